What follows belongs to an exercise in optimizing a design on an open flow for small area; a production flow would make more cautious choices.
In this exercise RTL edits were held to simulation tests only and were not proved equivalent to the original.
Order is by start time. A run may have started before the one above it ended, and the first run may already hold edits.
Not every run is shown, and edits may drop behaviour that the tests do not exercise.
Power and IR drop assume default switching activity. The flow treats the clock pin as an ideal source, which a real chip does not have.

==> flow/design.v <==
package switch_cfg_pkg;
	parameter int WORD_W = 10;   
	parameter int DEST_W = 2;    
	parameter int NPORTS = 4;    
	parameter int DEPTH_DEFAULT = 8;    
	parameter int AF_THR_DEFAULT = 6;   
endpackage
package switch_types_pkg;
	parameter int WORD_W = 10;
	parameter int DEST_W = 2;
	parameter int NPORTS = 4;
	typedef logic [WORD_W-1:0] word_t;       
	typedef logic [DEST_W-1:0] dest_t;       
	typedef logic [NPORTS-1:0] port_vec_t;   
	typedef logic [7:0]        thr_t;        
	typedef enum logic [1:0] {
		ST_RESET,    
		ST_INIT,     
		ST_IDLE,     
		ST_ACTIVE    
	} ctrl_state_t;
	typedef struct packed {
		word_t [NPORTS-1:0] head;    
		port_vec_t          empty;   
	} ingress_stat_t;
	typedef struct packed {
		port_vec_t push;   
		word_t     word;   
	} xfer_t;
endpackage
`timescale 1ns/100ps
module fifo_sync #(
	parameter int FIFO_DEPTH = switch_cfg_pkg::DEPTH_DEFAULT   
) (
	input  logic                    clk,
	input  logic                    arst_n,
	input  logic                    push,          
	input  logic                    pop,           
	input  switch_types_pkg::word_t wdata,
	input  switch_types_pkg::thr_t  af_thr,        
	output switch_types_pkg::word_t rdata,         
	output logic                    empty,
	output logic                    full,
	output logic                    almost_full
);
	localparam int PTR_W = (FIFO_DEPTH > 1) ? $clog2(FIFO_DEPTH) : 1;
	localparam int CNT_W = $clog2(FIFO_DEPTH + 1);   
	switch_types_pkg::word_t            mem [FIFO_DEPTH];   
	logic [PTR_W-1:0] wr_ptr;
	logic [PTR_W-1:0] rd_ptr;
	logic [CNT_W-1:0] count;              
	logic             do_push;
	logic             do_pop;
	function automatic logic [PTR_W-1:0] ptr_inc(input logic [PTR_W-1:0] p);
		if (p == PTR_W'(FIFO_DEPTH - 1)) begin
			ptr_inc = '0;
		end else begin
			ptr_inc = p + 1'b1;
		end
	endfunction
	assign do_push = push && !full;    
	assign do_pop  = pop && !empty;    
	always_ff @(posedge clk) begin
		if (do_push) begin
			mem[wr_ptr] <= wdata;
		end
	end
	always_ff @(posedge clk or negedge arst_n) begin
		if (!arst_n) begin
			wr_ptr <= '0;
			rd_ptr <= '0;
			count  <= '0;
		end else begin
			if (do_push) wr_ptr <= ptr_inc(wr_ptr);
			if (do_pop) rd_ptr <= ptr_inc(rd_ptr);
			case ({do_push, do_pop})
				2'b10:   count <= count + 1'b1;
				2'b01:   count <= count - 1'b1;
				default: count <= count;   
			endcase
		end
	end
	assign rdata = mem[rd_ptr];
	assign empty       = (count == '0);
	assign full        = (count == CNT_W'(FIFO_DEPTH));
	assign almost_full = (switch_types_pkg::thr_t'(count) >= af_thr);   
endmodule
`timescale 1ns/100ps
module ingress_queues #(
	parameter int FIFO_DEPTH = switch_cfg_pkg::DEPTH_DEFAULT
) (
	input  logic                                                 clk,
	input  logic                                                 arst_n,
	input  switch_types_pkg::port_vec_t                          in_push,
	input  switch_types_pkg::word_t [switch_cfg_pkg::NPORTS-1:0] in_word,
	input  switch_types_pkg::port_vec_t                          pop,
	input  switch_types_pkg::thr_t                               af_thr,
	output switch_types_pkg::ingress_stat_t                      stat,
	output switch_types_pkg::port_vec_t                          in_full    
);
	switch_types_pkg::word_t [switch_cfg_pkg::NPORTS-1:0] head;    
	switch_types_pkg::port_vec_t          empty;   
	for (genvar i = 0; i < switch_cfg_pkg::NPORTS; i++) begin : g_in_q
		fifo_sync #(
			.FIFO_DEPTH(FIFO_DEPTH)
		) u_fifo (
			.clk         (clk),
			.arst_n      (arst_n),
			.push        (in_push[i]),
			.pop         (pop[i]),       
			.wdata       (in_word[i]),
			.af_thr      (af_thr),
			.rdata       (head[i]),
			.empty       (empty[i]),
			.full        (in_full[i]),
			.almost_full ()              
		);
	end
	assign stat.head  = head;
	assign stat.empty = empty;
endmodule
`timescale 1ns/100ps
module route_arbiter (
	input  logic                            arb_en,     
	input  switch_types_pkg::ingress_stat_t stat,       
	input  switch_types_pkg::port_vec_t     eg_afull,   
	output switch_types_pkg::port_vec_t     pop,        
	output switch_types_pkg::xfer_t         xfer        
);
	logic  go;         
	switch_types_pkg::word_t mux_word;   
	switch_types_pkg::dest_t dest;       
	assign go = arb_en && !(|eg_afull);
	always_comb begin
		pop = '0;
		if (go) begin
			if (!stat.empty[0]) begin
				pop[0] = 1'b1;
			end else if (!stat.empty[1]) begin
				pop[1] = 1'b1;
			end else if (!stat.empty[2]) begin
				pop[2] = 1'b1;
			end else if (!stat.empty[3]) begin
				pop[3] = 1'b1;
			end
		end
	end
	always_comb begin
		mux_word = '0;   
		if (pop[0]) begin
			mux_word = stat.head[0];
		end else if (pop[1]) begin
			mux_word = stat.head[1];
		end else if (pop[2]) begin
			mux_word = stat.head[2];
		end else if (pop[3]) begin
			mux_word = stat.head[3];
		end
	end
	assign dest = mux_word[switch_cfg_pkg::WORD_W-1 -: switch_cfg_pkg::DEST_W];
	always_comb begin
		xfer = '0;
		if (|pop) begin
			xfer.word = mux_word;   
			case (dest)
				2'd0:    xfer.push[0] = 1'b1;
				2'd1:    xfer.push[1] = 1'b1;
				2'd2:    xfer.push[2] = 1'b1;
				default: xfer.push[3] = 1'b1;
			endcase
		end
	end
endmodule
`timescale 1ns/100ps
module egress_queues #(
	parameter int FIFO_DEPTH = switch_cfg_pkg::DEPTH_DEFAULT
) (
	input  logic                                                 clk,
	input  logic                                                 arst_n,
	input  switch_types_pkg::xfer_t                              xfer,
	input  switch_types_pkg::port_vec_t                          out_pop,
	input  switch_types_pkg::thr_t                               af_thr,
	output switch_types_pkg::word_t [switch_cfg_pkg::NPORTS-1:0] out_word,   
	output switch_types_pkg::port_vec_t                          out_empty,
	output switch_types_pkg::port_vec_t                          eg_afull    
);
	switch_types_pkg::port_vec_t push;    
	switch_types_pkg::word_t     wdata;   
	assign push  = xfer.push;
	assign wdata = xfer.word;
	for (genvar i = 0; i < switch_cfg_pkg::NPORTS; i++) begin : g_out_q
		fifo_sync #(
			.FIFO_DEPTH(FIFO_DEPTH)
		) u_fifo (
			.clk         (clk),
			.arst_n      (arst_n),
			.push        (push[i]),
			.pop         (out_pop[i]),   
			.wdata       (wdata),
			.af_thr      (af_thr),
			.rdata       (out_word[i]),
			.empty       (out_empty[i]),
			.full        (),             
			.almost_full (eg_afull[i])
		);
	end
endmodule
`timescale 1ns/100ps
module flow_ctrl_fsm (
	input  logic                          clk,
	input  logic                          arst_n,
	input  logic                          init,        
	input  switch_types_pkg::thr_t        thr_in,      
	input  switch_types_pkg::port_vec_t   in_empty,    
	input  switch_types_pkg::port_vec_t   out_empty,   
	output logic                          arb_en,
	output switch_types_pkg::thr_t        af_thr,      
	output switch_types_pkg::ctrl_state_t state
);
	switch_types_pkg::ctrl_state_t state_nxt;
	logic        in_all_empty;    
	logic        out_all_empty;   
	assign in_all_empty  = &in_empty;
	assign out_all_empty = &out_empty;
	always_comb begin
		state_nxt = state;
		case (state)
			switch_types_pkg::ST_RESET:  state_nxt = switch_types_pkg::ST_INIT;   
			switch_types_pkg::ST_INIT: begin
				if (!init) state_nxt = switch_types_pkg::ST_IDLE;
			end
			switch_types_pkg::ST_IDLE: begin
				if (!in_all_empty) state_nxt = switch_types_pkg::ST_ACTIVE;   
			end
			switch_types_pkg::ST_ACTIVE: begin
				if (in_all_empty && out_all_empty) begin
					state_nxt = switch_types_pkg::ST_IDLE;   
				end
			end
			default:   state_nxt = switch_types_pkg::ST_RESET;
		endcase
		if (init) begin
			state_nxt = switch_types_pkg::ST_INIT;
		end
	end
	always_ff @(posedge clk or negedge arst_n) begin
		if (!arst_n) begin
			state <= switch_types_pkg::ST_RESET;
		end else begin
			state <= state_nxt;
		end
	end
	always_ff @(posedge clk or negedge arst_n) begin
		if (!arst_n) begin
			af_thr <= switch_types_pkg::thr_t'(switch_cfg_pkg::AF_THR_DEFAULT);
		end else if (state == switch_types_pkg::ST_INIT && init) begin
			af_thr <= thr_in;   
		end
	end
	assign arb_en = (state == switch_types_pkg::ST_IDLE) || (state == switch_types_pkg::ST_ACTIVE);
endmodule
`timescale 1ns/100ps
module switch_top #(
	parameter int FIFO_DEPTH = switch_cfg_pkg::DEPTH_DEFAULT   
) (
	input  logic                                                 clk,
	input  logic                                                 arst_n,
	input  logic                                                 init,
	input  switch_types_pkg::thr_t                               thr_in,
	input  switch_types_pkg::port_vec_t                          in_push,
	input  switch_types_pkg::word_t [switch_cfg_pkg::NPORTS-1:0] in_word,
	output switch_types_pkg::port_vec_t                          in_full,
	input  switch_types_pkg::port_vec_t                          out_pop,
	output switch_types_pkg::word_t [switch_cfg_pkg::NPORTS-1:0] out_word,
	output switch_types_pkg::port_vec_t                          out_empty,
	output switch_types_pkg::port_vec_t                          eg_afull,
	output switch_types_pkg::ctrl_state_t                        state
);
	switch_types_pkg::ingress_stat_t in_stat;   
	switch_types_pkg::port_vec_t     in_pop;    
	switch_types_pkg::xfer_t         xfer;      
	logic          arb_en;
	switch_types_pkg::thr_t          af_thr;    
	ingress_queues #(
		.FIFO_DEPTH(FIFO_DEPTH)
	) u_ingress (
		.clk     (clk),
		.arst_n  (arst_n),
		.in_push (in_push),
		.in_word (in_word),
		.pop     (in_pop),
		.af_thr  (af_thr),
		.stat    (in_stat),
		.in_full (in_full)
	);
	route_arbiter u_arbiter (
		.arb_en   (arb_en),
		.stat     (in_stat),
		.eg_afull (eg_afull),
		.pop      (in_pop),
		.xfer     (xfer)
	);
	egress_queues #(
		.FIFO_DEPTH(FIFO_DEPTH)
	) u_egress (
		.clk       (clk),
		.arst_n    (arst_n),
		.xfer      (xfer),
		.out_pop   (out_pop),
		.af_thr    (af_thr),
		.out_word  (out_word),
		.out_empty (out_empty),
		.eg_afull  (eg_afull)
	);
	flow_ctrl_fsm u_ctrl (
		.clk       (clk),
		.arst_n    (arst_n),
		.init      (init),
		.thr_in    (thr_in),
		.in_empty  (in_stat.empty),
		.out_empty (out_empty),
		.arb_en    (arb_en),
		.af_thr    (af_thr),
		.state     (state)
	);
endmodule
==> flow/run.sh <==
#!/bin/bash
# synth_recipe.tcl (not shown) runs the flow's synth.tcl, then flattens the netlist and writes it again
# the make line also repeats each setting of config.mk as NAME=value (left out here)
make -C /OpenROAD-flow-scripts/flow DESIGN_CONFIG=/design/flow/config.mk WORK_HOME=/design/flow/orfs CLKGATE_MAP_FILE= SYNTH_SCRIPT=/design/flow/synth_recipe.tcl finish
==> flow/config.mk <==
export PLATFORM = sky130hd
export DESIGN_NAME = switch_top
export DESIGN_NICKNAME = switch_top
export VERILOG_FILES = /design/flow/design.v
export SDC_FILE = /design/flow/constraint.sdc
export NUM_CORES = 4
export LEC_CHECK = 0
export CAP_MARGIN = 20
export CORE_MARGIN = 2
export CORE_UTILIZATION = 40
export SLEW_MARGIN = 20
==> flow/constraint.sdc <==
create_clock -name core_clock -period 4.5 [get_ports {clk}]
set_input_delay 0.9000 -clock core_clock [delete_from_list [all_inputs] [get_ports {clk}]]
set_output_delay 0.9000 -clock core_clock [all_outputs]
set_load 0.01 [all_outputs]
==> flow_summary_export.csv, run 1 <==
group,metric,value,unit
status,status,"timing/DRC/antenna clean",
logic_synthesis,post_synth_instance_area,0.03008,mm²
final_layout,area_growth_syn_to_layout,18.02,%
logic_synthesis,synth_async_sr_flop_share,0.1233,
sta,minimum_clock_period,4.078,ns
clock_tree,clock_buffer_count_from_cts,74,
sta,rsz0062_at_grt,"no",
power,seq_power_share,0.433,
global_routing,grt_pass1_wl,95790,µm
power,power.share.combinational,0.298,
routing,wire_per_inst,22.34,µm
global_routing,via_count_of_the_first_global_routing_pass,15700,
routing,drt-pass1-iter-count,5,
clock_tree,cts_tree,"built",
clock_tree,clk_path_buf_depth,3,
logic_synthesis,synth.avg_cell_area,19.01,µm²
critical_path,worst_setup_sp_type,"flip-flop",
placement,placedCellCount,2687,
routing,postRouteWirelength,63110,µm
logic_synthesis,register_bit_total_from_synthesis,730,
critical_path,cp.required,4.99,ns
sta,timing.final.ws_setup,0.4224,ns
logic_synthesis,synth_cells,1582,
sta,maxSlewHeadroom,0.3116,
critical_path,crit_path_cell_trace,"or4_1 -> or4_4 -> o22a_1 -> and3_4 -> or4_4 -> ha_1 -> xor2_1 -> ha_1 -> a21oi_1 -> xor2_1 -> nor2_1 -> xor2_1",
placement,dp_worst_setup_slack,0.4838,ns
sta,hold_ws,0.2721,ns
final_layout,post_layout_nonfiller_instances,2825,
routing,detailroute.via_count,14920,
run,maxCapViolations,0,
clock_tree,clock_tree.root_cell,"sky130_fd_sc_hd__clkbuf_16",
logic_synthesis,yosysSeqAreaShare,0.7140,
sta,timing_hold_violations_final,0,
critical_path,timing.rr.start,"u_ingress.g_in_q[0].u_fifo.count[0]",
floorplan,num_rows,100,
final_layout,antenna_diode_count,0,
logic_synthesis,synth.distinct_cells,51,
floorplan,die_y,278.2,µm
logic_synthesis,yosysWarningCount,3,
floorplan,die_area,0.07740,mm²
power,internal-power,15610,µW
placement,detailed_place_hpwl,40910,µm
global_routing,grt_start_max_net_pins,37,
power,cellLeakagePower,0.01206,µW
floorplan,io-pin-count,113,
worst_hold_path,min_path_type,"in2async",
sta,clock.fmax,0.2452,GHz
critical_path,cp_slowest_cell,"sky130_fd_sc_hd__or4_4",
critical_path,crit_type,"reg2reg",
clock_tree,post_cts_setup_buffer_count,0,
power,power.density,634.9,mW/mm²
placement,io_buffer_count,112,
sta,skew,0.02469,ns
critical_path,crit_path_end_kind,"flip-flop",
clock_tree,numClockSinks,730,
final_layout,most_common_cell_after_layout_fill_and_taps_aside,"sky130_fd_sc_hd__edfxtp_1",
global_routing,gr-total-overflow,0,
clock_tree,post_cts_resized,0,
critical_path,timing.critical_path.buf_inv,0,
floorplan,initial_utilization,0.4040,
sta,setup_total_negative_slack,0,ns
logic_synthesis,synth_enable_flop_cells,640,
routing,detail_route.vias_per_cell,5.281,
final_layout,final.fill_count,6165,
global_routing,globalRouteTotalUtil,0.1651,
sta,final_worst_path_cycle_share,0.9061,
final_layout,layout-drive-gt1-share,0.2613,
critical_path,dominant_delay_contributor_by_cell_family_on_the_critical_path,"simple AND/OR/NAND/NOR gates",
final_layout,number_of_nets_in_the_final_layout,1929,
critical_path,critical_path_arrival,4.57,ns
routing,drc_markers,0,
floorplan,die_x,278.2,µm
critical_path,cpPeakStageDelay,0.64,ns
critical_path,timing.critical_path.from,"u_ingress.g_in_q[0].u_fifo.count[0]",
final_layout,commonest_cells_after_routing_fill_and_taps_aside,"640 x sky130_fd_sc_hd__edfxtp_1, 156 x sky130_fd_sc_hd__mux4_2, 111 x sky130_fd_sc_hd__clkdlybuf4s50_1, 95 x sky130_fd_sc_hd__buf_4, 88 x sky130_fd_sc_hd__dfrtp_1",
routing,remaining_antenna_violation_count,0,
placement,gp_congestion,0.7959,
clock_tree,clkLatencyLatePin,0.63,ns
power,power.share.clock,0.269,
power,swShare,0.3071,
sta,tightest_slew,1.029,ns
clock_tree,clk_pin_slew_worst_paths,0.06,ns
critical_path,timing.critical_path.mode_cell,"sky130_fd_sc_hd__xor2_1",
sta,slew_violations,0,
clock_tree,h-tree-depth,3,
critical_path,peak_fanout_along_the_critical_path,13,
global_routing,antenna_found_initial,3,
floorplan,placeableCoreArea,0.07445,mm²
power,power_switching,6921,µW
power,design_power_total,22540,µW
sta,timing.final.setup_violations,0,
routing,drt_iter0_markers,1021,
logic_synthesis,synth_top_flop_cell,"sky130_fd_sc_hd__edfxtp_1",
clock_tree,cts_hold_repair.buffers,0,
power,ir_drop,0.3069,mV
[synth_stat cells (24+ instances only)]
| master | instances | area share |
|---|---|---|
| sky130_fd_sc_hd__clkbuf_1 | 36 | 0.0045 |
| sky130_fd_sc_hd__dfrtp_1 | 88 | 0.073 |
| sky130_fd_sc_hd__edfxtp_1 | 640 | 0.64 |
| sky130_fd_sc_hd__ha_1 | 72 | 0.030 |
| sky130_fd_sc_hd__inv_1 | 36 | 0.0045 |
| sky130_fd_sc_hd__mux2_2 | 79 | 0.030 |
| sky130_fd_sc_hd__mux2i_1 | 48 | 0.016 |
| sky130_fd_sc_hd__mux4_2 | 156 | 0.12 |
| sky130_fd_sc_hd__nand2_1 | 59 | 0.0074 |
| sky130_fd_sc_hd__nor2_1 | 55 | 0.0069 |
| sky130_fd_sc_hd__nor3_1 | 59 | 0.0098 |
| sky130_fd_sc_hd__xor2_1 | 24 | 0.0070 |
[cell type report]
cell class / instances / area, µm² / share of cell area
Sequential cell: 730 / 21470 / 0.6049
Multi-Input combinational cell: 745 / 8412 / 0.2370
Clock buffer: 99 / 1996 / 0.05622
Timing Repair Buffer: 207 / 1844 / 0.05196
Tap cell: 969 / 1212 / 0.03416
Clock inverter: 39 / 424.2 / 0.01195
Inverter: 36 / 135.1 / 0.003807
[cells by family (layout without fill, tap and decap cells)]
logic type      Yosys count  after routing  synth area share
compound gates           76             76           0.01660
flops                   730            730            0.7140
buf+inv                 107            381           0.01572
xor+xnor                 36             36           0.01048
mux                     285            285            0.1634
fa+ha+maj                76             76           0.03261
simple gates            272            272           0.04726
[layer usage]
metal  share of wire  up-vias  global-route usage
li1                -     6774                   -
met1            0.43     7744              0.2134
met2            0.50      296              0.2791
met3           0.048      100             0.03719
met4           0.026        6             0.04920
met5         0.00055        -                   0
[state kept, by name, indices dropped and copies added, names as in the netlist, 12 cells and up]
signal / count
u_egress.g_out_q.u_fifo.count: 16
u_egress.g_out_q.u_fifo.mem: 320
u_egress.g_out_q.u_fifo.rd_ptr: 12
u_egress.g_out_q.u_fifo.wr_ptr: 12
u_ingress.g_in_q.u_fifo.count: 16
u_ingress.g_in_q.u_fifo.mem: 320
u_ingress.g_in_q.u_fifo.rd_ptr: 12
u_ingress.g_in_q.u_fifo.wr_ptr: 12
[worst reg2reg max path: stages (launching register included)]
cell                      delay, ns
sky130_fd_sc_hd__dfrtp_1       0.45
sky130_fd_sc_hd__or4_1         0.60
sky130_fd_sc_hd__or4_4         0.64
sky130_fd_sc_hd__o22a_1        0.23
sky130_fd_sc_hd__and3_4        0.22
sky130_fd_sc_hd__or4_4         0.61
sky130_fd_sc_hd__ha_1          0.33
sky130_fd_sc_hd__xor2_1        0.17
sky130_fd_sc_hd__ha_1          0.19
sky130_fd_sc_hd__a21oi_1       0.15
sky130_fd_sc_hd__xor2_1        0.17
sky130_fd_sc_hd__nor2_1        0.07
sky130_fd_sc_hd__xor2_1        0.14
[stage by stage]
stage	instance area [µm²]	util
global placement	33070	0.4442
floorplan	30080	-
finish	35500	0.4768
global route	35500	0.4768
detailed placement	33070	0.4442
CTS	35490	0.4767
[worst paths after layout]
kind / cells past startpoint / slack, ns / end
worst min-delay path: 1 / 0.27 / u_egress.g_out_q[3].u_fifo.rd_ptr[0]
worst max-delay path: 12 / 0.42 / u_egress.g_out_q[2].u_fifo.count[2]
max in group asynchronous: 2 / 3.35 / u_ingress.g_in_q[0].u_fifo.wr_ptr[0]
min in group core_clock: 1 / 0.48 / u_ingress.g_in_q[2].u_fifo.count[3]
worst max register to register: 12 / 0.42 / u_egress.g_out_q[2].u_fifo.count[2]
worst min register to register: 1 / 0.48 / u_ingress.g_in_q[2].u_fifo.count[3]
[power groups by stage]
stage	clock network (µW)	logic (µW)	registers [µW]
floorplan	0	4510	9440
global placement	0	6700	9820
detailed placement	0	6870	9900
CTS	6230	6890	9760
global route	6480	7350	9890
finish	6070	6720	9750
==> inputs of run 2 (changes only) <==
==> flow/design.v (replaced) <==
package switch_cfg_pkg;
	parameter int WORD_W = 10;   
	parameter int DEST_W = 2;    
	parameter int NPORTS = 4;    
	parameter int DEPTH_DEFAULT = 8;    
	parameter int AF_THR_DEFAULT = 6;   
endpackage
package switch_types_pkg;
	parameter int WORD_W = 10;
	parameter int DEST_W = 2;
	parameter int NPORTS = 4;
	typedef logic [WORD_W-1:0] word_t;       
	typedef logic [DEST_W-1:0] dest_t;       
	typedef logic [NPORTS-1:0] port_vec_t;   
	typedef logic [7:0]        thr_t;        
	typedef enum logic [1:0] {
		ST_RESET,    
		ST_INIT,     
		ST_IDLE,     
		ST_ACTIVE    
	} ctrl_state_t;
	typedef struct packed {
		word_t [NPORTS-1:0] head;    
		port_vec_t          empty;   
	} ingress_stat_t;
	typedef struct packed {
		port_vec_t push;   
		word_t     word;   
	} xfer_t;
endpackage
`timescale 1ns/100ps
module switch_top (
	input  logic        clk,
	input  logic        arst_n,
	input  logic        init,
	input  logic [7:0]  thr_in,
	input  logic [3:0]  in_push,
	input  logic [39:0] in_word,
	output logic [3:0]  in_full,
	input  logic [3:0]  out_pop,
	output logic [39:0] out_word,
	output logic [3:0]  out_empty,
	output logic [3:0]  eg_afull,
	output logic [1:0]  state
);
	localparam logic [1:0] ST_RESET  = 2'd0;
	localparam logic [1:0] ST_INIT   = 2'd1;
	localparam logic [1:0] ST_IDLE   = 2'd2;
	localparam logic [1:0] ST_ACTIVE = 2'd3;
	logic [9:0] imem [4][8];
	logic [3:0] icnt [4];
	logic [2:0] irp  [4];
	logic [3:0] iempty;
	logic [3:0] ipop;
	logic [9:0] ihead [4];
	for (genvar i = 0; i < 4; i++) begin : g_in
		logic [2:0] wp;
		logic       wr;
		assign wp        = irp[i] + icnt[i][2:0];
		assign wr        = in_push[i] && !icnt[i][3];
		assign iempty[i] = (icnt[i] == 4'd0);
		assign in_full[i] = icnt[i][3];
		assign ihead[i]  = imem[i][irp[i]];
		always_ff @(posedge clk) begin
			if (wr) imem[i][wp] <= in_word[10*i +: 10];
		end
		always_ff @(posedge clk) begin
			if (ipop[i]) irp[i] <= irp[i] + 3'd1;
		end
		always_ff @(posedge clk or negedge arst_n) begin
			if (!arst_n) begin
				icnt[i] <= 4'd0;
			end else if (wr && !ipop[i]) begin
				icnt[i] <= icnt[i] + 4'd1;
			end else if (ipop[i] && !wr) begin
				icnt[i] <= icnt[i] - 4'd1;
			end
		end
	end
	logic       go;
	logic [9:0] xword;
	logic [3:0] xpush;
	assign go = state[1] && !(|eg_afull);   
	assign ipop[0] = go && !iempty[0];
	assign ipop[1] = go && iempty[0] && !iempty[1];
	assign ipop[2] = go && iempty[0] && iempty[1] && !iempty[2];
	assign ipop[3] = go && iempty[0] && iempty[1] && iempty[2] && !iempty[3];
	always_comb begin
		if (!iempty[0])      xword = ihead[0];
		else if (!iempty[1]) xword = ihead[1];
		else if (!iempty[2]) xword = ihead[2];
		else                 xword = ihead[3];
	end
	for (genvar e = 0; e < 4; e++) begin : g_xp
		assign xpush[e] = (|ipop) && (xword[9:8] == 2'(e));
	end
	logic [7:0] emem [4][8];
	logic [3:0] ecnt [4];
	logic [2:0] erp  [4];
	logic [3:0] thr;
	for (genvar e = 0; e < 4; e++) begin : g_eg
		logic [2:0] wp;
		logic       wr;
		logic       rd;
		assign wp           = erp[e] + ecnt[e][2:0];
		assign wr           = xpush[e] && !ecnt[e][3];
		assign rd           = out_pop[e] && !out_empty[e];
		assign out_empty[e] = (ecnt[e] == 4'd0);
		assign eg_afull[e]  = (ecnt[e] >= thr);
		assign out_word[10*e +: 10] = {2'(e), emem[e][erp[e]]};
		always_ff @(posedge clk) begin
			if (wr) emem[e][wp] <= xword[7:0];
		end
		always_ff @(posedge clk) begin
			if (rd) erp[e] <= erp[e] + 3'd1;
		end
		always_ff @(posedge clk or negedge arst_n) begin
			if (!arst_n) begin
				ecnt[e] <= 4'd0;
			end else if (wr && !rd) begin
				ecnt[e] <= ecnt[e] + 4'd1;
			end else if (rd && !wr) begin
				ecnt[e] <= ecnt[e] - 4'd1;
			end
		end
	end
	logic [1:0] state_nxt;
	always_comb begin
		case (state)
			ST_RESET:  state_nxt = ST_INIT;
			ST_INIT:   state_nxt = ST_IDLE;   
			ST_IDLE:   state_nxt = (&iempty) ? ST_IDLE : ST_ACTIVE;
			default:   state_nxt = ((&iempty) && (&out_empty)) ? ST_IDLE : ST_ACTIVE;
		endcase
		if (init) state_nxt = ST_INIT;
	end
	always_ff @(posedge clk or negedge arst_n) begin
		if (!arst_n) begin
			state <= ST_RESET;
		end else begin
			state <= state_nxt;
		end
	end
	always_ff @(posedge clk or negedge arst_n) begin
		if (!arst_n) begin
			thr <= 4'd6;
		end else if (state == ST_INIT && init) begin
			thr <= (thr_in > 8'd9) ? 4'd9 : thr_in[3:0];
		end
	end
endmodule
==> run 2 against run 1 <==
  * Sequential share of layout area down 0.55 points
  * Via count down 9.7%
  * Cell count down 9.0%
  * Synthesized area down 11%
  * Critical path depth up 4
==> flow_summary_export.csv, run 2 <==
group,metric,value,unit
status,status,"timing/DRC/antenna clean",
logic_synthesis,synth_largest_type_area_fraction,0.6703,
logic_synthesis,cell_type_contributing_the_most_total_cell_area_after_synthesis,"sky130_fd_sc_hd__edfxtp_1",
clock_tree,h-tree-depth,3,
critical_path,dominant_delay_contributor_by_cell_family_on_the_critical_path,"compound AO/OA/AOI/OAI gates",
clock_tree,numClockSinks,644,
floorplan,io-pin-count,113,
routing,drc_markers,0,
logic_synthesis,post-synth-top-count-cell,"sky130_fd_sc_hd__edfxtp_1",
final_layout,largest_registers,"imem x320, emem x256",
sta,minimum_clock_period,4.209,ns
final_layout,area_growth_syn_to_layout,18.47,%
routing,remaining_antenna_violation_count,0,
routing,detail_route.vias_per_cell,5.240,
clock_tree,post_cts_setup_buffer_count,0,
final_layout,final.fill_count,5582,
logic_synthesis,register_bit_total_from_synthesis,644,
global_routing,globalRouteTotalUtil,0.1665,
logic_synthesis,ys_top_cells_by_area,"sky130_fd_sc_hd__edfxtp_1 67%, sky130_fd_sc_hd__mux4_2 11%, sky130_fd_sc_hd__dfrtp_1 3.4%",
final_layout,commonest_cells_after_routing_fill_and_taps_aside,"600 x sky130_fd_sc_hd__edfxtp_1, 137 x sky130_fd_sc_hd__mux4_2, 119 x sky130_fd_sc_hd__buf_4, 103 x sky130_fd_sc_hd__clkdlybuf4s50_1, 68 x sky130_fd_sc_hd__clkbuf_16",
global_routing,grt_pass1_wl,86830,µm
global_routing,grt_start_max_net_pins,39,
critical_path,peak_fanout_along_the_critical_path,10,
sta,maxSlewHeadroom,0.2832,
final_layout,regArea,0.01909,mm²
routing,drt_iter0_markers,865,
final_layout,largest_reg_flops,320,
sta,slew_violations,0,
placement,detailed_place_hpwl,37960,µm
sta,skew,0.02699,ns
floorplan,die_x,263.2,µm
global_routing,via_count_of_the_first_global_routing_pass,14290,
sta,setup_total_negative_slack,0,ns
critical_path,crit_path_cell_trace,"mux2i_1 -> mux4_2 -> a222oi_1 -> buf_4 -> a21oi_1 -> or3_4 -> or3_1 -> inv_1 -> ha_1 -> inv_1 -> ha_1 -> a21o_1 -> a21oi_1 -> xnor2_1 -> nor2_1 -> xor2_1",
clock_tree,clock_buffer_count_from_cts,68,
logic_synthesis,post_synth_instance_area,0.02688,mm²
clock_tree,cts_hold_repair.buffers,0,
floorplan,die_y,263.2,µm
sta,final_worst_path_cycle_share,0.9352,
critical_path,crit_path_end_kind,"flip-flop",
logic_synthesis,synth_top_flop_cell,"sky130_fd_sc_hd__edfxtp_1",
routing,detailroute.via_count,13470,
sta,timing.final.setup_violations,0,
worst_hold_path,min_path_type,"in2async",
logic_synthesis,synth_cells,1415,
final_layout,top_register,"imem",
logic_synthesis,synth_enable_flop_cells,600,
logic_synthesis,yosysSeqAreaShare,0.7102,
final_layout,antenna_diode_count,0,
sta,rsz0062_at_grt,"no",
logic_synthesis,synth.distinct_cells,60,
sta,clock.fmax,0.2376,GHz
critical_path,cpPeakStageDelay,0.67,ns
routing,postRouteWirelength,56250,µm
final_layout,multi_input_comb_area,0.007396,mm²
final_layout,layout-drive-gt1-share,0.2521,
sta,tightest_slew,1.065,ns
clock_tree,clk_pin_slew_worst_paths,0.06,ns
critical_path,timing.critical_path.buf_inv,3,
logic_synthesis,synth_async_sr_flop_share,0.05901,
power,power.density,631.1,mW/mm²
logic_synthesis,synth.avg_cell_area,19.00,µm²
routing,wire_per_inst,21.88,µm
power,cellLeakagePower,0.01073,µW
logic_synthesis,synth_top_cells_by_count,"600 x sky130_fd_sc_hd__edfxtp_1, 137 x sky130_fd_sc_hd__mux4_2, 56 x sky130_fd_sc_hd__ha_1",
floorplan,num_rows,95,
floorplan,placeableCoreArea,0.06680,mm²
floorplan,die_area,0.06929,mm²
final_layout,final_core_util,0.4767,
critical_path,cp.required,4.99,ns
floorplan,initial_utilization,0.4024,
placement,io_buffer_count,104,
global_routing,antenna_found_initial,2,
routing,drt-pass1-iter-count,7,
logic_synthesis,yosysWarningCount,6,
clock_tree,clock_tree.root_cell,"sky130_fd_sc_hd__clkbuf_16",
critical_path,cp_slowest_cell,"sky130_fd_sc_hd__edfxtp_1",
run,maxCapViolations,0,
clock_tree,cts_tree,"built",
power,ir_drop,0.5096,mV
clock_tree,clkLatencyLatePin,0.61,ns
critical_path,r2r_setup_slack,0.29,ns
critical_path,worst_setup_sp_type,"flip-flop",
clock_tree,clk_path_buf_depth,3,
sta,timing_hold_violations_final,0,
critical_path,critical_path_arrival,4.70,ns
global_routing,gr-total-overflow,0,
placement,gp_congestion,0.8213,
final_layout,number_of_nets_in_the_final_layout,1777,
critical_path,crit_type,"reg2reg",
final_layout,most_common_cell_after_layout_fill_and_taps_aside,"sky130_fd_sc_hd__edfxtp_1",
run 2: cell count changes after synthesis, moves of 16 or more:
| cell | previous run | this run |
|---|---|---|
| sky130_fd_sc_hd__edfxtp_1 | 640 | 600 |
| sky130_fd_sc_hd__o21ai_0 | 14 | 32 |
| sky130_fd_sc_hd__mux2_2 | 79 | 43 |
| sky130_fd_sc_hd__nand2_1 | 59 | 36 |
| sky130_fd_sc_hd__xnor2_1 | 12 | 40 |
| sky130_fd_sc_hd__ha_1 | 72 | 56 |
| sky130_fd_sc_hd__mux4_2 | 156 | 137 |
| sky130_fd_sc_hd__dfrtp_1 | 88 | 36 |
run 2: power by group:
group	switching, µW	internal, µW
clock	2230	3270
sequential	581	8060
combinational	3460	2490
total	6280	13800
run 2: repair_timing:
item / CTS / global route
resized for setup: 0 / 3
hold endpoints to repair: 0 / 0
setup endpoints to repair: 0 / 62
run 2: area by class of cell:
cell class	count	share of cell area
Multi-Input combinational cell	670	0.2322
Inverter	40	0.004715
Sequential cell	644	0.5995
Clock buffer	84	0.05563
Timing Repair Buffer	222	0.06043
Clock inverter	38	0.01324
Tap cell	873	0.03430
run 2: logic make-up after synthesis:
| logic type | share of synthesized area |
|---|---|
| xor gates and xnor gates | 0.02085 |
| and+or+nand+nor | 0.04078 |
| buffers and inverters | 0.01741 |
| DFF | 0.7102 |
| other | 0.0002794 |
| AOI/OAI and AO/OA | 0.02295 |
| muxes | 0.1496 |
| adders and majority gates | 0.03798 |
run 2: final timing paths:
| path | cells past startpoint | startpoint | end |
|---|---|---|---|
| setup reg to reg | 16 | irp[2][1] | ecnt[3][3] |
| hold / removal | 1 | arst_n | state[0] |
| setup / recovery | 16 | irp[2][1] | ecnt[3][3] |
| max in group asynchronous | 1 | arst_n | icnt[3][2] |
| min in group core_clock | 1 | icnt[0][3] | icnt[0][3] |
| hold reg to reg | 1 | icnt[0][3] | icnt[0][3] |
run 2: worst register-to-register path: cells and delay by family, from the launching register on:
family | cells | cell delay [ns]
flops | 1 | 0.67
xor+xnor | 2 | 0.28
mux | 2 | 0.66
simple gates | 3 | 0.82
buf+inv | 3 | 0.36
compound gates | 4 | 0.86
fa+ha+maj | 2 | 0.46
run 2: routing by layer:
layer | vias up | track usage | wire length [µm]
met5 | - | 0 | 27
met3 | 100 | 0.03526 | 2786
met1 | 6933 | 0.2150 | 23650
met4 | 4 | 0.05359 | 1571
met2 | 303 | 0.2822 | 28210
li1 | 6131 | - | -
run 2: stage by stage:
stage | power [µW] | hold slack (ns) | std cells | setup slack [ns] | cell area [µm²]
floorplan | 12200 | 0.4858 | 1421 | 0.2973 | 26900
finish | 20100 | 0.2844 | 2571 | 0.2914 | 31850
global route | 21100 | 0.2972 | 2571 | 0.02891 | 31850
detailed placement | 14790 | 0.5401 | 2449 | 0.2096 | 29640
CTS | 20330 | 0.4794 | 2571 | 0.1682 | 31830
global placement | 14610 | 0.5363 | 2449 | 0.2065 | 29640
==> inputs of run 3 (changes only) <==
--- a/flow/design.v
+++ b/flow/design.v
@@ -47,7 +47,7 @@
 	localparam logic [1:0] ST_INIT   = 2'd1;
 	localparam logic [1:0] ST_IDLE   = 2'd2;
 	localparam logic [1:0] ST_ACTIVE = 2'd3;
-	logic [9:0] imem [4][8];
+	logic [7:0][9:0] imem [4];
 	logic [3:0] icnt [4];
 	logic [2:0] irp  [4];
 	logic [3:0] iempty;
@@ -60,9 +60,16 @@
 		assign wr        = in_push[i] && !icnt[i][3];
 		assign iempty[i] = (icnt[i] == 4'd0);
 		assign in_full[i] = icnt[i][3];
-		assign ihead[i]  = imem[i][irp[i]];
+		logic [7:0] rsel;
+		assign rsel = 8'd1 << irp[i];
+		always_comb begin
+			ihead[i] = 10'd0;
+			for (int k = 0; k < 8; k++) ihead[i] = ihead[i] | ({10{rsel[k]}} & imem[i][k]);
+		end
 		always_ff @(posedge clk) begin
-			if (wr) imem[i][wp] <= in_word[10*i +: 10];
+			for (int k = 0; k < 8; k++) begin
+				if (wr && wp == 3'(k)) imem[i][k] <= in_word[10*i +: 10];
+			end
 		end
 		always_ff @(posedge clk) begin
 			if (ipop[i]) irp[i] <= irp[i] + 3'd1;
@@ -94,7 +101,7 @@
 	for (genvar e = 0; e < 4; e++) begin : g_xp
 		assign xpush[e] = (|ipop) && (xword[9:8] == 2'(e));
 	end
-	logic [7:0] emem [4][8];
+	logic [7:0][7:0] emem [4];
 	logic [3:0] ecnt [4];
 	logic [2:0] erp  [4];
 	logic [3:0] thr;
@@ -107,9 +114,18 @@
 		assign rd           = out_pop[e] && !out_empty[e];
 		assign out_empty[e] = (ecnt[e] == 4'd0);
 		assign eg_afull[e]  = (ecnt[e] >= thr);
-		assign out_word[10*e +: 10] = {2'(e), emem[e][erp[e]]};
+		logic [7:0] rsel;
+		logic [7:0] head;
+		assign rsel = 8'd1 << erp[e];
+		always_comb begin
+			head = 8'd0;
+			for (int k = 0; k < 8; k++) head = head | ({8{rsel[k]}} & emem[e][k]);
+		end
+		assign out_word[10*e +: 10] = {2'(e), head};
 		always_ff @(posedge clk) begin
-			if (wr) emem[e][wp] <= xword[7:0];
+			for (int k = 0; k < 8; k++) begin
+				if (wr && wp == 3'(k)) emem[e][k] <= xword[7:0];
+			end
 		end
 		always_ff @(posedge clk) begin
 			if (rd) erp[e] <= erp[e] + 3'd1;
==> flow/flow/run.sh (new file) <==
#!/bin/bash
# Layout flow: the standard ORFS flow (standard.sh, unchanged synthesis),
# with three layout options changed:
#  - port buffers use the smallest buffer, sky130_fd_sc_hd__buf_1;
#  - CTS clusters up to 30 sinks within 80 um and inserts no dummy loads.
# The full make output goes to flow_make.log in this folder.
set -euo pipefail
bash standard.sh \
	"BUFFER_PORTS_ARGS=-buffer_cell sky130_fd_sc_hd__buf_1" \
	"CTS_ARGS=-sink_clustering_enable -repair_clock_nets -dont_use_dummy_load -sink_clustering_size 30 -sink_clustering_max_diameter 80" \
	finish > flow_make.log 2>&1
==> flow/standard.sh (new file) <==
#!/bin/bash
# synth_recipe.tcl (not shown) runs the flow's synth.tcl, then flattens the netlist and writes it again
# the make line also repeats each setting of config.mk as NAME=value (left out here)
make -C /OpenROAD-flow-scripts/flow DESIGN_CONFIG=/design/flow/config.mk WORK_HOME=/design/flow/orfs CLKGATE_MAP_FILE= SYNTH_SCRIPT=/design/flow/synth_recipe.tcl "${@:-finish}"
--- a/flow/config.mk
+++ b/flow/config.mk
@@ -5,7 +5,7 @@
 export SDC_FILE = /design/flow/constraint.sdc
 export NUM_CORES = 4
 export LEC_CHECK = 0
-export CAP_MARGIN = 20
+export CAP_MARGIN = 0
 export CORE_MARGIN = 2
 export CORE_UTILIZATION = 40
-export SLEW_MARGIN = 20
+export SLEW_MARGIN = 0
removed: flow/run.sh
==> run 3 against run 2 <==
  * Synthesized cell count increased by 12%
  * Clock skew increased by 0.025 ns
  * Fmax increased by 1.6%
  * Synthesized area decreased by 2.5%
  * Critical path depth increased by 1
  * Via count increased by 9.3%
  * Largest cell class unchanged
  * Highest routed layer unchanged
==> flow_summary_export.csv, run 3 <==
group,metric,value,unit
critical_path,crit_path_end_kind,"flip-flop",
final_layout,largest_reg_flops,320,
final_layout,multi_input_comb_area,0.006773,mm²
sta,tightest_slew,1.137,ns
routing,remaining_antenna_violation_count,0,
sta,slew_violations,0,
global_routing,grt_start_max_net_pins,39,
status,status,"timing/DRC/antenna clean",
logic_synthesis,ys_top_cells_by_area,"sky130_fd_sc_hd__edfxtp_1 69%, sky130_fd_sc_hd__ha_1 4.6%, sky130_fd_sc_hd__a222oi_1 4.3%",
final_layout,most_common_cell_after_layout_fill_and_taps_aside,"sky130_fd_sc_hd__edfxtp_1",
clock_tree,cts_hold_repair.buffers,0,
final_layout,fin_area,0.02882,mm²
critical_path,cp.required,4.95,ns
sta,setup_total_negative_slack,0,ns
final_layout,number_of_nets_in_the_final_layout,1902,
logic_synthesis,synth.distinct_cells,61,
sta,skew,0.05152,ns
global_routing,globalRouteTotalUtil,0.1720,
logic_synthesis,synth_async_sr_flop_share,0.05956,
final_layout,top_register,"imem",
floorplan,placeableCoreArea,0.06458,mm²
logic_synthesis,yosysWarningCount,8,
sta,timing.final.setup_violations,0,
floorplan,die_y,260.0,µm
sta,minimum_clock_period,4.143,ns
sta,rsz0062_at_grt,"no",
final_layout,commonest_cells_after_routing_fill_and_taps_aside,"600 x sky130_fd_sc_hd__edfxtp_1, 113 x sky130_fd_sc_hd__a222oi_1, 103 x sky130_fd_sc_hd__buf_1, 96 x sky130_fd_sc_hd__ha_1, 86 x sky130_fd_sc_hd__buf_4",
sta,clock.fmax,0.2414,GHz
logic_synthesis,synth_cells,1582,
logic_synthesis,post_synth_instance_area,0.02621,mm²
routing,detail_route.vias_per_cell,5.699,
sta,maxSlewHeadroom,0.2392,
final_layout,final_core_util,0.4463,
global_routing,grt_pass1_wl,89810,µm
floorplan,die_area,0.06758,mm²
floorplan,io-pin-count,113,
floorplan,initial_utilization,0.4058,
logic_synthesis,post-synth-top-count-cell,"sky130_fd_sc_hd__edfxtp_1",
power,ir_drop,0.3237,mV
clock_tree,post_cts_setup_buffer_count,0,
placement,io_buffer_count,104,
logic_synthesis,synth.avg_cell_area,16.57,µm²
global_routing,gr-total-overflow,0,
logic_synthesis,synth_top_flop_cell,"sky130_fd_sc_hd__edfxtp_1",
routing,top_layer_used,"met5",
clock_tree,clkLatencyLatePin,0.62,ns
critical_path,r2r_setup_slack,0.36,ns
routing,dr_wl_met3,3549,µm
sta,timing_hold_violations_final,0,
logic_synthesis,yosysSeqAreaShare,0.7239,
sta,final_worst_path_cycle_share,0.9207,
sta,timing.final.ws_setup,0.3567,ns
power,cellLeakagePower,0.009548,µW
logic_synthesis,synth_enable_flop_cells,600,
final_layout,layout-drive-gt1-share,0.1047,
routing,drc_markers,0,
placement,placed_cell_area,0.02807,mm²
clock_tree,numClockSinks,638,
global_routing,antenna_found_initial,7,
final_layout,largest_registers,"imem x320, emem x256",
logic_synthesis,synth_top_cells_by_count,"600 x sky130_fd_sc_hd__edfxtp_1, 113 x sky130_fd_sc_hd__a222oi_1, 96 x sky130_fd_sc_hd__ha_1",
critical_path,critical_path_arrival,4.59,ns
clock_tree,clk_path_buf_depth,3,
final_layout,antenna_diode_count,0,
critical_path,worst_setup_sp_type,"flip-flop",
clock_tree,clk_pin_slew_worst_paths,0.10,ns
sta,hold_ws,0.3746,ns
placement,detailed_place_hpwl,39570,µm
power,power.density,560.5,mW/mm²
clock_tree,clock_tree.root_cell,"sky130_fd_sc_hd__clkbuf_16",
clock_tree,clock_buffer_count_from_cts,30,
floorplan,die_x,260.0,µm
global_routing,via_count_of_the_first_global_routing_pass,14890,
routing,postRouteWirelength,58500,µm
final_layout,area_growth_syn_to_layout,9.983,%
routing,met2WireLength,28020,µm
routing,detailroute.via_count,14730,
routing,drt_iter0_markers,1801,
placement,dp_worst_setup_slack,0.3738,ns
critical_path,peak_fanout_along_the_critical_path,6,
final_layout,regArea,0.01897,mm²
routing,drt-pass1-iter-count,9,
final_layout,final.fill_count,5656,
floorplan,num_rows,93,
logic_synthesis,cell_type_contributing_the_most_total_cell_area_after_synthesis,"sky130_fd_sc_hd__edfxtp_1",
logic_synthesis,register_bit_total_from_synthesis,638,
worst_hold_path,min_path_type,"in2async",
routing,wl_met1,25640,µm
clock_tree,cts_tree,"built",
critical_path,crit_type,"reg2reg",
routing,wire_per_inst,22.64,µm
placement,gp_congestion,0.8144,
run,maxCapViolations,0,
logic_synthesis,synth_largest_type_area_fraction,0.6875,
clock_tree,h-tree-depth,1,
-- run 3: cell count changes after synthesis, moves of 10 or more --
cell,change
sky130_fd_sc_hd__nor3_1,+11
sky130_fd_sc_hd__ha_1,+40
sky130_fd_sc_hd__a221o_1,+39
sky130_fd_sc_hd__clkbuf_1,+17
sky130_fd_sc_hd__mux4_2,-137
sky130_fd_sc_hd__a222oi_1,+112
sky130_fd_sc_hd__nand2_1,+43
sky130_fd_sc_hd__a211oi_1,-17
sky130_fd_sc_hd__mux2i_1,-12
sky130_fd_sc_hd__a22oi_1,+21
sky130_fd_sc_hd__inv_1,+13
sky130_fd_sc_hd__nand3_1,+10
sky130_fd_sc_hd__a21oi_1,+14
sky130_fd_sc_hd__a221oi_1,+27
-- run 3: through the flow --
step                      power [µW]  cells
after floorplan                11520   1588
after global placement         13310   2554
after detailed placement       13480   2554
after CTS                      16320   2584
after global routing           17080   2584
final                          16160   2584
-- run 3: cell families (layout without fill, tap and decap cells) --
kind of cell	Yosys count	in the layout	share of synthesized area
mux	71	71	0.02893
xor+xnor	53	53	0.01771
fa+ha+maj	112	112	0.05806
simple gates	258	258	0.04813
flops	638	638	0.7239
buf+inv	138	279	0.02191
other cells	2	8	0.0002866
compound gates	310	310	0.1011
-- run 3: worst paths after layout --
path,from,end,cells past startpoint
worst min register to register,thr[3],thr[3],1
worst max register to register,ecnt[0][0],ecnt[3][3],17
worst min-delay path,arst_n,icnt[2][3],2
worst max-delay path,ecnt[0][0],ecnt[3][3],17
max in group asynchronous,arst_n,ecnt[0][1],2
min in group core_clock,init,state[1],2
-- run 3: power breakdown --
part / total (µW) / internal [µW] / switching (µW) / leakage [µW]
Combinational: 5100 / 1820 / 3270 / 0.00333
Sequential: 8200 / 7740 / 461 / 0.00585
Clock: 2860 / 1190 / 1670 / 0.000370
Total: 16200 / 10700 / 5410 / 0.00955
-- run 3: final cells by class --
cell class              count  area share
multi-input cells         812      0.2350
well taps                 855     0.03712
inverters                  59    0.007684
flip-flops and latches    638      0.6582
clock buffers              30     0.02605
repair buffers            190     0.03599
-- run 3: layer usage --
layer | vias up | GRT usage
met5 | - | 0
met4 | 14 | 0.03592
met3 | 79 | 0.02700
met2 | 460 | 0.2853
met1 | 7500 | 0.2401
li1 | 6674 | -
-- run 3: critical path, stage by stage (launching register included) --
cell	delay, ns
sky130_fd_sc_hd__dfrtp_1	0.50
sky130_fd_sc_hd__inv_1	0.08
sky130_fd_sc_hd__ha_1	0.26
sky130_fd_sc_hd__nand2b_1	0.14
sky130_fd_sc_hd__a2111oi_1	0.39
sky130_fd_sc_hd__nor3_1	0.16
sky130_fd_sc_hd__nor4_2	0.31
sky130_fd_sc_hd__buf_4	0.22
sky130_fd_sc_hd__or4b_1	0.53
sky130_fd_sc_hd__nor2_1	0.16
sky130_fd_sc_hd__ha_1	0.19
sky130_fd_sc_hd__inv_1	0.09
sky130_fd_sc_hd__ha_1	0.28
sky130_fd_sc_hd__a21o_1	0.17
sky130_fd_sc_hd__a21oi_1	0.17
sky130_fd_sc_hd__xnor2_1	0.14
sky130_fd_sc_hd__nor2_1	0.07
sky130_fd_sc_hd__xor2_1	0.14
-- run 3: timing repair --
| item | 4_1_cts | 5_1_grt |
|---|---|---|
| endpoints found under the hold margin | 0 | 0 |
| gates resized for setup | 0 | 2 |
| setup endpoints to repair | 0 | 2 |
==> inputs of run 4 (changes only) <==
==> flow/flow/run.sh (replaced) <==
#!/bin/bash
# Layout flow: the standard ORFS flow (standard.sh) with these changes.
#  Synthesis: synth_recipe.tcl as given, except that ORFS's synth.tcl runs ABC
#    with the area-oriented script abc_area.script (in this folder) and
#    ADDER_MAP_FILE is empty, so adders are left to ABC. The Yosys front end,
#    flip-flop mapping, flattening and renaming are unchanged, so the registers
#    are the standard synthesis's.
#  Placement: port buffers use sky130_fd_sc_hd__buf_1.
#  CTS: sinks clustered up to 30 within 80 um, no dummy loads.
# SLEW_MARGIN and CAP_MARGIN come from config.mk.
# Each tool's full output: flow_make.log (make and all ORFS steps; ORFS also
# keeps per-step logs under orfs/logs).
set -euo pipefail
here=$(pwd)
fl="$here/flow"
# ORFS synth.tcl with the ABC script swapped
sed 's|^  log_cmd abc {\*}\$abc_args$|  lset abc_args 1 $::env(FLOW_ABC_SCRIPT)\n  log_cmd abc {*}$abc_args|' \
	"$FLOW_HOME/scripts/synth.tcl" > "$here/synth_area.tcl"
grep -q FLOW_ABC_SCRIPT "$here/synth_area.tcl"
# synth_recipe.tcl, sourcing that copy instead of ORFS's synth.tcl
sed 's|source \$::env(SCRIPTS_DIR)/synth.tcl|source '"$here"'/synth_area.tcl|' \
	"$here/synth_recipe.tcl" > "$here/synth_wrap.tcl"
grep -q synth_area.tcl "$here/synth_wrap.tcl"
export FLOW_ABC_SCRIPT="$fl/abc_area.script"
bash standard.sh \
	"SYNTH_SCRIPT=$here/synth_wrap.tcl" \
	"ADDER_MAP_FILE=" \
	"BUFFER_PORTS_ARGS=-buffer_cell sky130_fd_sc_hd__buf_1" \
	"CTS_ARGS=-sink_clustering_enable -repair_clock_nets -dont_use_dummy_load -sink_clustering_size 30 -sink_clustering_max_diameter 80" \
	finish > flow_make.log 2>&1
==> flow/flow/abc_area.script (new file) <==
&get -n
&st
&dch -f
&nf -R 1000 -p
&st
&dch -f
&nf -R 1000 -p
&st
&dch -f
&nf -R 1000 -p
&st
&dch -f
&nf -R 1000 -p
&put
buffer -c
topo
stime -c
dnsize -c
==> run 4 against run 3 <==
  * Register-to-register slack improved by 0.15 ns
  * Via count decreased by 1.5%
  * Clock power about the same
  * Sequential power fell by 9.4%
  * Flip-flop and latch count unchanged
  * Count of clock-buffer cells in the layout unchanged
  * Core utilization fell by 0.059 points
  * Cell area decreased by 4.7%
  * Critical endpoint is now ecnt[0][2]
  * Highest routed layer unchanged
==> flow_summary_export.csv, run 4 <==
group,metric,value,unit
status,status,"timing/DRC/antenna clean",
final_layout,layout-drive-gt1-share,0.07884,
critical_path,critical_path_arrival,4.49,ns
clock_tree,cts_tree,"built",
sta,clock.fmax,0.2503,GHz
logic_synthesis,synth_comb_area_leader,"compound AO/OA/AOI/OAI gates",
clock_tree,numClockSinks,638,
power,power.density,479.3,mW/mm²
critical_path,worst_r2r_endpoint,"ecnt[0][2]",
logic_synthesis,synth.avg_cell_area,15.82,µm²
logic_synthesis,register_bit_total_from_synthesis,638,
power,ir_drop,0.3452,mV
final_layout,regArea,0.01897,mm²
logic_synthesis,post_synth_xor_area_fraction,0.03202,
floorplan,die_y,253.5,µm
sta,minimum_clock_period,3.995,ns
global_routing,antenna_found_initial,6,
final_layout,number_of_nets_in_the_final_layout,1786,
final_layout,largest_reg_flops,320,
routing,top_layer_used,"met5",
routing,met2WireLength,29030,µm
clock_tree,clock_buffer_count_from_cts,30,
routing,detailroute.via_count,14500,
clock_tree,clk_path_buf_depth,3,
routing,drt-pass1-iter-count,9,
final_layout,fin_area,0.02746,mm²
floorplan,num_rows,91,
logic_synthesis,synth_top_cells_by_count,"600 x sky130_fd_sc_hd__edfxtp_1, 106 x sky130_fd_sc_hd__a222oi_1, 103 x sky130_fd_sc_hd__nor2_1",
critical_path,r2r_setup_slack,0.50,ns
critical_path,worst_r2r_path_depth,14,
logic_synthesis,post_synth_instance_area,0.02489,mm²
global_routing,via_count_of_the_first_global_routing_pass,14450,
sta,hold_ws,0.3315,ns
logic_synthesis,synth.distinct_cells,44,
critical_path,crit_path_end_kind,"flip-flop",
routing,detail_route.vias_per_cell,5.657,
logic_synthesis,yosysSeqAreaShare,0.7622,
placement,placed_cell_area,0.02670,mm²
sta,rsz0062_at_grt,"no",
routing,remaining_antenna_violation_count,0,
final_layout,top_register,"imem",
clock_tree,post_cts_resized,0,
floorplan,io-pin-count,113,
final_layout,commonest_cells_after_routing_fill_and_taps_aside,"600 x sky130_fd_sc_hd__edfxtp_1, 106 x sky130_fd_sc_hd__a222oi_1, 103 x sky130_fd_sc_hd__nor2_1, 103 x sky130_fd_sc_hd__buf_1, 89 x sky130_fd_sc_hd__buf_4",
final_layout,area_growth_syn_to_layout,10.31,%
logic_synthesis,ys_top_cells_by_area,"sky130_fd_sc_hd__edfxtp_1 72%, sky130_fd_sc_hd__a222oi_1 4.3%, sky130_fd_sc_hd__dfrtp_1 3.6%",
floorplan,placeableCoreArea,0.06160,mm²
critical_path,cp.required,5.00,ns
routing,drc_markers,0,
final_layout,largest_registers,"imem x320, emem x256",
routing,drt_iter0_markers,1853,
logic_synthesis,synth_async_sr_flop_share,0.05956,
sta,timing_hold_violations_final,0,
logic_synthesis,synth_adder_area_share,0.003217,
global_routing,globalRouteTotalUtil,0.1839,
logic_synthesis,post_synthesis_share_of_cell_area_spent_on_and_or_nand_and_nor_gates,0.07661,
floorplan,die_x,253.5,µm
floorplan,die_area,0.06424,mm²
sta,timing.final.setup_violations,0,
power,cellLeakagePower,0.008677,µW
placement,detailed_place_hpwl,38840,µm
logic_synthesis,synth_mux_area_frac,0,
sta,maxSlewHeadroom,0.1361,
logic_synthesis,post-synth-top-count-cell,"sky130_fd_sc_hd__edfxtp_1",
logic_synthesis,synth_top_flop_cell,"sky130_fd_sc_hd__edfxtp_1",
clock_tree,cts_hold_repair.buffers,0,
worst_hold_path,min_path_type,"in2async",
logic_synthesis,synth_largest_type_area_fraction,0.7239,
sta,final_worst_path_cycle_share,0.8878,
final_layout,final.fill_count,5415,
sta,skew,0.06854,ns
critical_path,timing.rr.start,"icnt[2][0]",
critical_path,worst_setup_sp_type,"flip-flop",
clock_tree,clk_pin_slew_worst_paths,0.11,ns
critical_path,crit_type,"reg2reg",
global_routing,grt_start_max_net_pins,39,
run,maxCapViolations,0,
final_layout,final_core_util,0.4457,
routing,wire_per_inst,23.32,µm
sta,tightest_slew,1.291,ns
placement,gp_congestion,0.8201,
placement,dp_worst_setup_slack,0.6101,ns
routing,postRouteWirelength,59760,µm
logic_synthesis,cell_type_contributing_the_most_total_cell_area_after_synthesis,"sky130_fd_sc_hd__edfxtp_1",
final_layout,most_common_cell_after_layout_fill_and_taps_aside,"sky130_fd_sc_hd__edfxtp_1",
placement,io_buffer_count,104,
clock_tree,h-tree-depth,1,
clock_tree,clock_tree.root_cell,"sky130_fd_sc_hd__clkbuf_16",
clock_tree,post_cts_setup_buffer_count,0,
logic_synthesis,share_of_the_synthesized_area_in_compound_gates_ao_oa_aoi_oai,0.1085,
sta,setup_total_negative_slack,0,ns
global_routing,grt_pass1_wl,89090,µm
sta,timing.final.ws_setup,0.5048,ns
logic_synthesis,synth_enable_flop_cells,600,
final_layout,multi_input_comb_area,0.005530,mm²
global_routing,gr-total-overflow,0,
floorplan,initial_utilization,0.4041,
routing,wl_met1,24740,µm
logic_synthesis,synth_cells,1573,
routing,dr_wl_met3,4569,µm
clock_tree,clkLatencyLatePin,0.63,ns
logic_synthesis,yosysWarningCount,8,
critical_path,peak_fanout_along_the_critical_path,7,
sta,slew_violations,0,
-- run 4: changes by cell type in the layout (fill, tap and decap cells not counted), moves of 20 or more --
cell	before	now
sky130_fd_sc_hd__and3_1	3	23
sky130_fd_sc_hd__nor3_1	55	18
sky130_fd_sc_hd__xor2_1	15	40
sky130_fd_sc_hd__nor3b_1	1	24
sky130_fd_sc_hd__mux2i_1	33	0
sky130_fd_sc_hd__a22oi_1	21	67
sky130_fd_sc_hd__ha_1	96	0
sky130_fd_sc_hd__mux2_2	38	0
sky130_fd_sc_hd__a221o_1	41	1
sky130_fd_sc_hd__nand3_1	18	57
sky130_fd_sc_hd__nor2_1	43	103
sky130_fd_sc_hd__inv_1	53	24
-- run 4: worst max-delay path by stage --
stage / from / to / slack [ns] / cells past startpoint
after floorplan: irp[1][0] / ecnt[2][2] / 1.06 / 16
after global placement: irp[1][0] / ecnt[0][2] / 0.73 / 17
after detailed placement: icnt[2][1] / ecnt[0][2] / 0.61 / 14
after CTS: icnt[2][0] / ecnt[0][2] / 0.46 / 14
after global routing: irp[1][0] / ecnt[0][2] / 0.16 / 17
final: icnt[2][0] / ecnt[0][2] / 0.50 / 14
-- run 4: final cells by class --
class | instances | share of cell area
tap | 837 | 0.03814
clock buffer | 30 | 0.02734
multi-input combinational | 839 | 0.2014
inverter | 25 | 0.003418
timing repair buffer | 193 | 0.03860
antenna | 1 | 0.00009115
sequential | 638 | 0.6910
-- run 4: layer usage --
| layer | global-route usage | up-vias |
|---|---|---|
| met3 | 0.03083 | 83 |
| met5 | 0 | - |
| met1 | 0.2472 | 7257 |
| li1 | - | 6587 |
| met4 | 0.05224 | 10 |
| met2 | 0.3085 | 562 |
-- run 4: cell families after synthesis --
family                   count (synthesis)
flip-flops                             638
adder cells (fa/ha/maj)                  8
other                                    2
XOR/XNOR                                91
buffers and inverters                  102
AO/OA/AOI/OAI                          344
AND/OR/NAND/NOR                        388
-- run 4: critical path: stages, from the launching register on --
cell and delay, ns:
sky130_fd_sc_hd__dfrtp_1 0.48, sky130_fd_sc_hd__or4_1 0.70, sky130_fd_sc_hd__a221oi_1 0.29, sky130_fd_sc_hd__nand3_1 0.12
sky130_fd_sc_hd__a31oi_1 0.26, sky130_fd_sc_hd__a31oi_1 0.13, sky130_fd_sc_hd__nand2b_1 0.21, sky130_fd_sc_hd__or3_1 0.40
sky130_fd_sc_hd__nor2_1 0.37, sky130_fd_sc_hd__xnor2_1 0.22, sky130_fd_sc_hd__nand2_1 0.11, sky130_fd_sc_hd__o21ai_0 0.11
sky130_fd_sc_hd__xor2_1 0.17, sky130_fd_sc_hd__nor2_1 0.08, sky130_fd_sc_hd__a21oi_1 0.18
-- run 4: where the power goes --
part | internal [µW] | total, µW | switching [µW]
Combinational | 1040 | 2860 | 1820
Clock | 1180 | 2870 | 1680
Sequential | 7020 | 7430 | 416
Total | 9240 | 13200 | 3920
-- run 4: through the flow --
| step | instances | total power (µW) |
|---|---|---|
| 6_report | 2563 | 13160 |
| 3_3_place_gp | 2532 | 10350 |
| 4_1_cts | 2562 | 13260 |
| 3_5_place_dp | 2532 | 10430 |
| 5_1_grt | 2563 | 13780 |
| 2_1_floorplan | 1579 | 9379 |
==> inputs of run 5 (changes only) <==
--- a/flow/design.v
+++ b/flow/design.v
@@ -72,15 +72,13 @@
 			end
 		end
 		always_ff @(posedge clk) begin
-			if (ipop[i]) irp[i] <= irp[i] + 3'd1;
+			irp[i] <= irp[i] + 3'(ipop[i]);
 		end
 		always_ff @(posedge clk or negedge arst_n) begin
 			if (!arst_n) begin
 				icnt[i] <= 4'd0;
-			end else if (wr && !ipop[i]) begin
-				icnt[i] <= icnt[i] + 4'd1;
-			end else if (ipop[i] && !wr) begin
-				icnt[i] <= icnt[i] - 4'd1;
+			end else begin
+				icnt[i] <= icnt[i] + {{3{ipop[i] && !wr}}, wr ^ ipop[i]};   
 			end
 		end
 	end
@@ -113,7 +111,8 @@
 		assign wr           = xpush[e] && !ecnt[e][3];
 		assign rd           = out_pop[e] && !out_empty[e];
 		assign out_empty[e] = (ecnt[e] == 4'd0);
-		assign eg_afull[e]  = (ecnt[e] >= thr);
+		assign eg_afull[e]  = ecnt[e][3] ? !(thr[3] && thr[0])
+		                                 : (!thr[3] && (ecnt[e][2:0] >= thr[2:0]));
 		logic [7:0] rsel;
 		logic [7:0] head;
 		assign rsel = 8'd1 << erp[e];
@@ -128,15 +127,13 @@
 			end
 		end
 		always_ff @(posedge clk) begin
-			if (rd) erp[e] <= erp[e] + 3'd1;
+			erp[e] <= erp[e] + 3'(rd);
 		end
 		always_ff @(posedge clk or negedge arst_n) begin
 			if (!arst_n) begin
 				ecnt[e] <= 4'd0;
-			end else if (wr && !rd) begin
-				ecnt[e] <= ecnt[e] + 4'd1;
-			end else if (rd && !wr) begin
-				ecnt[e] <= ecnt[e] - 4'd1;
+			end else begin
+				ecnt[e] <= ecnt[e] + {{3{rd && !wr}}, wr ^ rd};   
 			end
 		end
 	end
--- a/flow/flow/run.sh
+++ b/flow/flow/run.sh
@@ -6,8 +6,8 @@
 #    flip-flop mapping, flattening and renaming are unchanged, so the registers
 #    are the standard synthesis's.
 #  Placement: port buffers use sky130_fd_sc_hd__buf_1.
-#  CTS: sinks clustered up to 30 within 80 um, no dummy loads.
-# SLEW_MARGIN and CAP_MARGIN come from config.mk.
+#  CTS: sinks clustered up to 30 within 100 um, no dummy loads.
+# SLEW_MARGIN, CAP_MARGIN, CORE_UTILIZATION and PLACE_DENSITY come from config.mk.
 # Each tool's full output: flow_make.log (make and all ORFS steps; ORFS also
 # keeps per-step logs under orfs/logs).
 set -euo pipefail
@@ -26,5 +26,5 @@
 	"SYNTH_SCRIPT=$here/synth_wrap.tcl" \
 	"ADDER_MAP_FILE=" \
 	"BUFFER_PORTS_ARGS=-buffer_cell sky130_fd_sc_hd__buf_1" \
-	"CTS_ARGS=-sink_clustering_enable -repair_clock_nets -dont_use_dummy_load -sink_clustering_size 30 -sink_clustering_max_diameter 80" \
+	"CTS_ARGS=-sink_clustering_enable -repair_clock_nets -dont_use_dummy_load -sink_clustering_size 30 -sink_clustering_max_diameter 100" \
 	finish > flow_make.log 2>&1
==> flow/flow/abc_area.script (replaced) <==
&get -n
&st
&dch
&nf -R 1000 -p
&st
&dch
&nf -R 1000 -p
&st
&dch
&nf -R 1000 -p
&st
&dch
&nf -R 1000 -p
&put
buffer -c
topo
stime -c
dnsize -c
--- a/flow/config.mk
+++ b/flow/config.mk
@@ -7,5 +7,6 @@
 export LEC_CHECK = 0
 export CAP_MARGIN = 0
 export CORE_MARGIN = 2
-export CORE_UTILIZATION = 40
+export CORE_UTILIZATION = 70
+export PLACE_DENSITY = 0.85
 export SLEW_MARGIN = 0
==> run 5 against run 4 <==
  * Synthesized cell count down 1.1%
  * Clock skew down 0.014 ns
  * Register-to-register slack worse by 0.14 ns
  * Die area down 43%
  * Fmax down 3.4%
  * Largest cell class unchanged
  * Largest power group unchanged
==> flow_summary_export.csv, run 5 <==
group,metric,value,unit
final_layout,top_register,"imem",
logic_synthesis,post_synthesis_share_of_cell_area_spent_on_and_or_nand_and_nor_gates,0.08030,
floorplan,die_area,0.03678,mm²
critical_path,dominant_delay_contributor_by_cell_family_on_the_critical_path,"simple AND/OR/NAND/NOR gates",
global_routing,via_count_of_the_first_global_routing_pass,14310,
clock_tree,post_cts_setup_buffer_count,0,
logic_synthesis,synth_top_flop_cell,"sky130_fd_sc_hd__edfxtp_1",
logic_synthesis,register_bit_total_from_synthesis,638,
sta,skew,0.05499,ns
global_routing,grt_start_max_net_pins,39,
logic_synthesis,cell_type_contributing_the_most_total_cell_area_after_synthesis,"sky130_fd_sc_hd__edfxtp_1",
logic_synthesis,synth_async_sr_flop_share,0.05956,
global_routing,gr-usage-met2,0.5031,
final_layout,commonest_cells_after_routing_fill_and_taps_aside,"576 x sky130_fd_sc_hd__edfxtp_1, 111 x sky130_fd_sc_hd__nor2_1, 111 x sky130_fd_sc_hd__a222oi_1, 103 x sky130_fd_sc_hd__buf_1, 67 x sky130_fd_sc_hd__xnor2_1",
floorplan,placeableCoreArea,0.03463,mm²
sta,timing.final.ws_setup,0.3637,ns
placement,gp_congestion,0.8530,
critical_path,cpPeakStageDelay,0.84,ns
logic_synthesis,yosysWarningCount,8,
logic_synthesis,synth.avg_cell_area,15.86,µm²
global_routing,gr-total-overflow,0,
logic_synthesis,synth_comb_area_leader,"compound AO/OA/AOI/OAI gates",
logic_synthesis,ys_top_cells_by_area,"sky130_fd_sc_hd__edfxtp_1 70%, sky130_fd_sc_hd__a222oi_1 4.5%, sky130_fd_sc_hd__dfrtp_1 3.7%",
final_layout,final_core_util,0.7605,
global_routing,gr-usage-met3,0.04751,
sta,setup_total_negative_slack,0,ns
final_layout,number_of_nets_in_the_final_layout,1720,
logic_synthesis,synth_enable_flop_cells,576,
placement,placedCellCount,2089,
critical_path,crit_type,"reg2reg",
final_layout,post_layout_nonfiller_instances,2119,
clock_tree,cts_hold_repair.buffers,0,
logic_synthesis,post_synth_instance_area,0.02468,mm²
logic_synthesis,synth_adder_area_share,0.002839,
logic_synthesis,synth_cells,1556,
critical_path,crit_path_end_kind,"flip-flop",
logic_synthesis,synth.distinct_cells,46,
sta,clock.fmax,0.2418,GHz
routing,detailroute.via_count,14850,
critical_path,peak_fanout_along_the_critical_path,13,
routing,drt-pass1-iter-count,10,
clock_tree,clock_buffer_count_from_cts,25,
clock_tree,post_cts_resized,0,
global_routing,grt_pass1_wl,83680,µm
routing,drt_iter0_markers,2210,
logic_synthesis,post-synth-top-count-cell,"sky130_fd_sc_hd__edfxtp_1",
power,power.density,645.1,mW/mm²
global_routing,globalRouteTotalUtil,0.3077,
global_routing,globalRouteMet1Util,0.4241,
run,maxCapViolations,0,
status,status,"timing/DRC/antenna clean",
floorplan,die_y,191.8,µm
sta,slew_violations,0,
floorplan,io-pin-count,113,
routing,wire_per_inst,26.60,µm
sta,maxSlewHeadroom,0.1259,
global_routing,antenna_found_initial,3,
final_layout,layout-drive-gt1-share,0.05546,
sta,rsz0062_at_grt,"no",
logic_synthesis,synth_top_cells_by_count,"576 x sky130_fd_sc_hd__edfxtp_1, 111 x sky130_fd_sc_hd__a222oi_1, 111 x sky130_fd_sc_hd__nor2_1",
power,cellLeakagePower,0.008415,µW
logic_synthesis,post_synth_xor_area_fraction,0.03371,
placement,dp_worst_setup_slack,0.5278,ns
routing,detail_route.vias_per_cell,7.007,
clock_tree,clkLatencyLatePin,0.58,ns
clock_tree,clk_path_buf_depth,3,
final_layout,final.fill_count,1964,
sta,timing.final.setup_violations,0,
final_layout,largest_reg_flops,320,
power,design_power_total,16990,µW
clock_tree,numClockSinks,638,
floorplan,num_rows,68,
floorplan,die_x,191.8,µm
placement,detailed_place_hpwl,36810,µm
critical_path,critical_path_arrival,4.34,ns
sta,final_worst_path_cycle_share,0.9192,
final_layout,largest_registers,"imem x320, emem x256",
floorplan,initial_utilization,0.7127,
final_layout,most_common_cell_after_layout_fill_and_taps_aside,"sky130_fd_sc_hd__edfxtp_1",
logic_synthesis,synth_largest_type_area_fraction,0.7008,
logic_synthesis,share_of_the_synthesized_area_in_compound_gates_ao_oa_aoi_oai,0.1058,
final_layout,area_growth_syn_to_layout,6.697,%
placement,io_buffer_count,104,
clock_tree,clock_tree.root_cell,"sky130_fd_sc_hd__clkbuf_16",
sta,tightest_slew,1.306,ns
critical_path,worst_r2r_path_depth,8,
routing,remaining_antenna_violation_count,0,
critical_path,timing.critical_path.buf_inv,0,
clock_tree,cts_tree,"built",
logic_synthesis,synth_mux_area_frac,0.0008111,
sta,timing_hold_violations_final,0,
logic_synthesis,yosysSeqAreaShare,0.7589,
clock_tree,clk_pin_slew_worst_paths,0.11,ns
clock_tree,h-tree-depth,1,
critical_path,timing.critical_path.mode_cell,"sky130_fd_sc_hd__a21oi_1",
critical_path,cp_slowest_cell,"sky130_fd_sc_hd__or4_1",
power,ir_drop,0.4420,mV
worst_hold_path,min_path_type,"in2async",
routing,postRouteWirelength,56370,µm
global_routing,top_usage_layer,"met2",
critical_path,worst_setup_sp_type,"flip-flop",
critical_path,cp.required,4.71,ns
sta,minimum_clock_period,4.136,ns
critical_path,crit_path_cell_trace,"or4_1 -> a21oi_1 -> nand3_1 -> a21oi_1 -> a211o_1 -> or3b_2 -> or2_2 -> nor2_1",
critical_path,timing.critical_path.depth,8,
routing,drc_markers,0,
-- run 5: power breakdown --
| group | total, µW | switching, µW | internal, µW |
|---|---|---|---|
| Combinational | 5650 | 3850 | 1800 |
| Sequential | 8740 | 627 | 8110 |
| Clock | 2600 | 1600 | 1000 |
| Total | 17000 | 6080 | 10900 |
-- run 5: layer usage --
metal  part of all wire  wire, µm
met1               0.36     20420
met2               0.49     27680
met3               0.11      6163
met4              0.037      2103
met5                  0         0
-- run 5: area by class of cell --
| cell class | count | area (µm²) | area share |
|---|---|---|---|
| clock buffers | 25 | 625.6 | 0.02376 |
| diodes | 5 | 12.51 | 0.0004751 |
| repair buffers | 153 | 759.5 | 0.02884 |
| well taps | 455 | 569.3 | 0.02162 |
| inverters | 21 | 78.83 | 0.002993 |
| multi-input cells | 822 | 5558 | 0.2111 |
| flip-flops and latches | 638 | 18730 | 0.7113 |
-- run 5: final timing paths --
check / start / to / slack [ns]
setup / recovery: icnt[2][0] / emem[2][40] / 0.36
hold / removal: arst_n / icnt[2][1] / 0.48
setup reg to reg: icnt[2][0] / emem[2][40] / 0.36
hold reg to reg: icnt[1][0] / icnt[1][0] / 0.57
max in group asynchronous: arst_n / icnt[0][0] / 3.34
min in group core_clock: out_pop[1] / ecnt[1][3] / 0.53
-- run 5: metrics by stage --
step	area [µm²]	hold WS (ns)
after floorplan	24700	0.5161
after global placement	25700	0.5387
after detailed placement	25700	0.5501
after CTS	26320	0.5117
after global routing	26320	0.5442
final	26330	0.4841
-- run 5: kinds of logic (layout without fill, tap and decap cells) --
group | after synthesis | after routing
xor gates and xnor gates | 95 | 95
buffers and inverters | 102 | 199
and+or+nand+nor | 388 | 388
DFF | 638 | 638
other | 2 | 13
muxes | 2 | 2
adders and majority gates | 7 | 7
AOI/OAI and AO/OA | 322 | 322
-- run 5: worst reg2reg max path, delay by kind of cell, from the launching register on --
kind	cells	cell delay (ns)
AND/OR/NAND/NOR	5	2.48
AO/OA/AOI/OAI	3	0.82
flip-flops	1	0.47
==> inputs of run 6 (changes only) <==
--- a/flow/design.v
+++ b/flow/design.v
@@ -68,7 +68,7 @@
 		end
 		always_ff @(posedge clk) begin
 			for (int k = 0; k < 8; k++) begin
-				if (wr && wp == 3'(k)) imem[i][k] <= in_word[10*i +: 10];
+				if (!icnt[i][3] && wp == 3'(k)) imem[i][k] <= in_word[10*i +: 10];
 			end
 		end
 		always_ff @(posedge clk) begin
@@ -123,7 +123,7 @@
 		assign out_word[10*e +: 10] = {2'(e), head};
 		always_ff @(posedge clk) begin
 			for (int k = 0; k < 8; k++) begin
-				if (wr && wp == 3'(k)) emem[e][k] <= xword[7:0];
+				if (!ecnt[e][3] && wp == 3'(k)) emem[e][k] <= xword[7:0];
 			end
 		end
 		always_ff @(posedge clk) begin
==> flow/flow/abc_area.script (replaced) <==
strash
dch -f
amap
strash
dch -f
amap
strash
dch -f
amap
strash
dch -f
amap
buffer -c
topo
stime -c
dnsize -c
==> run 6 against run 5 <==
  * Flip-flop and latch count unchanged
  * Synthesized area down 1.5%
  * Sequential share of layout area up 0.29 points
  * Clock skew up 0.0077 ns
  * Total power up 8.6%
  * Fmax up 3.5%
  * First-iteration DRC count up 32%
==> flow_summary_export.csv, run 6 <==
group,metric,value,unit
status,status,"timing/DRC/antenna clean",
final_layout,final.fill_count,1922,
logic_synthesis,ys_top_cells_by_area,"sky130_fd_sc_hd__edfxtp_1 71%, sky130_fd_sc_hd__a222oi_1 5.0%, sky130_fd_sc_hd__dfrtp_1 3.7%",
critical_path,cp_slowest_cell,"sky130_fd_sc_hd__nor3_1",
logic_synthesis,synth_top_cells_by_count,"576 x sky130_fd_sc_hd__edfxtp_1, 148 x sky130_fd_sc_hd__nor2_1, 121 x sky130_fd_sc_hd__a222oi_1",
logic_synthesis,synth_top_flop_cell,"sky130_fd_sc_hd__edfxtp_1",
clock_tree,cts_tree,"built",
global_routing,grt_start_max_net_pins,39,
power,power.density,703.1,mW/mm²
routing,detailroute.via_count,15810,
clock_tree,clock_buffer_count_from_cts,25,
critical_path,crit_path_cell_trace,"nor3_1 -> a222oi_1 -> and3_1 -> a31oi_1 -> nand2_1 -> a31oi_1 -> inv_1 -> nor4_1 -> nor2_1 -> a22oi_1 -> nand2_1 -> o21a_1 -> nand2_1 -> o21ai_0",
final_layout,number_of_nets_in_the_final_layout,1813,
global_routing,globalRouteTotalUtil,0.3238,
floorplan,io-pin-count,113,
power,cellLeakagePower,0.008558,µW
sta,maxSlewHeadroom,0.1388,
clock_tree,post_cts_resized,0,
sta,setup_total_negative_slack,0,ns
routing,drc_markers,0,
routing,drt_iter0_markers,2916,
logic_synthesis,yosysWarningCount,8,
sta,skew,0.06274,ns
clock_tree,h-tree-depth,1,
routing,drt-pass1-iter-count,9,
critical_path,cpPeakStageDelay,0.79,ns
routing,detail_route.vias_per_cell,7.141,
critical_path,worst_setup_sp_type,"flip-flop",
logic_synthesis,synth_largest_type_area_fraction,0.7111,
floorplan,die_area,0.03625,mm²
final_layout,largest_registers,"imem x320, emem x256",
logic_synthesis,synth.distinct_cells,44,
final_layout,commonest_cells_after_routing_fill_and_taps_aside,"576 x sky130_fd_sc_hd__edfxtp_1, 147 x sky130_fd_sc_hd__nor2_1, 121 x sky130_fd_sc_hd__a222oi_1, 103 x sky130_fd_sc_hd__buf_1, 98 x sky130_fd_sc_hd__inv_1",
logic_synthesis,post-synth-top-count-cell,"sky130_fd_sc_hd__edfxtp_1",
logic_synthesis,synth_async_sr_flop_share,0.05956,
clock_tree,post_cts_setup_buffer_count,0,
logic_synthesis,synth_enable_flop_cells,576,
critical_path,crit_type,"reg2reg",
clock_tree,clk_path_buf_depth,3,
global_routing,gr-total-overflow,0,
power,ir_drop,0.4371,mV
sta,timing.final.setup_violations,0,
global_routing,antenna_found_initial,7,
final_layout,layout-drive-gt1-share,0.05708,
global_routing,via_count_of_the_first_global_routing_pass,15410,
clock_tree,clkLatencyLatePin,0.59,ns
sta,timing_hold_violations_final,0,
clock_tree,clk_pin_slew_worst_paths,0.12,ns
power,design_power_total,18440,µW
sta,clock.fmax,0.2502,GHz
critical_path,peak_fanout_along_the_critical_path,8,
critical_path,timing.critical_path.buf_inv,1,
clock_tree,numClockSinks,638,
critical_path,crit_path_end_kind,"flip-flop",
final_layout,area_growth_syn_to_layout,7.840,%
logic_synthesis,synth.avg_cell_area,15.17,µm²
logic_synthesis,yosysSeqAreaShare,0.7701,
clock_tree,cts_hold_repair.buffers,0,
placement,detailed_place_hpwl,38610,µm
logic_synthesis,post_synth_instance_area,0.02432,mm²
worst_hold_path,min_path_type,"in2async",
placement,gp_congestion,0.8877,
routing,remaining_antenna_violation_count,0,
critical_path,cp.required,4.99,ns
critical_path,timing.critical_path.mode_cell,"sky130_fd_sc_hd__nand2_1",
final_layout,top_register,"imem",
sta,rsz0062_at_grt,"no",
logic_synthesis,synth_cells,1603,
logic_synthesis,register_bit_total_from_synthesis,638,
sta,slew_violations,0,
run,maxCapViolations,0,
floorplan,die_y,190.4,µm
clock_tree,clock_tree.root_cell,"sky130_fd_sc_hd__clkbuf_16",
global_routing,grt_pass1_wl,88380,µm
floorplan,num_rows,68,
final_layout,most_common_cell_after_layout_fill_and_taps_aside,"sky130_fd_sc_hd__edfxtp_1",
routing,wire_per_inst,26.44,µm
floorplan,placeableCoreArea,0.03437,mm²
sta,minimum_clock_period,3.997,ns
sta,final_worst_path_cycle_share,0.8881,
floorplan,die_x,190.4,µm
floorplan,initial_utilization,0.7076,
routing,postRouteWirelength,58530,µm
final_layout,largest_reg_flops,320,
placement,io_buffer_count,104,
logic_synthesis,cell_type_contributing_the_most_total_cell_area_after_synthesis,"sky130_fd_sc_hd__edfxtp_1",
sta,tightest_slew,1.287,ns
critical_path,dominant_delay_contributor_by_cell_family_on_the_critical_path,"simple AND/OR/NAND/NOR gates",
critical_path,critical_path_arrival,4.48,ns
==> run 6: changes by cell type in the layout (fill, tap and decap cells not counted), moves of 28 or more <==
cell / delta
sky130_fd_sc_hd__inv_1: +77
sky130_fd_sc_hd__xnor2_1: -67
sky130_fd_sc_hd__nor3_1: +51
sky130_fd_sc_hd__nor2_1: +36
sky130_fd_sc_hd__a21oi_1: +34
sky130_fd_sc_hd__o22ai_1: +28
sky130_fd_sc_hd__xor2_1: -28
==> run 6: cells by family (layout without fill, tap and decap cells) <==
logic type             count (synthesis)  count (layout)  synth area share
AND/OR/NAND/NOR                      405             405           0.07629
buffers and inverters                149             292           0.02531
other                                  2              15         0.0003088
flip-flops                           638             638            0.7701
AO/OA/AOI/OAI                        409             409            0.1280
==> run 6: layout make-up <==
cell class              instances  area [µm²]  share of cell area
repair buffers                156       782.0             0.02981
clock buffers                  25       625.6             0.02385
multi-input cells             822        5087              0.1940
flip-flops and latches        638       18730              0.7141
inverters                     111       416.7             0.01589
diodes                          7       17.52           0.0006678
well taps                     455       569.3             0.02170
==> run 6: final timing paths <==
path / startpoint / to / slack [ns] / cells past startpoint
setup / recovery: irp[3][1] / ecnt[3][2] / 0.50 / 14
hold / removal: arst_n / icnt[2][2] / 0.52 / 1
setup reg to reg: irp[3][1] / ecnt[3][2] / 0.50 / 14
hold reg to reg: erp[3][2] / erp[3][2] / 0.58 / 1
max in group asynchronous: arst_n / state[0] / 3.29 / 1
min in group core_clock: thr_in[1] / thr[1] / 0.52 / 3
==> run 6: metrics by stage <==
| stage | cells | hold WS [ns] | setup slack [ns] | instance area, µm² | util |
|---|---|---|---|---|---|
| floorplan | 1609 | 0.5222 | 0.8116 | 24340 | - |
| global placement | 2182 | 0.5163 | 0.7232 | 25570 | 0.7440 |
| detailed placement | 2182 | 0.5486 | 0.4548 | 25570 | 0.7440 |
| CTS | 2207 | 0.5130 | 0.3914 | 26200 | 0.7622 |
| global route | 2210 | 0.5292 | 0.01117 | 26220 | 0.7628 |
| finish | 2214 | 0.5154 | 0.5034 | 26230 | 0.7631 |
==> run 6: worst reg2reg max path: cells and delay by family, from the launching register on <==
kind | cells | cell delay, ns
AND/OR/NAND/NOR | 7 | 1.97
AO/OA/AOI/OAI | 6 | 1.44
flip-flops | 1 | 0.41
buffers and inverters | 1 | 0.09
==> run 6: where the power goes <==
| group | switching [µW] | internal, µW |
|---|---|---|
| logic | 4520 | 1610 |
| registers | 685 | 9020 |
| clock network | 1620 | 1000 |
==> run 6: per-layer routing <==
layer	track usage	vias up	routed length, µm
met1	0.4393	7694	20600
met3	0.05429	188	6597
li1	-	6772	-
met2	0.5373	1154	29050
met4	0.1208	2	2284
met5	0	-	8
==> inputs of run 7 (changes only) <==
--- a/flow/flow/run.sh
+++ b/flow/flow/run.sh
@@ -6,7 +6,7 @@
 #    flip-flop mapping, flattening and renaming are unchanged, so the registers
 #    are the standard synthesis's.
 #  Placement: port buffers use sky130_fd_sc_hd__buf_1.
-#  CTS: sinks clustered up to 30 within 100 um, no dummy loads.
+#  CTS: sinks clustered up to 32 within 90 um, no dummy loads.
 # SLEW_MARGIN, CAP_MARGIN, CORE_UTILIZATION and PLACE_DENSITY come from config.mk.
 # Each tool's full output: flow_make.log (make and all ORFS steps; ORFS also
 # keeps per-step logs under orfs/logs).
@@ -26,5 +26,5 @@
 	"SYNTH_SCRIPT=$here/synth_wrap.tcl" \
 	"ADDER_MAP_FILE=" \
 	"BUFFER_PORTS_ARGS=-buffer_cell sky130_fd_sc_hd__buf_1" \
-	"CTS_ARGS=-sink_clustering_enable -repair_clock_nets -dont_use_dummy_load -sink_clustering_size 30 -sink_clustering_max_diameter 100" \
+	"CTS_ARGS=-sink_clustering_enable -repair_clock_nets -dont_use_dummy_load -sink_clustering_size 32 -sink_clustering_max_diameter 90" \
 	finish > flow_make.log 2>&1
==> run 7 against run 6 <==
  * Core utilization down 0.17 points
  * Worst setup slack worse by 0.040 ns
  * Flip-flop and latch count unchanged
  * Synthesized area unchanged
  * Worst hold slack about the same
  * Fmax down 0.99%
  * Non-clock buffer count unchanged
  * Synthesized cell count unchanged
  * Sequential power about the same
  * Critical endpoint is now ecnt[1][2]
  * Sequential share of layout area up 0.16 points
  * Still clean on timing, DRC and antenna
  * Critical path type unchanged
==> flow_summary_export.csv, run 7 <==
group,metric,value,unit
floorplan,die_area,0.03625,mm²
power,design_power_total,18320,µW
floorplan,num_rows,68,
logic_synthesis,post-synth-top-count-cell,"sky130_fd_sc_hd__edfxtp_1",
critical_path,crit_path_cell_trace,"nor3_1 -> a222oi_1 -> and3_1 -> a31oi_1 -> nand2_1 -> a31oi_1 -> inv_1 -> nor4_1 -> nor2_1 -> a21oi_1 -> nor2_1 -> inv_1 -> nor2_1 -> a21oi_1 -> o21ai_0",
sta,slew_violations,0,
floorplan,placeableCoreArea,0.03437,mm²
sta,timing.final.setup_violations,0,
final_layout,regArea,0.01873,mm²
logic_synthesis,yosysWarningCount,8,
critical_path,critical_path_arrival,4.49,ns
floorplan,io-pin-count,113,
routing,drt-pass1-iter-count,11,
logic_synthesis,synth.distinct_cells,44,
sta,clock.fmax,0.2477,GHz
routing,detailroute.via_count,15750,
logic_synthesis,yosysSeqAreaShare,0.7701,
logic_synthesis,synth.avg_cell_area,15.17,µm²
final_layout,multi_input_comb_area,0.005085,mm²
logic_synthesis,synth_largest_type_area_fraction,0.7111,
logic_synthesis,post_synth_instance_area,0.02432,mm²
final_layout,top_register,"imem",
sta,maxSlewHeadroom,0.1556,
sta,final_worst_path_cycle_share,0.8970,
worst_hold_path,min_path_type,"in2async",
sta,timing_hold_violations_final,0,
routing,drc_markers,0,
placement,io_buffer_count,104,
floorplan,die_y,190.4,µm
sta,skew,0.02988,ns
clock_tree,post_cts_setup_buffer_count,0,
status,status,"timing/DRC/antenna clean",
critical_path,crit_path_end_kind,"flip-flop",
floorplan,initial_utilization,0.7076,
logic_synthesis,synth_top_flop_cell,"sky130_fd_sc_hd__edfxtp_1",
clock_tree,clk_pin_slew_worst_paths,0.12,ns
final_layout,largest_reg_flops,320,
routing,postRouteWirelength,58050,µm
clock_tree,cts_hold_repair.buffers,0,
final_layout,final.fill_count,1955,
clock_tree,clk_path_buf_depth,3,
critical_path,dominant_delay_contributor_by_cell_family_on_the_critical_path,"simple AND/OR/NAND/NOR gates",
final_layout,layout-drive-gt1-share,0.05600,
clock_tree,clock_tree.root_cell,"sky130_fd_sc_hd__clkbuf_16",
routing,wire_per_inst,26.27,µm
logic_synthesis,synth_top_cells_by_count,"576 x sky130_fd_sc_hd__edfxtp_1, 148 x sky130_fd_sc_hd__nor2_1, 121 x sky130_fd_sc_hd__a222oi_1",
critical_path,worst_setup_sp_type,"flip-flop",
clock_tree,numClockSinks,638,
final_layout,area_growth_syn_to_layout,7.603,%
routing,drt_iter0_markers,2948,
routing,detail_route.vias_per_cell,7.127,
run,maxCapViolations,0,
global_routing,antenna_found_initial,6,
placement,dp_worst_setup_slack,0.4548,ns
global_routing,globalRouteTotalUtil,0.3226,
critical_path,crit_type,"reg2reg",
placement,gp_congestion,0.8877,
sta,setup_total_negative_slack,0,ns
critical_path,cp_slowest_cell,"sky130_fd_sc_hd__nor3_1",
sta,minimum_clock_period,4.037,ns
final_layout,largest_registers,"imem x320, emem x256",
critical_path,timing.critical_path.buf_inv,2,
clock_tree,clock_buffer_count_from_cts,23,
global_routing,via_count_of_the_first_global_routing_pass,15240,
power,power.density,700.1,mW/mm²
power,ir_drop,0.4401,mV
sta,rsz0062_at_grt,"no",
placement,detailed_place_hpwl,38610,µm
logic_synthesis,synth_cells,1603,
logic_synthesis,synth_enable_flop_cells,576,
critical_path,cp.required,4.95,ns
global_routing,gr-total-overflow,0,
routing,remaining_antenna_violation_count,0,
global_routing,grt_start_max_net_pins,39,
final_layout,most_common_cell_after_layout_fill_and_taps_aside,"sky130_fd_sc_hd__edfxtp_1",
final_layout,commonest_cells_after_routing_fill_and_taps_aside,"576 x sky130_fd_sc_hd__edfxtp_1, 148 x sky130_fd_sc_hd__nor2_1, 121 x sky130_fd_sc_hd__a222oi_1, 103 x sky130_fd_sc_hd__buf_1, 97 x sky130_fd_sc_hd__inv_1",
clock_tree,cts_tree,"built",
critical_path,cpPeakStageDelay,0.81,ns
clock_tree,clkLatencyLatePin,0.58,ns
sta,tightest_slew,1.257,ns
logic_synthesis,synth_async_sr_flop_share,0.05956,
final_layout,number_of_nets_in_the_final_layout,1811,
floorplan,die_x,190.4,µm
sta,timing.final.ws_setup,0.4633,ns
logic_synthesis,ys_top_cells_by_area,"sky130_fd_sc_hd__edfxtp_1 71%, sky130_fd_sc_hd__a222oi_1 5.0%, sky130_fd_sc_hd__dfrtp_1 3.7%",
critical_path,peak_fanout_along_the_critical_path,8,
logic_synthesis,cell_type_contributing_the_most_total_cell_area_after_synthesis,"sky130_fd_sc_hd__edfxtp_1",
clock_tree,h-tree-depth,1,
critical_path,timing.critical_path.mode_cell,"sky130_fd_sc_hd__nor2_1",
global_routing,grt_pass1_wl,88040,µm
power,cellLeakagePower,0.008532,µW
logic_synthesis,register_bit_total_from_synthesis,638,
-- run 7: cell count changes in the layout (fill, tap and decap cells not counted) --
cell	previous run	this run
sky130_fd_sc_hd__diode_2	7	5
sky130_fd_sc_hd__inv_2	3	4
sky130_fd_sc_hd__inv_1	98	97
sky130_fd_sc_hd__nor2_1	147	148
sky130_fd_sc_hd__clkbuf_16	25	23
sky130_fd_sc_hd__nor2_2	1	0
-- run 7: final cells by class --
type / instances / area share
Multi-Input combinational cell: 822 / 0.1943
Sequential cell: 638 / 0.7157
Tap cell: 455 / 0.02175
Antenna cell: 5 / 0.0004781
Clock buffer: 23 / 0.02199
Timing Repair Buffer: 156 / 0.02988
Inverter: 111 / 0.01592
-- run 7: path summary, 6_finish.rpt --
kind	from	to	slack, ns	cells after the start
setup / recovery	irp[3][1]	ecnt[1][2]	0.46	15
hold / removal	arst_n	icnt[1][3]	0.52	1
setup reg to reg	irp[3][1]	ecnt[1][2]	0.46	15
hold reg to reg	erp[3][2]	erp[3][2]	0.58	1
max in group asynchronous	arst_n	state[0]	3.26	1
min in group core_clock	thr_in[1]	thr[1]	0.54	3
-- run 7: where the power goes --
part           internal [µW]  switching (µW)
Clock                    928            1580
Sequential              9010             690
Combinational           1610            4500
-- run 7: cell families after synthesis --
family / share of synthesized area
other: 0.0003088
buffers and inverters: 0.02531
flip-flops: 0.7701
AO/OA/AOI/OAI: 0.1280
AND/OR/NAND/NOR: 0.07629
-- run 7: timing repair --
action / CTS / global route
endpoints found under the hold margin: 0 / 0
endpoints found under the setup margin: 0 / 4
resized for setup: 0 / 3
-- run 7: per-layer routing --
| metal | vias up | global-route usage | share of wire | wire (µm) |
|---|---|---|---|---|
| met1 | 7667 | 0.4452 | 0.35 | 20420 |
| met4 | 2 | 0.1020 | 0.032 | 1867 |
| met3 | 152 | 0.04472 | 0.11 | 6636 |
| li1 | 6766 | - | - | - |
| met5 | - | 0 | 0.00022 | 13 |
| met2 | 1163 | 0.5432 | 0.50 | 29110 |
-- run 7: per-stage QoR --
step / hold WS (ns) / std cells / utilization / instance area (µm²)
after detailed placement: 0.5486 / 2182 / 0.7440 / 25570
after global placement: 0.5163 / 2182 / 0.7440 / 25570
after floorplan: 0.5222 / 1609 / - / 24340
final: 0.5151 / 2210 / 0.7614 / 26170
after CTS: 0.5225 / 2205 / 0.7607 / 26150
after global routing: 0.5472 / 2207 / 0.7612 / 26160
==> inputs of run 8 (changes only) <==
--- a/flow/flow/run.sh
+++ b/flow/flow/run.sh
@@ -6,7 +6,9 @@
 #    flip-flop mapping, flattening and renaming are unchanged, so the registers
 #    are the standard synthesis's.
 #  Placement: port buffers use sky130_fd_sc_hd__buf_1.
-#  CTS: sinks clustered up to 32 within 90 um, no dummy loads.
+#  CTS: sinks clustered up to 30 within 100 um, no dummy loads.
+#  Global route: RECOVER_POWER=100 lets repair_timing downsize gates off the
+#    critical paths.
 # SLEW_MARGIN, CAP_MARGIN, CORE_UTILIZATION and PLACE_DENSITY come from config.mk.
 # Each tool's full output: flow_make.log (make and all ORFS steps; ORFS also
 # keeps per-step logs under orfs/logs).
@@ -26,5 +28,6 @@
 	"SYNTH_SCRIPT=$here/synth_wrap.tcl" \
 	"ADDER_MAP_FILE=" \
 	"BUFFER_PORTS_ARGS=-buffer_cell sky130_fd_sc_hd__buf_1" \
-	"CTS_ARGS=-sink_clustering_enable -repair_clock_nets -dont_use_dummy_load -sink_clustering_size 32 -sink_clustering_max_diameter 90" \
+	"CTS_ARGS=-sink_clustering_enable -repair_clock_nets -dont_use_dummy_load -sink_clustering_size 30 -sink_clustering_max_diameter 100" \
+	"RECOVER_POWER=100" \
 	finish > flow_make.log 2>&1
==> run 8 against run 7 <==
  * Worst hold slack improved by 0.013 ns
  * Sequential share of layout area about the same
  * The layout now fails its checks (capacitance limit, slew limit)
  * Largest cell class unchanged
  * Combinational power decreased by 1%
  * Routed wire length increased by 0.98%
  * Sequential power about the same
  * Synthesized cell count unchanged
  * Critical path type unchanged
  * Core utilization about the same
  * Critical path depth decreased by 9
  * Count of clock-buffer cells in the layout increased by 2
  * Cell area about the same
  * Highest routed layer unchanged
  * Worst setup slack got worse by 0.19 ns
==> flow_summary_export.csv, run 8 <==
group,metric,value,unit
status,status,"failed layout checks",
status,checks_that_blocked_layout_checks,"capacitance limit, slew limit",
power,power.density,702.8,mW/mm²
global_routing,grt_pass1_wl,88380,µm
global_routing,gr-total-overflow,0,
final_layout,top_register,"imem",
clock_tree,clk_path_buf_depth,3,
global_routing,grt_start_max_net_pins,39,
critical_path,cp.required,4.62,ns
floorplan,die_x,190.4,µm
worst_hold_path,hold_path_cells,3,
final_layout,largest_reg_flops,320,
logic_synthesis,ys_top_cells_by_area,"sky130_fd_sc_hd__edfxtp_1 71%, sky130_fd_sc_hd__a222oi_1 5.0%, sky130_fd_sc_hd__dfrtp_1 3.7%",
sta,skew,0.06426,ns
worst_hold_path,worstHoldStart,"thr_in[1]",
routing,detail_route.vias_per_cell,7.162,
critical_path,peak_fanout_along_the_critical_path,32,
critical_path,worst_r2r_endpoint,"emem[2][27]",
global_routing,top_usage_layer,"met2",
global_routing,globalRouteMet1Util,0.4393,
sta,clock.fmax,0.2368,GHz
final_layout,most_common_cell_after_layout_fill_and_taps_aside,"sky130_fd_sc_hd__edfxtp_1",
critical_path,r2r_setup_slack,0.28,ns
clock_tree,cts_tree,"built",
routing,remaining_antenna_violation_count,0,
final_layout,area_growth_syn_to_layout,7.645,%
floorplan,die_y,190.4,µm
global_routing,via_count_of_the_first_global_routing_pass,15410,
sta,tightest_slew,2.427,ns
sta,final_worst_path_cycle_share,0.9383,
routing,detailroute.via_count,15860,
critical_path,worst_r2r_path_depth,6,
logic_synthesis,yosysSeqAreaShare,0.7701,
clock_tree,h-tree-depth,1,
worst_hold_path,hold_end,"thr[1]",
logic_synthesis,synth_top_flop_cell,"sky130_fd_sc_hd__edfxtp_1",
routing,wire_per_inst,26.46,µm
sta,timing.final.setup_violations,0,
logic_synthesis,post-synth-top-count-cell,"sky130_fd_sc_hd__edfxtp_1",
floorplan,placeableCoreArea,0.03437,mm²
routing,drt_iter0_markers,2933,
logic_synthesis,post_synth_instance_area,0.02432,mm²
global_routing,gr-usage-met3,0.05429,
critical_path,worst_setup_sp_type,"flip-flop",
final_layout,largest_registers,"imem x320, emem x256",
sta,hold_ws,0.5285,ns
clock_tree,clk_pin_slew_worst_paths,0.11,ns
logic_synthesis,synth_top_cells_by_count,"576 x sky130_fd_sc_hd__edfxtp_1, 148 x sky130_fd_sc_hd__nor2_1, 121 x sky130_fd_sc_hd__a222oi_1",
logic_synthesis,cell_type_contributing_the_most_total_cell_area_after_synthesis,"sky130_fd_sc_hd__edfxtp_1",
floorplan,initial_utilization,0.7076,
final_layout,layout-drive-gt1-share,0.05080,
critical_path,crit_path_end_kind,"flip-flop",
global_routing,globalRouteTotalUtil,0.3238,
final_layout,commonest_cells_after_routing_fill_and_taps_aside,"576 x sky130_fd_sc_hd__edfxtp_1, 147 x sky130_fd_sc_hd__nor2_1, 121 x sky130_fd_sc_hd__a222oi_1, 101 x sky130_fd_sc_hd__inv_1, 76 x sky130_fd_sc_hd__nand2_1",
sta,timing.final.ws_setup,0.2777,ns
floorplan,die_area,0.03625,mm²
routing,drt-pass1-iter-count,12,
placement,dp_worst_setup_slack,0.4548,ns
critical_path,crit_type,"reg2reg",
logic_synthesis,synth_largest_type_area_fraction,0.7111,
floorplan,num_rows,68,
logic_synthesis,yosysWarningCount,8,
logic_synthesis,synth.avg_cell_area,15.17,µm²
run,maxCapViolations,2,
routing,drc_markers,0,
critical_path,critical_path_arrival,4.35,ns
sta,setup_total_negative_slack,0,ns
sta,timing_hold_violations_final,0,
sta,minimum_clock_period,4.222,ns
global_routing,gr-usage-met2,0.5373,
placement,detailed_place_hpwl,38610,µm
power,ir_drop,0.4412,mV
clock_tree,clkLatencyLatePin,0.59,ns
power,cellLeakagePower,0.008536,µW
global_routing,antenna_found_initial,7,
worst_hold_path,min_path_type,"in2reg",
critical_path,timing.rr.start,"icnt[2][3]",
logic_synthesis,synth.distinct_cells,44,
sta,rsz0062_at_grt,"no",
logic_synthesis,synth_async_sr_flop_share,0.05956,
logic_synthesis,synth_enable_flop_cells,576,
placement,gp_congestion,0.8877,
floorplan,io-pin-count,113,
logic_synthesis,synth_cells,1603,
placement,io_buffer_count,104,
routing,postRouteWirelength,58610,µm
final_layout,number_of_nets_in_the_final_layout,1813,
sta,slew_violations,72,
clock_tree,numClockSinks,638,
sta,maxSlewHeadroom,-0.6182,
clock_tree,clock_buffer_count_from_cts,25,
logic_synthesis,register_bit_total_from_synthesis,638,
clock_tree,clock_tree.root_cell,"sky130_fd_sc_hd__clkbuf_16",
run 8: how the worst max path moves through the flow:
stage	startpoint	end	slack [ns]	depth (start not counted)
4_1_cts	irp[3][0]	ecnt[3][2]	0.39	14
2_1_floorplan	irp[3][1]	emem[0][17]	0.81	8
5_1_grt	thr[2]	icnt[3][3]	0.01	20
3_5_place_dp	irp[3][0]	ecnt[3][2]	0.45	14
6_report	icnt[2][3]	emem[2][27]	0.28	6
3_3_place_gp	irp[3][0]	ecnt[1][2]	0.72	16
run 8: what timing repair did:
action | in CTS | in global routing
setup endpoints to repair | 0 | 3
hold buffers | 0 | 0
gates resized for setup | 0 | 3
setup buffers | 0 | 0
run 8: cells by family (layout without fill, tap and decap cells):
kind of cell | Yosys count | after routing | synth area share
compound gates | 409 | 409 | 0.1280
flops | 638 | 638 | 0.7701
simple gates | 405 | 405 | 0.07629
buf+inv | 149 | 292 | 0.02531
other cells | 2 | 16 | 0.0003088
run 8: area by class of cell:
class,count,area [µm²]
inverter,111,416.7
clock buffer,25,625.6
multi-input combinational,822,5066
sequential,638,18730
timing repair buffer,156,753.2
fill,1934,8192
tap,455,569.3
antenna,8,20.02
run 8: critical path: stages, from the launching register on:
cell and delay, ns:
sky130_fd_sc_hd__dfrtp_1 0.46, sky130_fd_sc_hd__nor4_1 0.89, sky130_fd_sc_hd__buf_4 0.35, sky130_fd_sc_hd__a221oi_1 0.09, sky130_fd_sc_hd__a311oi_1 0.47, sky130_fd_sc_hd__o32a_1 0.23, sky130_fd_sc_hd__clkbuf_1 1.26
run 8: through the flow:
| step | util | power, µW | area, µm² | std cells |
|---|---|---|---|---|
| global route | 0.7613 | 19200 | 26170 | 2210 |
| global placement | 0.7440 | 15360 | 25570 | 2182 |
| floorplan | - | 13230 | 24340 | 1609 |
| CTS | 0.7622 | 18280 | 26200 | 2207 |
| detailed placement | 0.7440 | 15760 | 25570 | 2182 |
| finish | 0.7617 | 18400 | 26180 | 2215 |
run 8: layer usage:
layer  routed length [µm]  up-vias  share of wire
met3                 6732      197           0.11
met1                20300     7746           0.35
met4                 2554        2          0.044
li1                     -     6779              -
met5                    9        -        0.00015
met2                29010     1139           0.50
run 8: where the power goes:
part	switching, µW	total, µW	leakage [µW]	internal (µW)
clock	1620	2620	0.000308	1000
combinational	4510	6050	0.00237	1540
sequential	683	9730	0.00585	9050
total	6810	18400	0.00854	11600

-- afterwards: timing with drivers on the ports --
In the flow no input, the clock included, has a driving cell. The finished layouts below were timed again as built, in two steps.
Step 1 sets driving cells, clkbuf_16 on the clock port and buf_2 on the other inputs (assumed; they add their load-dependent delay and slew).
Step 2 moves the port delays by t, midway between the first and last clock arrival at a register: inputs arrive t later, outputs are due t later. That takes back most of the time a late clock gives input paths.
Three values: ideal ports, drivers, drivers and shift; two values: the first two.
run	t, ns	setup slack, ns	worst setup path after step 2	slew at the worst register clock pin (ns)	cell pins on the clock port's net
run 1	0.673	0.422 / 0.422 / 0.422	register to register	0.06 / 0.06	1
run 2	0.655	0.291 / 0.291 / 0.291	register to register	0.07 / 0.07	1
run 3	0.649	0.357 / 0.357 / 0.357	register to register	0.11 / 0.11	1
run 4	0.651	0.505 / 0.505 / 0.505	register to register	0.11 / 0.11	1
run 5	0.607	0.364 / 0.364 / 0.364	register to register	0.11 / 0.11	1
run 6	0.615	0.503 / 0.503 / 0.503	register to register	0.12 / 0.12	1
run 7	0.618	0.463 / 0.463 / 0.463	register to register	0.12 / 0.12	1
run 8	0.613	0.278 / 0.278 / 0.278	register to register	0.12 / 0.12	1
